What follows belongs to an exercise in optimizing a design on an open flow for small area, a short achievable clock period and few clock cycles; a production flow would make more cautious choices. In this exercise RTL edits were held to simulation tests only and were not proved equivalent to the original. Order is by start time. A run may have started before the one above it ended, and the first run may already hold edits. Some runs may be left out. An edit can pass the tests and still lose a function that they never use.

## run.sh

```bash
#!/bin/bash
# synth_recipe.tcl (not shown) runs the flow's synth.tcl, then flattens the netlist and writes it again
# the make line also repeats each setting of config.mk as NAME=value (left out here)
make -C /OpenROAD-flow-scripts/flow DESIGN_CONFIG=/design/flow/config.mk WORK_HOME=/design/flow/orfs CLKGATE_MAP_FILE= SYNTH_SCRIPT=/design/flow/synth_recipe.tcl finish
```

## config.mk

```make
export PLATFORM = sky130hd
export DESIGN_NAME = mips_core
export DESIGN_NICKNAME = mips_core
export VERILOG_FILES = /design/flow/design.v
export SDC_FILE = /design/flow/constraint.sdc
export NUM_CORES = 4
export LEC_CHECK = 0
export CAP_MARGIN = 20
export CORE_MARGIN = 2
export CORE_UTILIZATION = 40
export SLEW_MARGIN = 20
```

## constraint.sdc

```tcl
create_clock -name core_clock -period 7.0 [get_ports {clock}]
set_input_delay 1.4000 -clock core_clock [delete_from_list [all_inputs] [get_ports {clock}]]
set_output_delay 1.4000 -clock core_clock [all_outputs]
set_load 0.01 [all_outputs]
```

## design.v

```verilog
package mips_pkg;
	typedef logic [32-1:0] word_t;
	typedef logic [5-1:0] reg_addr_t;
	localparam logic [5:0] OP_R_TYPE = 6'h00;
	localparam logic [5:0] OP_BEQ    = 6'h04;
	localparam logic [5:0] OP_ADDIU  = 6'h09;
	localparam logic [5:0] OP_LW     = 6'h23;
	localparam logic [5:0] OP_SW     = 6'h2b;
	localparam logic [5:0] FN_ADDU = 6'h21;
	localparam logic [5:0] FN_SUBU = 6'h23;
	localparam logic [5:0] FN_AND  = 6'h24;
	localparam logic [5:0] FN_OR   = 6'h25;
	localparam logic [5:0] FN_SLT  = 6'h2a;
endpackage
`timescale 1ns/1ps
module reg_file (
	input  logic        clock,
	input  logic        rst_n,
	input  logic [4:0]  rs_addr,
	input  logic [4:0]  rt_addr,
	output logic [31:0] rs_value,
	output logic [31:0] rt_value,
	input  logic        wr_en,       
	input  logic [4:0]  wr_addr,
	input  logic [31:0] wr_value
);
	logic [31:0] regs [1:31];
	logic [31:1] valid;
	logic [31:0] rs_raw;
	logic [31:0] rt_raw;
	logic        rs_ok;
	logic        rt_ok;
	always_comb begin
		rs_raw = '0;
		rt_raw = '0;
		rs_ok  = 1'b0;
		rt_ok  = 1'b0;
		for (int i = 1; i < 32; i++) begin
			if (rs_addr == i[4:0]) begin
				rs_raw = regs[i];
				rs_ok  = valid[i];
			end
			if (rt_addr == i[4:0]) begin
				rt_raw = regs[i];
				rt_ok  = valid[i];
			end
		end
	end
	assign rs_value = (wr_en && wr_addr == rs_addr) ? wr_value : (rs_ok ? rs_raw : '0);
	assign rt_value = (wr_en && wr_addr == rt_addr) ? wr_value : (rt_ok ? rt_raw : '0);
	always_ff @(posedge clock) begin
		if (!rst_n) begin
			valid <= '0;
		end else begin
			for (int i = 1; i < 32; i++) begin
				if (wr_en && wr_addr == i[4:0]) begin
					valid[i] <= 1'b1;
				end
			end
		end
	end
	always_ff @(posedge clock) begin
		for (int i = 1; i < 32; i++) begin
			if (wr_en && wr_addr == i[4:0]) begin
				regs[i] <= wr_value;
			end
		end
	end
endmodule
`timescale 1ns/1ps
module exe_stage (
	input  logic [31:0] rs_value,
	input  logic [31:0] rt_value,
	input  logic [15:0] imm,
	input  logic        fwd_a,
	input  logic        fwd_b,
	input  logic [31:0] mem_result,
	input  logic        use_imm,
	input  logic        op_sub,
	input  logic        op_and,
	input  logic        op_or,
	input  logic        op_slt,
	output logic [31:0] result,
	output logic [31:0] store_data,
	output logic        equal
);
	logic [31:0] op_a;
	logic [31:0] rt_fwd;
	logic [31:0] op_b;
	logic [31:0] sum;
	logic        less;
	assign op_a   = fwd_a ? mem_result : rs_value;
	assign rt_fwd = fwd_b ? mem_result : rt_value;
	assign op_b   = use_imm ? {{16{imm[15]}}, imm} : rt_fwd;
	assign sum  = op_sub ? (op_a - op_b) : (op_a + op_b);
	assign less = (op_a[31] ^ op_b[31]) ? op_a[31] : sum[31];
	always_comb begin
		if (op_and)      result = op_a & op_b;
		else if (op_or)  result = op_a | op_b;
		else if (op_slt) result = {31'd0, less};
		else             result = sum;
	end
	assign store_data = rt_fwd;
	assign equal      = (op_a == rt_fwd);
endmodule
`timescale 1ns/1ps
module mips_core (
	input  logic  clock,
	input  logic  rst_n,
	output mips_pkg::word_t instruction_addr,
	input  mips_pkg::word_t instruction,
	output mips_pkg::word_t data_addr,
	output mips_pkg::word_t data_wr,
	output logic  mem_read,
	output logic  mem_write,
	input  mips_pkg::word_t data_rd
);
	logic [29:0] pc;             
	logic [31:0] ex_rs_value;
	logic [31:0] ex_rt_value;
	logic [15:0] ex_imm;
	logic [4:0]  ex_dest;
	logic        ex_reg_write;   
	logic        ex_mem_read;
	logic        ex_mem_write;
	logic        ex_branch;      
	logic        ex_use_imm;
	logic        ex_sub;
	logic        ex_and;
	logic        ex_or;
	logic        ex_slt;
	logic        ex_fwd_a;
	logic        ex_fwd_b;
	logic [31:0] mem_result;
	logic [31:0] mem_store;
	logic [4:0]  mem_dest;
	logic        mem_reg_write;
	logic        mem_rd;
	logic        mem_wr;
	logic [5:0]  opcode;
	logic [5:0]  funct;
	logic [4:0]  rs_addr;
	logic [4:0]  rt_addr;
	logic [4:0]  rd_addr;
	logic [15:0] imm;
	logic        is_r;
	logic        is_addu, is_subu, is_and, is_or, is_slt;
	logic        is_addiu, is_lw, is_sw, is_beq;
	logic        r_valid;
	logic        uncond;
	logic [4:0]  dest;
	logic        reg_write;
	logic        use_rs;
	logic        use_rt;
	logic        load_use;
	logic        stall;
	logic        redirect;
	logic [29:0] pc_next;
	logic [29:0] pc_plus1;
	logic [29:0] pc_jump;
	logic [29:0] ex_target;
	logic [31:0] rs_value;
	logic [31:0] rt_value;
	logic [31:0] wb_value;
	logic [31:0] ex_result;
	logic [31:0] ex_store;
	logic        ex_equal;
	assign instruction_addr = {pc, 2'b00};
	assign opcode  = instruction[31:26];
	assign rs_addr = instruction[25:21];
	assign rt_addr = instruction[20:16];
	assign rd_addr = instruction[15:11];
	assign funct   = instruction[5:0];
	assign imm     = instruction[15:0];
	assign is_r     = (opcode == mips_pkg::OP_R_TYPE);
	assign is_addu  = is_r && (funct == mips_pkg::FN_ADDU);
	assign is_subu  = is_r && (funct == mips_pkg::FN_SUBU);
	assign is_and   = is_r && (funct == mips_pkg::FN_AND);
	assign is_or    = is_r && (funct == mips_pkg::FN_OR);
	assign is_slt   = is_r && (funct == mips_pkg::FN_SLT);
	assign r_valid  = is_addu || is_subu || is_and || is_or || is_slt;
	assign is_addiu = (opcode == mips_pkg::OP_ADDIU);
	assign is_lw    = (opcode == mips_pkg::OP_LW);
	assign is_sw    = (opcode == mips_pkg::OP_SW);
	assign is_beq   = (opcode == mips_pkg::OP_BEQ);
	assign uncond   = is_beq && (rs_addr == rt_addr);
	assign dest      = is_r ? rd_addr : rt_addr;
	assign reg_write = (r_valid || is_addiu || is_lw) && (dest != 5'd0);
	assign use_rs    = r_valid || is_addiu || is_lw || is_sw || (is_beq && !uncond);
	assign use_rt    = r_valid || is_sw || (is_beq && !uncond);
	assign load_use = ex_mem_read &&
		((use_rs && ex_dest == rs_addr) || (use_rt && ex_dest == rt_addr));
	assign redirect = ex_branch && ex_equal;
	assign stall    = load_use;
	assign wb_value = mem_rd ? data_rd : mem_result;
	reg_file u_reg_file (
		.clock    (clock),
		.rst_n    (rst_n),
		.rs_addr  (rs_addr),
		.rt_addr  (rt_addr),
		.rs_value (rs_value),
		.rt_value (rt_value),
		.wr_en    (mem_reg_write),
		.wr_addr  (mem_dest),
		.wr_value (wb_value)
	);
	assign pc_plus1 = pc + 30'd1;
	assign pc_jump  = pc_plus1 + {{14{imm[15]}}, imm};
	assign ex_target = pc + {{14{ex_imm[15]}}, ex_imm};
	always_comb begin
		if (redirect)    pc_next = ex_target;
		else if (stall)  pc_next = pc;
		else if (uncond) pc_next = pc_jump;
		else             pc_next = pc_plus1;
	end
	always_ff @(posedge clock) begin
		if (!rst_n) pc <= '0;
		else        pc <= pc_next;
	end
	logic issue;
	assign issue = !redirect && !stall;
	always_ff @(posedge clock) begin
		if (!rst_n || !issue) begin
			ex_reg_write <= 1'b0;
			ex_mem_read  <= 1'b0;
			ex_mem_write <= 1'b0;
			ex_branch    <= 1'b0;
		end else begin
			ex_reg_write <= reg_write;
			ex_mem_read  <= is_lw;
			ex_mem_write <= is_sw;
			ex_branch    <= is_beq && !uncond;
		end
	end
	always_ff @(posedge clock) begin
		ex_rs_value <= rs_value;
		ex_rt_value <= rt_value;
		ex_imm      <= imm;
		ex_dest     <= dest;
		ex_use_imm  <= is_addiu || is_lw || is_sw;
		ex_sub      <= is_subu || is_slt;
		ex_and      <= is_and;
		ex_or       <= is_or;
		ex_slt      <= is_slt;
		ex_fwd_a    <= ex_reg_write && (ex_dest == rs_addr);
		ex_fwd_b    <= ex_reg_write && (ex_dest == rt_addr);
	end
	exe_stage u_exe (
		.rs_value   (ex_rs_value),
		.rt_value   (ex_rt_value),
		.imm        (ex_imm),
		.fwd_a      (ex_fwd_a),
		.fwd_b      (ex_fwd_b),
		.mem_result (mem_result),
		.use_imm    (ex_use_imm),
		.op_sub     (ex_sub),
		.op_and     (ex_and),
		.op_or      (ex_or),
		.op_slt     (ex_slt),
		.result     (ex_result),
		.store_data (ex_store),
		.equal      (ex_equal)
	);
	always_ff @(posedge clock) begin
		if (!rst_n) begin
			mem_reg_write <= 1'b0;
			mem_rd        <= 1'b0;
			mem_wr        <= 1'b0;
		end else begin
			mem_reg_write <= ex_reg_write;
			mem_rd        <= ex_mem_read;
			mem_wr        <= ex_mem_write;
		end
	end
	always_ff @(posedge clock) begin
		mem_result <= ex_result;
		mem_store  <= ex_store;
		mem_dest   <= ex_dest;
	end
	assign data_addr = mem_result;
	assign data_wr   = mem_store;
	assign mem_read  = mem_rd;
	assign mem_write = mem_wr;
endmodule
```

==> out/qor.csv, run 1 <==
metric,value,unit
"critical path fanouts, max",26,
via count of the routed design,48680,
post-CTS resize count,0,
DRC,0,
Post-synth EDFFs,992,
vias per cell,7.146,
Biggest register,u_reg_file.regs,
area growth from synthesis to final layout,16.87,%
antenna violations before repair,10,
status,finished clean,
"Seq/Total Area, Yosys",0.5980,
crit path max-delay cell type,inv_2,
max frequency,0.1751,GHz
num ports,164,
Max Cap Viol,0,
Final Hold Viols,0,
"top cells by area, synth","edfxtp_1 52%, dfxtp_1 8.0%, a221oi_1 4.9%",
vias in the first global route,45670,
Hold Crit Class,flip-flop to flip-flop,
CP Capture Type,flip-flop,
first-pass GRT wire length,357900,um
hold buffers post-CTS,0,
# rows,139,
Final ANT Viol Nets,0,
"CP delay by family, top",compound AO/OA/AOI/OAI gates,
Worst-path clk slew,60,ps
relative slew slack,0.1538,
cts bufs inserted,134,
Mapped Cells,4614,
DRT Pass-1 Iters,11,
routability cong.,0.9811,
core area,143100,um^2
post-synth top area share,0.5183,
most common cell in the netlist,edfxtp_1,
Synth top cells by count,"992 x edfxtp_1, 322 x a221oi_1, 284 x nor2_1, 271 x a22oi_1, 247 x clkbuf_1",
warning count from the yosys run,4,
Avg Inst Size Synth,12.46,um^2
"Distinct cells, synth",100,
postcts setup bufs,0,
RSZ-0062 raised after global routing,false,
Crit Path Category,flip-flop to flip-flop,
Final Setup Violations,0,
I/O Buffers,161,
# clock sinks,1221,
die height,383.1,um
CP Cell Sequence,buf_4 -> inv_2 -> mux2i_4 -> nand3_2 -> nor3b_4 -> a41oi_1 -> xor2_1 -> ha_1 -> o21a_1 -> o21ai_0 -> o21ai_0 -> a211oi_2 -> o21bai_1 -> a21boi_1 -> o31ai_1 -> a311o_1 -> a211o_1 -> o211ai_1,
Worst-Margin Slew,1266,ps
Setup Skew,36.95,ps
CTS root buffer,clkbuf_16,
initial core utilization,0.4016,
largest net degree at the start of global routing,48,
Largest register FFs,992,
Yosys reg bits,1221,
Worst-Skew Late Latency,780,ps
DP Area,62440,um^2
Crit path arrival time,6380,ps
top_reg_cell synth,edfxtp_1,
Final Cell Area,67180,um^2
WHS,391.7,ps
leading area contributor after synthesis,edfxtp_1,
mapped cell area,57480,um^2
final worst path period need,5710,ps
Tot GR Track Use,0.3467,
wire per inst,38.46,um
"Async S/R FF share, synth",0,
CP bufs+invs,2,
CP dominant cell by count,o21ai_0,
CTS tree,done,
Slowest Stage Delay on Critical Path,700,ps
"wirelength, routed",262000,um
count of final max-slew check failures,0,
CTS H-tree depth,4,
Fill cells,12620,
Congestion Overflow GR,0,
setup TNS,0,ps
Nets,4960,
Die Footprint,146700,um^2
share of cells above drive strength 1,0.1202,
CTS Buffer Depth,3,
CP Data Required Time,7670,ps
Die X-Extent,383.1,um
initial drt markers,10760,
DP HPWL,162000,um
"Period Utilization, post-route",0.8157,
Final Core Density,0.4693,
crit path launch type,flip-flop,
## area by class of cell
| cell class | count | area, um^2 | share of cell area |
|---|---|---|---|
| Sequential cell | 1221 | 34380 | 0.5117 |
| Timing Repair Buffer | 349 | 3308 | 0.04925 |
| Antenna cell | 7 | 17.52 | 0.0002608 |
| Clock buffer | 160 | 3587 | 0.05340 |
| Multi-Input combinational cell | 2981 | 22190 | 0.3304 |
| Inverter | 109 | 409.1 | 0.006091 |
| Clock inverter | 82 | 904.6 | 0.01347 |
| Tap cell | 1903 | 2381 | 0.03544 |
## layout by cell type, fill, tap and decap left out, types with 110 or more instances in the layout
| cell type | count |
|---|---|
| edfxtp_1 | 992 |
| a221oi_1 | 322 |
| a22oi_1 | 271 |
| dfxtp_1 | 226 |
| a22o_1 | 205 |
| nor2_1 | 197 |
| a21oi_1 | 188 |
| nand2_1 | 177 |
| buf_4 | 169 |
| clkdlybuf4s50_1 | 160 |
| o21ai_0 | 146 |
| clkbuf_16 | 139 |
| nand4_1 | 127 |
| xor2_1 | 110 |
## per-stage QoR
stage                     instances  worst slack [ps]
final                          6812              1290
after global routing           6806             987.1
after CTS                      6796              1327
after detailed placement       6554              1264
after global placement         6552              1279
after floorplan                4615              2014
## kinds of logic after synthesis
group | after synthesis | synth area share
fa+ha+maj | 98 | 0.02172
simple gates | 927 | 0.08006
mux | 139 | 0.02882
compound gates | 1608 | 0.2115
xor+xnor | 207 | 0.03167
other cells | 1 | 0.00006524
buf+inv | 413 | 0.02815
flops | 1221 | 0.5980
## path summary, 6_finish.rpt
path	startpoint	to	slack [ps]	cells after the start
worst max register to register	ex_use_imm	mem_result[30]	1290	18
worst min-delay path	ex_dest[0]	mem_dest[0]	390	0
worst min register to register	ex_dest[0]	mem_dest[0]	390	0
worst max-delay path	ex_use_imm	mem_result[30]	1290	18
## layer usage
layer  GRT usage  vias to the layer above  wire (um)
li1            -                    19170          -
met1      0.4286                    23500      90360
met2      0.5061                     4750     109200
met3      0.1462                     1242      42790
met4      0.2005                       12      19540
met5           0                        -         71
## worst reg2reg max path: cells and delay by family (launching register included)
kind	cells	cell delay [ps]
adders and majority gates	1	370
muxes	1	510
and+or+nand+nor	2	600
buffers and inverters	2	930
AOI/OAI and AO/OA	11	2690
DFF	1	310
xor gates and xnor gates	1	190
Testbench counts, summed over its fixed seeds: cycles 29,603.
Power of run 1 is not shown: the default activity estimate is doubtful for this run.
==> run 2, diff against run 1 <==
--- a/config.mk
+++ b/config.mk
@@ -10,2 +10,3 @@
 export CORE_UTILIZATION = 40
+export SETUP_SLACK_MARGIN = 3.5
 export SLEW_MARGIN = 20
==> run 2 against run 1 <==
  * Flip-flop and latch count unchanged
  * Maximum frequency increased by 29%
  * Clock skew grew 8.4 ps
  * Sequential share of layout area decreased by 2.6 points
  * Core utilization increased by 2.6 points
  * Synthesized cell count is the same
  * Highest routed layer unchanged
  * Die area unchanged
  * Non-clock buffer count up 233
  * Critical path depth is the same
  * Still clean on timing, DRC and antenna
  * Global-route usage is 0.85 points higher
==> out/qor.csv, run 2 <==
metric,value,unit
Final Setup Violations,0,
Hold Crit Class,flip-flop to flip-flop,
"wirelength, routed",271300,um
Tot GR Track Use,0.3552,
Crit path arrival time,5120,ps
core area,143100,um^2
Biggest register,u_reg_file.regs,
DRC,0,
num ports,164,
Congestion Overflow GR,0,
"Async S/R FF share, synth",0,
final worst path period need,4427,ps
"critical path fanouts, max",5,
CP endpoint,mem_result[28],
most common cell in the netlist,edfxtp_1,
Simple-Gate Fraction of Synth Area,0.08006,
CP bufs+invs,2,
reg2reg start,ex_fwd_b,
post-synth top area share,0.5183,
cts bufs inserted,119,
Final ANT Viol Nets,0,
CTS H-tree depth,3,
"Seq/Total Area, Yosys",0.5980,
Die X-Extent,383.1,um
largest net degree at the start of global routing,48,
Post-synth EDFFs,992,
mux contribution to synthesized area,0.02882,
Mapped Cells,4614,
DP HPWL,161400,um
count of final max-slew check failures,0,
area growth from synthesis to final layout,23.40,%
die height,383.1,um
most frequent cells in the layout,"992 x edfxtp_1, 350 x buf_4, 304 x a221oi_1",
"Period Utilization, post-route",0.6325,
CTS tree,done,
crit path from,ex_fwd_b,
area fraction in compound gates after synthesis,0.2115,
largest family of logic cells by synthesized area,compound AO/OA/AOI/OAI gates,
internal reg-to-reg setup slack,2570,ps
"Distinct cells, synth",100,
cell count along the critical path,18,
initial core utilization,0.4016,
warning count from the yosys run,4,
DRT Pass-1 Iters,20,
Die Footprint,146700,um^2
via count of the routed design,49900,
share of cells above drive strength 1,0.2164,
relative slew slack,0.1773,
top_reg_cell synth,edfxtp_1,
routability cong.,0.9745,
Setup Skew,45.38,ps
crit path launch type,flip-flop,
CP Cell Sequence,buf_12 -> mux2_4 -> mux2i_4 -> ha_4 -> buf_4 -> nor2_1 -> xor2_1 -> ha_1 -> a21oi_2 -> o21ai_2 -> o41a_1 -> a211oi_4 -> o21bai_2 -> a21boi_2 -> o31ai_4 -> a311o_1 -> a22o_1 -> a21oi_2,
initial drt markers,9915,
Avg Inst Size Synth,12.46,um^2
"CP delay by family, top",compound AO/OA/AOI/OAI gates,
Worst-Margin Slew,1233,ps
vias in the first global route,46460,
crit path max-delay cell type,o41a_1,
"top cells by area, synth","edfxtp_1 52%, dfxtp_1 8.0%, a221oi_1 4.9%",
CTS Buffer Depth,3,
antenna violations before repair,10,
CTS root buffer,clkbuf_16,
wire per inst,38.59,um
Slowest Stage Delay on Critical Path,490,ps
XOR/XNOR Fraction of Synth Area,0.03167,
R2R depth,18,
Final Hold Viols,0,
status,finished clean,
CP Capture Type,flip-flop,
Nets,5186,
Crit Path Category,flip-flop to flip-flop,
# rows,139,
I/O Buffers,161,
RSZ-0062 raised after global routing,true,
Synth top cells by count,"992 x edfxtp_1, 322 x a221oi_1, 284 x nor2_1, 271 x a22oi_1, 247 x clkbuf_1",
mapped cell area,57480,um^2
Worst-Skew Late Latency,780,ps
Worst-path clk slew,60,ps
Largest register FFs,992,
CP Data Required Time,7690,ps
first-pass GRT wire length,366600,um
vias per cell,7.097,
Max Cap Viol,0,
max frequency,0.2259,GHz
Adder-Cell Fraction of Synth Area,0.02172,
worst reg2reg path endpoint,mem_result[28],
leading area contributor after synthesis,edfxtp_1,
CP dominant cell by count,a21oi_2,
Yosys reg bits,1221,
setup TNS,0,ps
"commonest non-fill, non-tap cell in the layout",edfxtp_1,
# clock sinks,1221,
[run 2: cell counts after synthesis]
Identical to the previous run, type by type.
[run 2: cell type report]
type / instances / area, um^2
well taps: 1903 / 2381
diodes: 3 / 7.507
clock buffers: 153 / 3187
clock inverters: 71 / 892.1
flip-flops and latches: 1221 / 34420
inverters: 109 / 432.9
fillers: 12240 / 72200
repair buffers: 582 / 5388
repair inverters: 1 / 8.758
multi-input cells: 2988 / 24210
[run 2: stage by stage]
stage               utilization  setup slack, ps  cell area (um^2)  std cells  hold WS (ps)
detailed placement       0.4365             1178             62480       6527         388.9
global route             0.4955             2481             70920       7028         404.6
global placement         0.4359             1262             62390       6523         387.5
CTS                      0.4863             2615             69600       6971         396.9
finish                   0.4955             2573             70930       7031         399.0
floorplan                     -             3008             57950       4615         374.6
[run 2: cells by family after synthesis]
logic type / count (synthesis)
other cells: 1
mux: 139
buf+inv: 413
flops: 1221
simple gates: 927
fa+ha+maj: 98
compound gates: 1608
xor+xnor: 207
[run 2: worst min-delay path by stage]
stage               start           to  slack, ps  depth (start not counted)
2_1_floorplan  ex_dest[0]  mem_dest[0]        370                          0
3_3_place_gp   ex_dest[2]  mem_dest[2]        390                          0
3_5_place_dp   ex_dest[2]  mem_dest[2]        390                          0
4_1_cts        ex_dest[2]  mem_dest[2]        400                          0
5_1_grt        ex_dest[4]  mem_dest[4]        400                          0
6_report       ex_dest[2]  mem_dest[2]        400                          0
[run 2: worst register-to-register path: stages (launching register included)]
cell,delay [ps]
dfxtp_4,390
buf_12,140
mux2_4,350
mux2i_4,250
ha_4,200
buf_4,110
nor2_1,50
xor2_1,180
ha_1,370
a21oi_2,190
o21ai_2,100
o41a_1,490
a211oi_4,320
o21bai_2,140
a21boi_2,250
o31ai_4,100
a311o_1,370
a22o_1,250
a21oi_2,130
[run 2: repair_timing]
item | 4_1_cts | 5_1_grt
setup buffers | 213 | 52
hold buffers | 0 | 0
cloned | 7 | 1
resized for setup | 330 | 182
endpoints found under the setup margin | 125 | 100
pin swaps | 142 | 102
[run 2: routing by layer]
| layer | part of all wire | global-route usage | vias up |
|---|---|---|---|
| li1 | - | - | 19650 |
| met1 | 0.34 | 0.4290 | 24240 |
| met2 | 0.43 | 0.5356 | 4722 |
| met3 | 0.15 | 0.1195 | 1281 |
| met4 | 0.087 | 0.2437 | 12 |
| met5 | 0.00067 | 0 | - |
Power of run 2 is not shown: the default activity estimate is doubtful for this run.
==> run 3, diff against run 2 <==
--- a/design.v
+++ b/design.v
@@ -15,2 +15,39 @@
 `timescale 1ns/1ps
+module pp_add #(
+	parameter int W = 32,
+	parameter int L = 6      
+) (
+	input  logic [W-1:0] a,
+	input  logic [W-1:0] b,
+	input  logic         cin,
+	output logic [W-1:0] sum,
+	output logic         cout
+);
+	logic [W:0] g [0:L];
+	logic [W:0] p [0:L];
+	always_comb begin
+		g[0][0] = cin;
+		p[0][0] = 1'b0;
+		for (int i = 0; i < W; i++) begin
+			g[0][i+1] = a[i] & b[i];
+			p[0][i+1] = a[i] ^ b[i];
+		end
+		for (int l = 0; l < L; l++) begin
+			for (int i = 0; i <= W; i++) begin
+				if (i >= (1 << l)) begin
+					g[l+1][i] = g[l][i] | (p[l][i] & g[l][i - (1 << l)]);
+					p[l+1][i] = p[l][i] & p[l][i - (1 << l)];
+				end else begin
+					g[l+1][i] = g[l][i];
+					p[l+1][i] = p[l][i];
+				end
+			end
+		end
+		for (int i = 0; i < W; i++) begin
+			sum[i] = p[0][i+1] ^ g[L][i];
+		end
+		cout = g[L][W];
+	end
+endmodule
+`timescale 1ns/1ps
 module reg_file (
@@ -28,24 +65,22 @@
 	logic [31:1] valid;
-	logic [31:0] rs_raw;
-	logic [31:0] rt_raw;
-	logic        rs_ok;
-	logic        rt_ok;
+	logic        rs_byp;
+	logic        rt_byp;
+	logic [31:1] rs_sel;
+	logic [31:1] rt_sel;
+	assign rs_byp = wr_en && (wr_addr == rs_addr);
+	assign rt_byp = wr_en && (wr_addr == rt_addr);
 	always_comb begin
-		rs_raw = '0;
-		rt_raw = '0;
-		rs_ok  = 1'b0;
-		rt_ok  = 1'b0;
 		for (int i = 1; i < 32; i++) begin
-			if (rs_addr == i[4:0]) begin
-				rs_raw = regs[i];
-				rs_ok  = valid[i];
-			end
-			if (rt_addr == i[4:0]) begin
-				rt_raw = regs[i];
-				rt_ok  = valid[i];
-			end
+			rs_sel[i] = valid[i] && !rs_byp && (rs_addr == i[4:0]);
+			rt_sel[i] = valid[i] && !rt_byp && (rt_addr == i[4:0]);
+		end
+	end
+	always_comb begin
+		rs_value = rs_byp ? wr_value : '0;
+		rt_value = rt_byp ? wr_value : '0;
+		for (int i = 1; i < 32; i++) begin
+			rs_value = rs_value | (rs_sel[i] ? regs[i] : '0);
+			rt_value = rt_value | (rt_sel[i] ? regs[i] : '0);
 		end
 	end
-	assign rs_value = (wr_en && wr_addr == rs_addr) ? wr_value : (rs_ok ? rs_raw : '0);
-	assign rt_value = (wr_en && wr_addr == rt_addr) ? wr_value : (rt_ok ? rt_raw : '0);
 	always_ff @(posedge clock) begin
@@ -74,6 +109,6 @@
 	input  logic [15:0] imm,
-	input  logic        fwd_a,
-	input  logic        fwd_b,
-	input  logic [31:0] mem_result,
+	input  logic        fwd_a,       
+	input  logic        fwd_b,       
 	input  logic        use_imm,
+	input  logic [31:0] mem_result,
 	input  logic        op_sub,
@@ -82,2 +117,3 @@
 	input  logic        op_slt,
+	input  logic        op_add,
 	output logic [31:0] result,
@@ -89,2 +125,3 @@
 	logic [31:0] op_b;
+	logic [31:0] b_in;
 	logic [31:0] sum;
@@ -94,10 +131,15 @@
 	assign op_b   = use_imm ? {{16{imm[15]}}, imm} : rt_fwd;
-	assign sum  = op_sub ? (op_a - op_b) : (op_a + op_b);
+	assign b_in = op_b ^ {32{op_sub}};
+	pp_add #(.W(32), .L(6)) u_add (
+		.a    (op_a),
+		.b    (b_in),
+		.cin  (op_sub),
+		.sum  (sum),
+		.cout ()
+	);
 	assign less = (op_a[31] ^ op_b[31]) ? op_a[31] : sum[31];
-	always_comb begin
-		if (op_and)      result = op_a & op_b;
-		else if (op_or)  result = op_a | op_b;
-		else if (op_slt) result = {31'd0, less};
-		else             result = sum;
-	end
+	assign result = ({32{op_and}} & (op_a & op_b))
+	              | ({32{op_or}}  & (op_a | op_b))
+	              | ({32{op_add}} & sum)
+	              | {31'd0, op_slt & less};
 	assign store_data = rt_fwd;
@@ -131,2 +173,3 @@
 	logic        ex_slt;
+	logic        ex_add;         
 	logic        ex_fwd_a;
@@ -207,10 +250,34 @@
 	assign pc_plus1 = pc + 30'd1;
-	assign pc_jump  = pc_plus1 + {{14{imm[15]}}, imm};
+	logic [15:0] jump_lo;
+	logic        jump_c;
+	logic [13:0] hi_inc;
+	logic [13:0] hi_dec;
+	pp_add #(.W(16), .L(5)) u_jump_add (
+		.a    (pc[15:0]),
+		.b    (imm),
+		.cin  (1'b1),
+		.sum  (jump_lo),
+		.cout (jump_c)
+	);
+	assign hi_inc  = pc[29:16] + 14'd1;
+	assign hi_dec  = pc[29:16] - 14'd1;
+	logic jump_up;
+	logic jump_down;
+	logic jump_same;
+	assign jump_up   = !imm[15] && jump_c;
+	assign jump_down = imm[15] && !jump_c;
+	assign jump_same = imm[15] == jump_c;
+	assign pc_jump = {({14{jump_up}} & hi_inc) | ({14{jump_down}} & hi_dec)
+		| ({14{jump_same}} & pc[29:16]), jump_lo};
 	assign ex_target = pc + {{14{ex_imm[15]}}, ex_imm};
-	always_comb begin
-		if (redirect)    pc_next = ex_target;
-		else if (stall)  pc_next = pc;
-		else if (uncond) pc_next = pc_jump;
-		else             pc_next = pc_plus1;
-	end
+	logic sel_redirect;
+	logic sel_hold;
+	logic sel_jump;
+	logic sel_step;
+	assign sel_redirect = redirect;
+	assign sel_hold     = !redirect && stall;
+	assign sel_jump     = !redirect && !stall && uncond;
+	assign sel_step     = !redirect && !stall && !uncond;
+	assign pc_next = ({30{sel_redirect}} & ex_target) | ({30{sel_hold}} & pc)
+		| ({30{sel_jump}} & pc_jump) | ({30{sel_step}} & pc_plus1);
 	always_ff @(posedge clock) begin
@@ -244,2 +311,3 @@
 		ex_slt      <= is_slt;
+		ex_add      <= !(is_and || is_or || is_slt);
 		ex_fwd_a    <= ex_reg_write && (ex_dest == rs_addr);
@@ -259,2 +327,3 @@
 		.op_slt     (ex_slt),
+		.op_add     (ex_add),
 		.result     (ex_result),
==> run 3 against run 2 <==
  * Sequential share of layout area shrank 1.3 points
  * Non-clock buffer count rose by 72
  * Routed wire length is 14% higher
  * Count of clock-buffer cells in the layout up 23
  * Core utilization is 2.5 points higher
  * Register-to-register slack gained 710 ps
  * Flip-flop and latch count grew 1
  * Worst hold slack lost 8.1 ps
  * Largest cell class unchanged
  * Global-route usage increased by 4.2 points
  * Critical path depth shrank 4
  * Die area fell by 1.7%
  * Synthesized area decreased by 1.7%
==> out/qor.csv, run 3 <==
metric,value,unit
# clock sinks,1222,
top_reg_cell synth,edfxtp_1,
most frequent cells in the layout,"992 x edfxtp_1, 673 x a22oi_1, 316 x buf_4",
reg2reg start,ex_fwd_b,
Mapped Cells,4485,
Hold Path Sink,mem_dest[0],
R2R depth,14,
Synth top cells by count,"992 x edfxtp_1, 876 x a22oi_1, 230 x dfxtp_1, 225 x clkbuf_1, 197 x nand4_1",
final std cells w/o fill,6963,
Post-synth EDFFs,992,
crit path max-delay cell type,nor4_4,
DRT Pass-1 Iters,15,
Final Core Density,0.5204,
Hold Crit Class,flip-flop to flip-flop,
antenna violations before repair,25,
share of cells above drive strength 1,0.2759,
Die Footprint,144300,um^2
via count of the routed design,53130,
core area,139900,um^2
CTS tree,done,
CTS H-tree depth,4,
"commonest non-fill, non-tap cell in the layout",edfxtp_1,
count of final max-slew check failures,0,
cts bufs inserted,135,
CP Capture Type,flip-flop,
largest net degree at the start of global routing,60,
WHS,391.0,ps
"top cells by area, synth","edfxtp_1 53%, a22oi_1 12%, dfxtp_1 8.1%",
Max Cap Viol,0,
post-synth top area share,0.5272,
worst reg2reg path endpoint,mem_result[31],
first-pass GRT wire length,397100,um
"critical path fanouts, max",9,
vias in the first global route,47470,
warning count from the yosys run,9,
RSZ-0062 raised after global routing,true,
Final ANT Viol Nets,0,
vias per cell,7.630,
"Async S/R FF share, synth",0,
routability cong.,0.9476,
max frequency,0.2588,GHz
Fill cells,11580,
Final Hold Viols,0,
CP Cell Sequence,clkdlybuf4s15_1 -> buf_6 -> xor2_1 -> nor4_2 -> and3_4 -> buf_6 -> buf_12 -> buf_4 -> nor4_4 -> clkbuf_16 -> buf_12 -> a22oi_1 -> nand4_1 -> or4_1,
# rows,137,
crit path launch type,input port,
initial core utilization,0.4040,
"Distinct cells, synth",82,
leading area contributor after synthesis,edfxtp_1,
initial drt markers,11400,
Congestion Overflow GR,0,
status,finished clean,
most common cell in the netlist,edfxtp_1,
"Period Utilization, post-route",0.5521,
Nets,5102,
Worst-path clk slew,60,ps
Final Setup Violations,0,
Largest register FFs,992,
Biggest register,u_reg_file.regs,
DP HPWL,153800,um
Die X-Extent,379.9,um
Avg Inst Size Synth,12.60,um^2
setup TNS,0,ps
final worst path period need,3864,ps
wire per inst,44.59,um
Placed Cells,6339,
relative slew slack,0.1817,
I/O Buffers,161,
hold-critical path depth,0,
die height,379.9,um
CP Data Required Time,7740,ps
Crit Path Category,input port to flip-flop,
Slowest Stage Delay on Critical Path,1020,ps
worst min-delay path startpoint,ex_dest[0],
Setup Skew,48.17,ps
Yosys reg bits,1222,
Tot GR Track Use,0.3975,
"wirelength, routed",310500,um
area growth from synthesis to final layout,28.81,%
"Seq/Total Area, Yosys",0.6086,
CTS root buffer,clkbuf_16,
Crit path arrival time,4610,ps
DRC,0,
Worst-Skew Late Latency,820,ps
internal reg-to-reg setup slack,3280,ps
CTS Buffer Depth,3,
mapped cell area,56510,um^2
num ports,164,
Worst-Margin Slew,1218,ps
## run 3: layout make-up
type	instances	area, um^2	share of cell area
inverter	54	222.7	0.003060
timing repair buffer	654	7154	0.09829
tap	1876	2347	0.03225
multi-input combinational	2884	23860	0.3278
sequential	1222	34410	0.4727
clock inverter	74	985.9	0.01355
antenna	23	57.56	0.0007907
clock buffer	176	3752	0.05155
## run 3: logic make-up (layout without fill, tap and decap cells)
logic type	after synthesis	in the layout	synth area share
XOR/XNOR	167	167	0.02588
AO/OA/AOI/OAI	1490	1490	0.1969
other	1	25	0.00006636
adder cells (fa/ha/maj)	85	85	0.01895
multiplexers	118	118	0.02296
buffers and inverters	389	958	0.02887
AND/OR/NAND/NOR	1013	1022	0.09769
flip-flops	1222	1222	0.6086
## run 3: what timing repair did
action / 4_1_cts / 5_1_grt
pin swaps: 128 / 148
gates cloned: 25 / 17
setup buffers: 180 / 129
resized for setup: 407 / 195
setup endpoints to repair: 124 / 111
hold buffers: 0 / 0
## run 3: through the flow
step / area, um^2 / setup slack [ps]
floorplan: 59150 / 2787
global placement: 62030 / 1394
detailed placement: 62120 / 1406
CTS: 70510 / 3301
global route: 72730 / 3053
finish: 72790 / 3136
## run 3: worst max path at each step
stage,start,to
final,instruction[20],ex_rt_value[19]
after global routing,instruction[0],pc[21]
after CTS,instruction[0],pc[26]
after detailed placement,instruction[0],pc[21]
after global placement,instruction[0],pc[21]
after floorplan,instruction[0],pc[24]
## run 3: worst max-delay path, delay by kind of cell
kind / cells / cell delay [ps]
compound gates: 1 / 120
xor+xnor: 1 / 170
buf+inv: 7 / 1280
simple gates: 5 / 1610
## run 3: layer usage
metal,part of all wire,global-route usage,wire (um),up-vias
met5,0.0036,0.02216,1123,-
met3,0.18,0.2039,56270,2045
met4,0.10,0.3000,31850,48
met1,0.32,0.4666,100300,25670
met2,0.39,0.5474,121000,6084
li1,-,-,-,19280
Testbench counts for the RTL of run 3, summed over its fixed seeds: cycles 29,603.
Power of run 3 is not shown: the default activity estimate is doubtful for this run.
==> run 4, diff against run 3 <==
--- a/design.v
+++ b/design.v
@@ -228,3 +228,5 @@
 	assign is_beq   = (opcode == mips_pkg::OP_BEQ);
-	assign uncond   = is_beq && (rs_addr == rt_addr);
+	logic short_imm;
+	assign short_imm = (imm[15:7] == 9'h000) || (imm[15:7] == 9'h1ff);
+	assign uncond    = is_beq && (rs_addr == rt_addr) && short_imm;
 	assign dest      = is_r ? rd_addr : rt_addr;
@@ -250,9 +252,9 @@
 	assign pc_plus1 = pc + 30'd1;
-	logic [15:0] jump_lo;
+	logic [7:0]  jump_lo;
 	logic        jump_c;
-	logic [13:0] hi_inc;
-	logic [13:0] hi_dec;
-	pp_add #(.W(16), .L(5)) u_jump_add (
-		.a    (pc[15:0]),
-		.b    (imm),
+	logic [21:0] hi_inc;
+	logic [21:0] hi_dec;
+	pp_add #(.W(8), .L(4)) u_jump_add (
+		.a    (pc[7:0]),
+		.b    (imm[7:0]),
 		.cin  (1'b1),
@@ -261,4 +263,4 @@
 	);
-	assign hi_inc  = pc[29:16] + 14'd1;
-	assign hi_dec  = pc[29:16] - 14'd1;
+	assign hi_inc  = pc[29:8] + 22'd1;
+	assign hi_dec  = pc[29:8] - 22'd1;
 	logic jump_up;
@@ -269,4 +271,4 @@
 	assign jump_same = imm[15] == jump_c;
-	assign pc_jump = {({14{jump_up}} & hi_inc) | ({14{jump_down}} & hi_dec)
-		| ({14{jump_same}} & pc[29:16]), jump_lo};
+	assign pc_jump = {({22{jump_up}} & hi_inc) | ({22{jump_down}} & hi_dec)
+		| ({22{jump_same}} & pc[29:8]), jump_lo};
 	assign ex_target = pc + {{14{ex_imm[15]}}, ex_imm};
==> run 4 against run 3 <==
  * Core utilization fell by 0.29 points
  * Worst setup slack better by 110 ps
  * Global-route usage rose by 0.97 points
  * Clock skew is 5.8 ps lower
  * Synthesized cell count fell by 0.51%
  * First-iteration DRC count increased by 3.8%
  * Critical path depth shrank 4
  * Sequential share of layout area increased by 0.51 points
  * Final cell count fell by 0.40%
  * Routed wire length shrank 2.4%
  * Via count fell by 1.5%
  * Highest routed layer unchanged
==> out/qor.csv, run 4 <==
metric,value,unit
status,finished clean,
area fraction in compound gates after synthesis,0.1963,
FF+latch area,34420,um^2
DRC,0,
Max Cap Viol,0,
WHS,406.0,ps
area growth from synthesis to final layout,28.63,%
XOR/XNOR Fraction of Synth Area,0.02643,
crit path launch type,input port,
Crit Path Category,input port to flip-flop,
first-pass GRT wire length,397200,um
cts bufs inserted,131,
antenna violations before repair,22,
Crit path arrival time,4450,ps
DRT Pass-1 Iters,12,
reg2reg start,ex_fwd_b,
relative slew slack,0.1982,
RSZ-0062 raised after global routing,true,
CP Data Required Time,7690,ps
die height,378.2,um
"wirelength, routed",303000,um
largest net degree at the start of global routing,37,
Worst-path clk slew,60,ps
largest family of logic cells by synthesized area,compound AO/OA/AOI/OAI gates,
most frequent cells in the layout,"992 x edfxtp_1, 641 x a22oi_1, 318 x buf_4",
Final ANT Viol Nets,0,
CTS tree,done,
# clock sinks,1222,
Simple-Gate Fraction of Synth Area,0.09548,
vias in the first global route,47690,
via count of the routed design,52360,
max frequency,0.2661,GHz
"Distinct cells, synth",81,
"critical path fanouts, max",30,
Congestion Overflow GR,0,
vias per cell,7.550,
Synth top cells by count,"992 x edfxtp_1, 882 x a22oi_1, 299 x clkbuf_1, 230 x dfxtp_1, 202 x nand4_1",
routability cong.,0.9549,
Post-synth EDFFs,992,
"Period Utilization, post-route",0.5369,
Tot GR Track Use,0.4071,
Biggest register,u_reg_file.regs,
core area,139200,um^2
Avg Inst Size Synth,12.55,um^2
# rows,137,
Fill cells,11650,
DP HPWL,155400,um
"commonest non-fill, non-tap cell in the layout",edfxtp_1,
"Async S/R FF share, synth",0,
hold buffers post-CTS,0,
top_reg_cell synth,edfxtp_1,
Yosys reg bits,1222,
wire per inst,43.69,um
share of cells above drive strength 1,0.2820,
Worst-Margin Slew,1203,ps
most common cell in the netlist,edfxtp_1,
setup TNS,0,ps
Largest register FFs,992,
Setup Skew,42.42,ps
I/O Buffers,161,
initial drt markers,11840,
CTS root buffer,clkbuf_16,
Final Hold Viols,0,
area of the multi-input gates,23850,um^2
warning count from the yosys run,9,
Final Setup Violations,0,
crit path from,instruction[23],
"Seq/Total Area, Yosys",0.6142,
CP Capture Type,flip-flop,
Die Footprint,143000,um^2
Nets,5063,
mapped cell area,55990,um^2
CTS Buffer Depth,3,
Adder-Cell Fraction of Synth Area,0.01734,
initial core utilization,0.4023,
Mapped Cells,4462,
count of final max-slew check failures,0,
Die X-Extent,378.2,um
num ports,164,
worst min-delay path startpoint,ex_dest[1],
CTS H-tree depth,4,
leading area contributor after synthesis,edfxtp_1,
Worst-Skew Late Latency,800,ps
mux contribution to synthesized area,0.02223,
final worst path period need,3758,ps
post-synth top area share,0.5320,
Hold Crit Class,flip-flop to flip-flop,
"top cells by area, synth","edfxtp_1 53%, a22oi_1 12%, dfxtp_1 8.2%",
run 4: cell types whose count changed in the layout (fill, tap and decap cells not counted), sizes merged, moves of 11 or more:
| cell | previous run | this run |
|---|---|---|
| a21oi | 101 | 88 |
| and3 | 44 | 83 |
| and4 | 25 | 8 |
| nand2 | 147 | 130 |
| nand2b | 50 | 33 |
| nor2 | 195 | 176 |
| nor3 | 49 | 38 |
| o22ai | 5 | 16 |
run 4: per-stage QoR:
step / instances / setup slack [ps] / util / cell area [um^2]
2_1_floorplan: 4463 / 3051 / - / 58980
3_3_place_gp: 6296 / 1217 / 0.4437 / 61760
3_5_place_dp: 6296 / 1260 / 0.4438 / 61770
4_1_cts: 6785 / 3300 / 0.5005 / 69670
5_1_grt: 6907 / 3159 / 0.5170 / 71960
6_report: 6935 / 3242 / 0.5175 / 72030
run 4: layout make-up:
cell class | count | area share
Clock buffer | 173 | 0.04913
Timing Repair Buffer | 644 | 0.09368
Antenna cell | 31 | 0.001077
Sequential cell | 1222 | 0.4778
Inverter | 61 | 0.003683
Multi-Input combinational cell | 2860 | 0.3311
Tap cell | 1876 | 0.03259
Clock inverter | 68 | 0.01089
run 4: final timing paths:
kind	to	slack [ps]	cells past startpoint
worst min-delay path	mem_dest[1]	410	0
worst max-delay path	ex_rs_value[11]	3240	10
worst min register to register	mem_dest[1]	410	0
worst max register to register	mem_result[28]	3250	15
run 4: critical path, stage by stage:
cell and delay [ps]:
buf_6 70, buf_6 120, buf_4 190, nor2b_1 930
nand2_1 160, nor4_2 520, buf_12 470, a22oi_1 220
nand4_1 160, or4_4 190
run 4: cells by family after synthesis:
kind of cell	Yosys count
AO/OA/AOI/OAI	1494
XOR/XNOR	169
flip-flops	1222
adder cells (fa/ha/maj)	77
AND/OR/NAND/NOR	983
multiplexers	113
other	1
buffers and inverters	403
run 4: what timing repair did:
item	CTS	global route
pin swaps	104	155
gates cloned	29	10
endpoints found under the setup margin	127	124
setup buffers	219	109
resized for setup	386	262
run 4: routing by layer:
layer  wire, um  global-route usage  up-vias
met3      54280              0.2187     2021
li1           -                   -    19240
met5        491             0.01132        -
met1      98060              0.4713    25190
met2     119000              0.5639     5878
met4      31210              0.3029       28
Testbench counts for the RTL of run 4, summed over its fixed seeds: cycles 29,603.
Power of run 4 is not shown: the default activity estimate is doubtful for this run.
==> run 5, diff against run 4 <==
--- a/design.v
+++ b/design.v
@@ -69,2 +69,4 @@
 	logic [31:1] rt_sel;
+	logic [31:0] rs_raw;
+	logic [31:0] rt_raw;
 	assign rs_byp = wr_en && (wr_addr == rs_addr);
@@ -73,4 +75,4 @@
 		for (int i = 1; i < 32; i++) begin
-			rs_sel[i] = valid[i] && !rs_byp && (rs_addr == i[4:0]);
-			rt_sel[i] = valid[i] && !rt_byp && (rt_addr == i[4:0]);
+			rs_sel[i] = valid[i] && (rs_addr == i[4:0]);
+			rt_sel[i] = valid[i] && (rt_addr == i[4:0]);
 		end
@@ -78,9 +80,11 @@
 	always_comb begin
-		rs_value = rs_byp ? wr_value : '0;
-		rt_value = rt_byp ? wr_value : '0;
+		rs_raw = '0;
+		rt_raw = '0;
 		for (int i = 1; i < 32; i++) begin
-			rs_value = rs_value | (rs_sel[i] ? regs[i] : '0);
-			rt_value = rt_value | (rt_sel[i] ? regs[i] : '0);
+			rs_raw = rs_raw | (rs_sel[i] ? regs[i] : '0);
+			rt_raw = rt_raw | (rt_sel[i] ? regs[i] : '0);
 		end
 	end
+	assign rs_value = rs_byp ? wr_value : rs_raw;
+	assign rt_value = rt_byp ? wr_value : rt_raw;
 	always_ff @(posedge clock) begin
@@ -109,6 +113,12 @@
 	input  logic [15:0] imm,
-	input  logic        fwd_a,       
-	input  logic        fwd_b,       
-	input  logic        use_imm,
 	input  logic [31:0] mem_result,
+	input  logic        a_fwd,       
+	input  logic        a_reg,       
+	input  logic        b_fwd,       
+	input  logic        b_reg,       
+	input  logic        b_imm,       
+	input  logic        t_fwd,       
+	input  logic        e_rr,        
+	input  logic        e_mr,        
+	input  logic        e_rm,        
 	input  logic        op_sub,
@@ -123,11 +133,14 @@
 	logic [31:0] op_a;
-	logic [31:0] rt_fwd;
-	logic [31:0] op_b;
 	logic [31:0] b_in;
+	logic [31:0] b_raw;
 	logic [31:0] sum;
+	logic [31:0] inv;
+	logic [31:0] diff;
 	logic        less;
-	assign op_a   = fwd_a ? mem_result : rs_value;
-	assign rt_fwd = fwd_b ? mem_result : rt_value;
-	assign op_b   = use_imm ? {{16{imm[15]}}, imm} : rt_fwd;
-	assign b_in = op_b ^ {32{op_sub}};
+	assign inv = {32{op_sub}};
+	assign op_a = ({32{a_fwd}} & mem_result) | ({32{a_reg}} & rs_value);
+	assign b_in = ({32{b_fwd}} & (mem_result ^ inv))
+	            | ({32{b_reg}} & (rt_value ^ inv))
+	            | ({32{b_imm}} & {{16{imm[15]}}, imm});
+	assign b_raw = b_in;
 	pp_add #(.W(32), .L(6)) u_add (
@@ -139,9 +152,12 @@
 	);
-	assign less = (op_a[31] ^ op_b[31]) ? op_a[31] : sum[31];
-	assign result = ({32{op_and}} & (op_a & op_b))
-	              | ({32{op_or}}  & (op_a | op_b))
+	assign less = (op_a[31] == b_in[31]) ? op_a[31] : sum[31];
+	assign result = ({32{op_and}} & (op_a & b_raw))
+	              | ({32{op_or}}  & (op_a | b_raw))
 	              | ({32{op_add}} & sum)
 	              | {31'd0, op_slt & less};
-	assign store_data = rt_fwd;
-	assign equal      = (op_a == rt_fwd);
+	assign store_data = t_fwd ? mem_result : rt_value;
+	assign diff = ({32{e_rr}} & (rs_value ^ rt_value))
+	            | ({32{e_mr}} & (mem_result ^ rt_value))
+	            | ({32{e_rm}} & (rs_value ^ mem_result));
+	assign equal = (diff == 32'd0);
 endmodule
@@ -168,3 +184,2 @@
 	logic        ex_branch;      
-	logic        ex_use_imm;
 	logic        ex_sub;
@@ -174,4 +189,11 @@
 	logic        ex_add;         
-	logic        ex_fwd_a;
-	logic        ex_fwd_b;
+	logic        ex_a_fwd;
+	logic        ex_a_reg;
+	logic        ex_b_fwd;
+	logic        ex_b_reg;
+	logic        ex_b_imm;
+	logic        ex_t_fwd;
+	logic        ex_e_rr;
+	logic        ex_e_mr;
+	logic        ex_e_rm;
 	logic [31:0] mem_result;
@@ -289,3 +311,9 @@
 	logic issue;
-	assign issue = !redirect && !stall;
+	logic use_imm;
+	logic fwd_a;
+	logic fwd_b;
+	assign issue   = !redirect && !stall;
+	assign use_imm = is_addiu || is_lw || is_sw;
+	assign fwd_a   = ex_reg_write && (ex_dest == rs_addr);
+	assign fwd_b   = ex_reg_write && (ex_dest == rt_addr);
 	always_ff @(posedge clock) begin
@@ -308,3 +336,2 @@
 		ex_dest     <= dest;
-		ex_use_imm  <= is_addiu || is_lw || is_sw;
 		ex_sub      <= is_subu || is_slt;
@@ -314,4 +341,11 @@
 		ex_add      <= !(is_and || is_or || is_slt);
-		ex_fwd_a    <= ex_reg_write && (ex_dest == rs_addr);
-		ex_fwd_b    <= ex_reg_write && (ex_dest == rt_addr);
+		ex_a_fwd    <= fwd_a;
+		ex_a_reg    <= !fwd_a;
+		ex_b_fwd    <= fwd_b && !use_imm;
+		ex_b_reg    <= !fwd_b && !use_imm;
+		ex_b_imm    <= use_imm;
+		ex_t_fwd    <= fwd_b;
+		ex_e_rr     <= !fwd_a && !fwd_b;
+		ex_e_mr     <= fwd_a && !fwd_b;
+		ex_e_rm     <= !fwd_a && fwd_b;
 	end
@@ -321,6 +355,12 @@
 		.imm        (ex_imm),
-		.fwd_a      (ex_fwd_a),
-		.fwd_b      (ex_fwd_b),
 		.mem_result (mem_result),
-		.use_imm    (ex_use_imm),
+		.a_fwd      (ex_a_fwd),
+		.a_reg      (ex_a_reg),
+		.b_fwd      (ex_b_fwd),
+		.b_reg      (ex_b_reg),
+		.b_imm      (ex_b_imm),
+		.t_fwd      (ex_t_fwd),
+		.e_rr       (ex_e_rr),
+		.e_mr       (ex_e_mr),
+		.e_rm       (ex_e_rm),
 		.op_sub     (ex_sub),
--- a/config.mk
+++ b/config.mk
@@ -10,3 +10,4 @@
 export CORE_UTILIZATION = 40
-export SETUP_SLACK_MARGIN = 3.5
+export SETUP_SLACK_MARGIN = 4.0
 export SLEW_MARGIN = 20
+export TNS_END_PERCENT = 0
==> run 5 against run 4 <==
  * Synthesized area increased by 2.5%
  * Via count decreased by 3.2%
  * Maximum frequency shrank 5.0%
  * Sequential share of layout area rose by 3.6 points
  * Final area down 6.7%
  * Die area is 2.5% higher
  * Worst setup slack got worse by 200 ps
  * Largest cell class unchanged
  * Critical path depth fell by 2
  * Core utilization is 4.4 points lower
==> out/qor.csv, run 5 <==
metric,value,unit
status,finished clean,
DRT Pass-1 Iters,17,
Die X-Extent,382.8,um
count of final max-slew check failures,0,
WL met3,49420,um
setup TNS,0,ps
CTS root buffer,clkbuf_16,
vias per cell,7.616,
"critical path fanouts, max",22,
DP HPWL,162200,um
post-synth top area share,0.5191,
Crit path arrival time,4530,ps
top_reg_cell synth,edfxtp_1,
die height,382.8,um
I/O Buffers,161,
Top Metal Used,met5,
crit path max-delay cell type,and3_4,
WL met2,111400,um
FF+latch area,34520,um^2
Tot GR Track Use,0.3665,
Synth top cells by count,"992 x edfxtp_1, 481 x a221oi_1, 480 x a22o_1, 351 x clkbuf_1, 236 x dfxtp_1",
Die Footprint,146500,um^2
area of the multi-input gates,21850,um^2
Congestion Overflow GR,0,
# rows,138,
share of cells above drive strength 1,0.1464,
CP bufs+invs,1,
Mapped Cells,4522,
# clock sinks,1228,
"top cells by area, synth","edfxtp_1 52%, dfxtp_1 8.2%, a221oi_1 7.3%",
area growth from synthesis to final layout,17.09,%
Fill cells,12550,
"wirelength, routed",279400,um
final worst path period need,3954,ps
via count of the routed design,50670,
Largest register FFs,992,
initial core utilization,0.4043,
RSZ-0062 raised after global routing,true,
relative slew slack,0.1423,
Slowest Stage Delay on Critical Path,720,ps
antenna violations before repair,23,
"Async S/R FF share, synth",0,
Avg Inst Size Synth,12.69,um^2
max frequency,0.2529,GHz
hold buffers post-CTS,0,
vias in the first global route,46220,
core area,141900,um^2
CTS tree,done,
num ports,164,
cts bufs inserted,120,
initial drt markers,12230,
most frequent cells in the layout,"992 x edfxtp_1, 481 x a221oi_1, 480 x a22o_1",
CTS H-tree depth,3,
wire per inst,42.00,um
Hold Crit Class,flip-flop to flip-flop,
"Period Utilization, post-route",0.5649,
CP Cell Sequence,dlygate4sd2_1 -> and3b_1 -> and3_4 -> a22o_1 -> a221oi_1 -> nand4_1 -> nor3_1 -> a21oi_1,
first-pass GRT wire length,376300,um
CP Data Required Time,7580,ps
Yosys reg bits,1228,
Worst-path clk slew,70,ps
"CP delay by family, top",simple AND/OR/NAND/NOR gates,
Worst-Skew Late Latency,810,ps
warning count from the yosys run,9,
largest net degree at the start of global routing,41,
routability cong.,0.9906,
mapped cell area,57380,um^2
Post-synth EDFFs,992,
"Seq/Total Area, Yosys",0.6014,
Final ANT Viol Nets,0,
Met1 Wirelength,92770,um
Final Setup Violations,0,
Biggest register,u_reg_file.regs,
crit path launch type,input port,
Setup Skew,78.49,ps
CTS Buffer Depth,3,
most common cell in the netlist,edfxtp_1,
Final Hold Viols,0,
CP Capture Type,flip-flop,
Crit Path Category,input port to flip-flop,
"commonest non-fill, non-tap cell in the layout",edfxtp_1,
Nets,4814,
DRC,0,
Max Cap Viol,0,
"Distinct cells, synth",93,
Worst-Margin Slew,1251,ps
leading area contributor after synthesis,edfxtp_1,
[run 5: cell families (layout without fill, tap and decap cells)]
| kind of cell | Yosys count | count (layout) | share of synthesized area |
|---|---|---|---|
| AO/OA/AOI/OAI | 1572 | 1572 | 0.2228 |
| XOR/XNOR | 165 | 165 | 0.02518 |
| adder cells (fa/ha/maj) | 109 | 109 | 0.02403 |
| buffers and inverters | 545 | 765 | 0.03657 |
| flip-flops | 1228 | 1228 | 0.6014 |
| multiplexers | 72 | 72 | 0.01334 |
| other | 1 | 19 | 0.00006535 |
| AND/OR/NAND/NOR | 830 | 833 | 0.07653 |
[run 5: metal layers]
metal,vias to the layer above,GRT usage
met5,-,0.004630
met4,28,0.2458
met3,1732,0.1717
met2,5771,0.5149
met1,24270,0.4457
li1,18870,-
[run 5: worst register-to-register path: stages, from the launching register on]
cell	delay [ps]
dfxtp_1	660
xor2_1	150
nor4_1	600
nand4_1	170
nor4_1	380
o21ai_1	140
nor4b_4	300
buf_6	370
clkinvlp_4	210
buf_4	200
o31a_1	110
a221oi_1	270
[run 5: area by class of cell]
cell class,count,area share
antenna,17,0.0006331
clock buffer,157,0.04925
clock inverter,72,0.01380
inverter,140,0.008231
multi-input combinational,2753,0.3251
sequential,1228,0.5138
tap,1890,0.03519
timing repair buffer,396,0.05395
[run 5: metrics by stage]
stage	instance area (um^2)	hold slack [ps]	setup WS (ps)	instances	utilization
after floorplan	57460	373.0	2898	4523	-
after global placement	61660	383.9	1159	6347	0.4344
after detailed placement	61660	383.9	1229	6347	0.4344
after CTS	66960	389.9	3389	6626	0.4718
after global routing	67160	400.5	3167	6639	0.4732
final	67190	389.6	3046	6653	0.4734
[run 5: worst paths after layout]
path	startpoint	end	slack, ps	cells past startpoint
hold reg to reg	ex_dest[1]	mem_dest[1]	390	0
setup / recovery	instruction[18]	ex_rt_value[11]	3050	8
setup reg to reg	mem_result[18]	pc[2]	3290	11
hold / removal	ex_dest[1]	mem_dest[1]	390	0
[run 5: what timing repair did]
item | CTS | global route
endpoints found under the setup margin | 260 | 531
setup buffers | 47 | 10
pin swaps | 19 | 17
cloned | 3 | 0
endpoints found under the hold margin | 0 | 0
resized for setup | 176 | 30
Testbench counts for the RTL of run 5, summed over its fixed seeds: cycles 29,603.
Power of run 5 is not shown: the default activity estimate is doubtful for this run.
==> run 6, diff against run 5 <==
--- a/design.v
+++ b/design.v
@@ -120,5 +120,2 @@
 	input  logic        t_fwd,       
-	input  logic        e_rr,        
-	input  logic        e_mr,        
-	input  logic        e_rm,        
 	input  logic        op_sub,
@@ -137,3 +134,2 @@
 	logic [31:0] inv;
-	logic [31:0] diff;
 	logic        less;
@@ -157,7 +153,4 @@
 	              | {31'd0, op_slt & less};
-	assign store_data = t_fwd ? mem_result : rt_value;
-	assign diff = ({32{e_rr}} & (rs_value ^ rt_value))
-	            | ({32{e_mr}} & (mem_result ^ rt_value))
-	            | ({32{e_rm}} & (rs_value ^ mem_result));
-	assign equal = (diff == 32'd0);
+	assign store_data = ({32{t_fwd}} & mem_result) | ({32{!t_fwd}} & rt_value);
+	assign equal = (op_a == store_data);
 endmodule
@@ -195,5 +188,2 @@
 	logic        ex_t_fwd;
-	logic        ex_e_rr;
-	logic        ex_e_mr;
-	logic        ex_e_rm;
 	logic [31:0] mem_result;
@@ -251,3 +241,3 @@
 	logic short_imm;
-	assign short_imm = (imm[15:7] == 9'h000) || (imm[15:7] == 9'h1ff);
+	assign short_imm = (imm[15:5] == 11'h000) || (imm[15:5] == 11'h7ff);
 	assign uncond    = is_beq && (rs_addr == rt_addr) && short_imm;
@@ -274,9 +264,9 @@
 	assign pc_plus1 = pc + 30'd1;
-	logic [7:0]  jump_lo;
+	logic [5:0]  jump_lo;
 	logic        jump_c;
-	logic [21:0] hi_inc;
-	logic [21:0] hi_dec;
-	pp_add #(.W(8), .L(4)) u_jump_add (
-		.a    (pc[7:0]),
-		.b    (imm[7:0]),
+	logic [23:0] hi_inc;
+	logic [23:0] hi_dec;
+	pp_add #(.W(6), .L(3)) u_jump_add (
+		.a    (pc[5:0]),
+		.b    (imm[5:0]),
 		.cin  (1'b1),
@@ -285,4 +275,4 @@
 	);
-	assign hi_inc  = pc[29:8] + 22'd1;
-	assign hi_dec  = pc[29:8] - 22'd1;
+	assign hi_inc  = pc[29:6] + 24'd1;
+	assign hi_dec  = pc[29:6] - 24'd1;
 	logic jump_up;
@@ -293,4 +283,4 @@
 	assign jump_same = imm[15] == jump_c;
-	assign pc_jump = {({22{jump_up}} & hi_inc) | ({22{jump_down}} & hi_dec)
-		| ({22{jump_same}} & pc[29:8]), jump_lo};
+	assign pc_jump = {({24{jump_up}} & hi_inc) | ({24{jump_down}} & hi_dec)
+		| ({24{jump_same}} & pc[29:6]), jump_lo};
 	assign ex_target = pc + {{14{ex_imm[15]}}, ex_imm};
@@ -347,5 +337,2 @@
 		ex_t_fwd    <= fwd_b;
-		ex_e_rr     <= !fwd_a && !fwd_b;
-		ex_e_mr     <= fwd_a && !fwd_b;
-		ex_e_rm     <= !fwd_a && fwd_b;
 	end
@@ -362,5 +349,2 @@
 		.t_fwd      (ex_t_fwd),
-		.e_rr       (ex_e_rr),
-		.e_mr       (ex_e_mr),
-		.e_rm       (ex_e_rm),
 		.op_sub     (ex_sub),
==> flow/run.sh (new file) <==
#!/bin/bash
set -euo pipefail

# The platform's own don't-use cells, then the delay cells
DONT_USE="sky130_fd_sc_hd__probe_p_8 sky130_fd_sc_hd__probec_p_8 sky130_fd_sc_hd__lpflow_bleeder_1 sky130_fd_sc_hd__lpflow_clkbufkapwr_1 sky130_fd_sc_hd__lpflow_clkbufkapwr_16 sky130_fd_sc_hd__lpflow_clkbufkapwr_2 sky130_fd_sc_hd__lpflow_clkbufkapwr_4 sky130_fd_sc_hd__lpflow_clkbufkapwr_8 sky130_fd_sc_hd__lpflow_clkinvkapwr_1 sky130_fd_sc_hd__lpflow_clkinvkapwr_16 sky130_fd_sc_hd__lpflow_clkinvkapwr_2 sky130_fd_sc_hd__lpflow_clkinvkapwr_4 sky130_fd_sc_hd__lpflow_clkinvkapwr_8 sky130_fd_sc_hd__lpflow_decapkapwr_12 sky130_fd_sc_hd__lpflow_decapkapwr_3 sky130_fd_sc_hd__lpflow_decapkapwr_4 sky130_fd_sc_hd__lpflow_decapkapwr_6 sky130_fd_sc_hd__lpflow_decapkapwr_8 sky130_fd_sc_hd__lpflow_inputiso0n_1 sky130_fd_sc_hd__lpflow_inputiso0p_1 sky130_fd_sc_hd__lpflow_inputiso1n_1 sky130_fd_sc_hd__lpflow_inputiso1p_1 sky130_fd_sc_hd__lpflow_inputisolatch_1 sky130_fd_sc_hd__lpflow_isobufsrc_1 sky130_fd_sc_hd__lpflow_isobufsrc_16 sky130_fd_sc_hd__lpflow_isobufsrc_2 sky130_fd_sc_hd__lpflow_isobufsrc_4 sky130_fd_sc_hd__lpflow_isobufsrc_8 sky130_fd_sc_hd__lpflow_isobufsrckapwr_16 sky130_fd_sc_hd__lpflow_lsbuf_lh_hl_isowell_tap_1 sky130_fd_sc_hd__lpflow_lsbuf_lh_hl_isowell_tap_2 sky130_fd_sc_hd__lpflow_lsbuf_lh_hl_isowell_tap_4 sky130_fd_sc_hd__lpflow_lsbuf_lh_isowell_4 sky130_fd_sc_hd__lpflow_lsbuf_lh_isowell_tap_1 sky130_fd_sc_hd__lpflow_lsbuf_lh_isowell_tap_2 sky130_fd_sc_hd__lpflow_lsbuf_lh_isowell_tap_4  sky130_fd_sc_hd__clkdlybuf4s15_1 sky130_fd_sc_hd__clkdlybuf4s15_2 sky130_fd_sc_hd__clkdlybuf4s18_1 sky130_fd_sc_hd__clkdlybuf4s18_2 sky130_fd_sc_hd__clkdlybuf4s25_1 sky130_fd_sc_hd__clkdlybuf4s25_2 sky130_fd_sc_hd__clkdlybuf4s50_1 sky130_fd_sc_hd__clkdlybuf4s50_2 sky130_fd_sc_hd__dlygate4sd1_1 sky130_fd_sc_hd__dlygate4sd2_1 sky130_fd_sc_hd__dlygate4sd3_1 sky130_fd_sc_hd__dlymetal6s2s_1 sky130_fd_sc_hd__dlymetal6s4s_1 sky130_fd_sc_hd__dlymetal6s6s_1"

bash standard.sh "DONT_USE_CELLS=$DONT_USE" finish > standard_flow.log 2>&1
test -s out/final.def
==> standard.sh (new file) <==
#!/bin/bash
# synth_recipe.tcl (not shown) runs the flow's synth.tcl, then flattens the netlist and writes it again
# the make line also repeats each setting of config.mk as NAME=value (left out here)
make -C /OpenROAD-flow-scripts/flow DESIGN_CONFIG=/design/flow/config.mk WORK_HOME=/design/flow/orfs CLKGATE_MAP_FILE= SYNTH_SCRIPT=/design/flow/synth_recipe.tcl "${@:-finish}"
--- a/config.mk
+++ b/config.mk
@@ -10,2 +10,4 @@
 export CORE_UTILIZATION = 40
+export CTS_CLUSTER_DIAMETER = 100
+export CTS_CLUSTER_SIZE = 20
 export SETUP_SLACK_MARGIN = 4.0
removed: run.sh
==> run 6 against run 5 <==
  * Still clean
  * Register-to-register slack got worse by 30 ps
  * Synthesized area decreased by 0.88%
  * Final area decreased by 5.7%
  * Critical endpoint is now ex_rt_value[21]
==> out/qor.csv, run 6 <==
metric,value,unit
status,finished clean,
DP HPWL,166200,um
Post-synth EDFFs,992,
Place WS,1824,ps
"critical path fanouts, max",21,
Crit Path Category,input port to flip-flop,
Final Hold Viols,0,
Tot GR Track Use,0.3885,
# clock sinks,1225,
Mapped Cells,4518,
Congestion Overflow GR,0,
DRT Pass-1 Iters,15,
CP Data Required Time,7560,ps
"CP delay by family, top",simple AND/OR/NAND/NOR gates,
Biggest register,u_reg_file.regs,
Largest register FFs,992,
Worst-Margin Slew,1380,ps
most frequent cells in the layout,"992 x edfxtp_1, 475 x a221oi_1, 461 x a22o_1",
CP Cell Sequence,buf_2 -> nor2b_4 -> and3_4 -> buf_2 -> a222oi_1 -> nand4_1 -> nor3_1 -> a21oi_1,
CTS Buffer Depth,3,
hold buffers post-CTS,0,
via count of the routed design,51120,
"wirelength, routed",293700,um
"Worst Setup Slack, final",3079,ps
Max Cap Viol,0,
Yosys reg bits,1225,
leading area contributor after synthesis,edfxtp_1,
Fill cells,12760,
I/O Buffers,161,
vias in the first global route,46180,
Final Setup Violations,0,
initial core utilization,0.4022,
Final Core Density,0.4481,
Worst-path clk slew,100,ps
count of final max-slew check failures,0,
final worst path period need,3921,ps
share of cells above drive strength 1,0.1175,
top_reg_cell synth,edfxtp_1,
mapped cell area,56880,um^2
Synth top cells by count,"992 x edfxtp_1, 476 x a221oi_1, 461 x a22o_1, 322 x clkbuf_1, 233 x dfxtp_1",
crit path launch type,input port,
Final ANT Viol Nets,0,
CTS H-tree depth,3,
max frequency,0.2550,GHz
routability cong.,1.029,
Crit path arrival time,4480,ps
"commonest non-fill, non-tap cell in the layout",edfxtp_1,
vias per cell,7.753,
largest net degree at the start of global routing,56,
Avg Inst Size Synth,12.59,um^2
CP dominant cell by count,buf_2,
CTS tree,done,
num ports,164,
cts bufs inserted,73,
"Async S/R FF share, synth",0,
RSZ-0062 raised after global routing,true,
CP Capture Type,flip-flop,
warning count from the yosys run,9,
first-pass GRT wire length,390800,um
Worst-Skew Late Latency,740,ps
Die Footprint,145200,um^2
"top cells by area, synth","edfxtp_1 52%, dfxtp_1 8.2%, a221oi_1 7.3%",
"Distinct cells, synth",93,
die height,381.1,um
initial drt markers,13260,
"Seq/Total Area, Yosys",0.6057,
core area,141400,um^2
Nets,4795,
crit path max-delay cell type,and3_4,
area of the multi-input gates,21300,um^2
Slowest Stage Delay on Critical Path,830,ps
Die X-Extent,381.1,um
area growth from synthesis to final layout,11.40,%
Setup Skew,49.79,ps
FF+latch area,34480,um^2
setup TNS,0,ps
wire per inst,44.54,um
antenna violations before repair,31,
DRC,0,
"Period Utilization, post-route",0.5602,
CP bufs+invs,2,
relative slew slack,0.07756,
post-synth top area share,0.5237,
Hold Crit Class,flip-flop to flip-flop,
# rows,138,
most common cell in the netlist,edfxtp_1,
CTS root buffer,clkbuf_16,
run 6: final cells by class:
| type | instances | area share |
|---|---|---|
| Inverter | 184 | 0.01141 |
| Timing Repair inverter | 1 | 0.0001382 |
| Antenna cell | 24 | 0.0009478 |
| Sequential cell | 1225 | 0.5442 |
| Timing Repair Buffer | 404 | 0.03479 |
| Clock buffer | 120 | 0.03234 |
| Clock inverter | 13 | 0.002725 |
| Multi-Input combinational cell | 2733 | 0.3361 |
| Tap cell | 1890 | 0.03732 |
run 6: cells by family (layout without fill, tap and decap cells):
kind of cell / Yosys count / in the layout / synth area share
xor gates and xnor gates: 101 / 101 / 0.01555
and+or+nand+nor: 838 / 849 / 0.07633
adders and majority gates: 107 / 107 / 0.02380
other: 1 / 26 / 0.00006593
buffers and inverters: 572 / 722 / 0.03924
DFF: 1225 / 1225 / 0.6057
muxes: 63 / 63 / 0.01161
AOI/OAI and AO/OA: 1611 / 1611 / 0.2277
run 6: worst reg2reg max path, cell delays in order (launching register included):
cell and delay (ps):
dfxtp_1 660, nor2b_1 160, a21oi_1 150, o221ai_1 120, a2111oi_0 1070, nand2_1 120, a22oi_1 290, nand4_4 250
buf_2 240, nor2_2 250, nand3_1 220, o21ai_0 110
run 6: metal layers:
| metal | part of all wire | track usage | up-vias |
|---|---|---|---|
| li1 | - | - | 18750 |
| met1 | 0.33 | 0.4588 | 24430 |
| met2 | 0.39 | 0.5355 | 5933 |
| met3 | 0.18 | 0.1954 | 1959 |
| met4 | 0.10 | 0.2896 | 46 |
| met5 | 0.0027 | 0.02877 | - |
run 6: metrics by stage:
| stage | hold WS (ps) | cells | area (um^2) |
|---|---|---|---|
| floorplan | 373.0 | 4519 | 56990 |
| global placement | 395.3 | 6325 | 59460 |
| detailed placement | 390.1 | 6328 | 59520 |
| CTS | 402.8 | 6551 | 63090 |
| global route | 405.7 | 6576 | 63320 |
| finish | 403.4 | 6594 | 63360 |
run 6: worst paths after layout:
kind / slack, ps / end / cells after the start / start
hold / removal: 400 / mem_dest[4] / 0 / ex_dest[4]
setup reg to reg: 3260 / pc[19] / 11 / ex_rt_value[12]
setup / recovery: 3080 / ex_rt_value[21] / 8 / instruction[20]
hold reg to reg: 400 / mem_dest[4] / 0 / ex_dest[4]
run 6: repair_timing:
| action | in CTS | in global routing |
|---|---|---|
| gates cloned | 11 | 1 |
| pin swaps | 46 | 13 |
| setup buffers | 79 | 16 |
| endpoints found under the setup margin | 692 | 758 |
| hold endpoints to repair | 0 | 0 |
| gates resized for setup | 229 | 20 |
Testbench counts for the RTL of run 6, summed over its fixed seeds: cycles 29,603.
Power of run 6 is not shown: the default activity estimate is doubtful for this run.
==> run 7, diff against run 6 <==
==> run.sh (new file) <==
#!/bin/bash
# synth_recipe.tcl (not shown) runs the flow's synth.tcl, then flattens the netlist and writes it again
# the make line also repeats each setting of config.mk as NAME=value (left out here)
make -C /OpenROAD-flow-scripts/flow DESIGN_CONFIG=/design/flow/config.mk WORK_HOME=/design/flow/orfs CLKGATE_MAP_FILE= SYNTH_SCRIPT=/design/flow/synth_recipe.tcl finish
removed: flow/run.sh
removed: standard.sh
==> run 7 against run 6 <==
  * Final area grew 4.5%
  * Critical path depth is the same
  * Non-clock buffer count grew 93
  * Register-to-register slack gained 180 ps
  * Routed wire length shrank 2.1%
  * Sequential share of layout area shrank 2.4 points
  * Count of clock-buffer cells in the layout shrank 1
  * Critical path type unchanged
  * Highest routed layer unchanged
==> out/qor.csv, run 7 <==
metric,value,unit
DRT Pass-1 Iters,17,
leading area contributor after synthesis,edfxtp_1,
largest net degree at the start of global routing,68,
Setup Skew,45.30,ps
Congestion Overflow GR,0,
setup TNS,0,ps
core area,141400,um^2
Avg Inst Size Synth,12.59,um^2
CP Capture Type,flip-flop,
"CP delay by family, top",simple AND/OR/NAND/NOR gates,
status,finished clean,
area growth from synthesis to final layout,16.40,%
final worst path period need,3827,ps
Fill cells,12380,
Final Hold Viols,0,
"critical path fanouts, max",16,
I/O Buffers,161,
Worst-Margin Slew,1315,ps
Tot GR Track Use,0.3779,
Crit Path Category,input port to flip-flop,
routability cong.,1.041,
antenna violations before repair,18,
share of cells above drive strength 1,0.1553,
area of the multi-input gates,21710,um^2
Biggest register,u_reg_file.regs,
hold-critical path depth,0,
R2R depth,15,
Mapped Cells,4518,
vias in the first global route,46040,
Die Footprint,145300,um^2
"Period Utilization, post-route",0.5467,
Nets,4881,
CTS H-tree depth,3,
warning count from the yosys run,9,
"Distinct cells, synth",95,
Crit path arrival time,4390,ps
RSZ-0062 raised after global routing,true,
WHS,405.0,ps
Die X-Extent,381.1,um
"Seq/Total Area, Yosys",0.6056,
FF+latch area,34480,um^2
CTS root buffer,clkbuf_16,
most common cell in the netlist,edfxtp_1,
Final Setup Violations,0,
crit path launch type,input port,
"Async S/R FF share, synth",0,
first-pass GRT wire length,382900,um
Max Cap Viol,0,
CP Cell Sequence,clkdlybuf4s15_2 -> nor2b_1 -> and2_1 -> and3_4 -> a221oi_1 -> nand4_1 -> nor3_2 -> a21oi_2,
wire per inst,43.07,um
mapped cell area,56890,um^2
via count of the routed design,51270,
CTS tree,done,
Synth top cells by count,"992 x edfxtp_1, 476 x a221oi_1, 461 x a22o_1, 322 x clkbuf_1, 233 x dfxtp_1",
cell count along the critical path,8,
cts bufs inserted,72,
top_reg_cell synth,edfxtp_1,
initial drt markers,12430,
# rows,138,
post-synth top area share,0.5236,
"wirelength, routed",287500,um
initial core utilization,0.4023,
Yosys reg bits,1225,
CP Data Required Time,7570,ps
"top cells by area, synth","edfxtp_1 52%, dfxtp_1 8.2%, a221oi_1 7.3%",
hold buffers post-CTS,0,
Largest register FFs,992,
DP HPWL,164700,um
Worst-Skew Late Latency,750,ps
DRC,0,
die height,381.1,um
Slowest Stage Delay on Critical Path,770,ps
CP bufs+invs,1,
vias per cell,7.679,
crit path max-delay cell type,and3_4,
Post-synth EDFFs,992,
"commonest non-fill, non-tap cell in the layout",edfxtp_1,
Final ANT Viol Nets,0,
Worst-path clk slew,100,ps
most frequent cells in the layout,"992 x edfxtp_1, 474 x a221oi_1, 461 x a22o_1",
Hold Crit Class,flip-flop to flip-flop,
relative slew slack,0.09846,
max frequency,0.2613,GHz
CTS Buffer Depth,3,
count of final max-slew check failures,0,
# clock sinks,1225,
num ports,164,
-- run 7: cell count changes after synthesis --
| cell | change |
|---|---|
| a211oi_1 | -1 |
| o21ai_1 | +2 |
| a211oi_2 | +1 |
| nand2_1 | -1 |
| buf_2 | -2 |
| buf_1 | +1 |
| nand2_2 | +1 |
| buf_4 | +1 |
| o21ai_0 | -2 |
-- run 7: worst paths after layout --
kind	slack, ps	to	start
hold reg to reg	400	mem_dest[0]	ex_dest[0]
setup / recovery	3170	ex_rt_value[10]	instruction[16]
hold / removal	400	mem_dest[0]	ex_dest[0]
setup reg to reg	3440	mem_result[30]	ex_b_reg
-- run 7: what timing repair did --
action | CTS | global route
setup buffers | 94 | 37
gates cloned | 9 | 1
pin swaps | 66 | 41
gates resized for setup | 272 | 67
setup endpoints to repair | 260 | 362
-- run 7: routing by layer --
| metal | up-vias | wire [um] | GRT usage |
|---|---|---|---|
| met2 | 5888 | 113900 | 0.5249 |
| met1 | 24600 | 94210 | 0.4487 |
| met5 | - | 382 | 0.006614 |
| li1 | 18900 | - | - |
| met4 | 20 | 28060 | 0.2638 |
| met3 | 1863 | 51030 | 0.1952 |
-- run 7: area by class of cell --
class	instances	share of cell area
Antenna cell	21	0.0007936
Clock buffer	119	0.02987
Clock inverter	12	0.002683
Inverter	184	0.01088
Multi-Input combinational cell	2727	0.3278
Sequential cell	1225	0.5207
Tap cell	1890	0.03571
Timing Repair Buffer	497	0.07142
Timing Repair inverter	1	0.0001134
-- run 7: kinds of logic after synthesis --
family,share of synthesized area
AOI/OAI and AO/OA,0.2277
xor gates and xnor gates,0.01555
adders and majority gates,0.02380
buffers and inverters,0.03926
DFF,0.6056
muxes,0.01161
other,0.00006592
and+or+nand+nor,0.07636
-- run 7: per-stage QoR --
| step | utilization | area [um^2] | std cells | worst slack [ps] |
|---|---|---|---|---|
| 2_1_floorplan | - | 56980 | 4519 | 3104 |
| 3_3_place_gp | 0.4340 | 61370 | 6382 | 1485 |
| 3_5_place_dp | 0.4340 | 61370 | 6382 | 1705 |
| 4_1_cts | 0.4638 | 65580 | 6616 | 3472 |
| 5_1_grt | 0.4679 | 66170 | 6656 | 3323 |
| 6_report | 0.4683 | 66220 | 6676 | 3173 |
Power of run 7 is not shown: the default activity estimate is doubtful for this run.

afterwards: timing with drivers on the ports:
No port has a modelled driver above. Below, the same layouts with a new extraction and two added sets of constraints. Step 1, drivers: a clkbuf_16 drives clock and a buf_2 each remaining input, both assumed. Step 2 moves the port delays by t, midway between the first and last clock arrival at a register: inputs arrive t later, outputs are due t later. That takes back most of the time a late clock gives input paths. Slacks: ideal / step 1 / step 2; pairs: ideal / step 1.
run | t, ns | slack for setup (ns) | worst hold slack (ns) | latest minus earliest clock arrival (ns) | worst slew at a driven data input, ns
run 1 | 0.841 | 1.290 / 1.290 / 0.868 | 0.392 / 0.392 / 0.392 | 0.040 / 0.041 | 0.13
run 2 | 0.847 | 2.573 / 2.573 / 2.426 | 0.399 / 0.399 / 0.399 | 0.046 / 0.047 | 0.13
run 3 | 0.885 | 3.136 / 3.199 / 2.315 | 0.391 / 0.391 / 0.391 | 0.052 / 0.053 | 0.08
run 4 | 0.861 | 3.242 / 3.249 / 2.422 | 0.406 / 0.406 / 0.406 | 0.048 / 0.047 | 0.06
run 5 | 0.858 | 3.046 / 3.017 / 2.160 | 0.390 / 0.390 / 0.390 | 0.092 / 0.093 | 0.11
run 6 | 0.788 | 3.079 / 3.081 / 2.293 | 0.403 / 0.403 / 0.403 | 0.050 / 0.050 | 0.10
run 7 | 0.807 | 3.173 / 3.229 / 2.422 | 0.405 / 0.405 / 0.405 | 0.052 / 0.052 | 0.10
After both steps setup and hold are still met in every run listed. The setup slack of run 5, which loses most, moves by -0.029 ns with the drivers and by -0.886 ns with both steps.
